Source: an optimization exercise on an open RTL-to-GDS flow (aim: a short achievable clock period and few clock cycles). Production flows keep margins and buffers that such runs may drop.
The RTL was checked by simulation tests, not by an equivalence proof against the original design.
Order is by start time. A run may have started before the one above it ended, and the first run may already hold edits.
Not every run is shown, and edits may drop behaviour that the tests do not exercise.
Power and IR drop assume default switching activity.

[flow/run.sh]
#!/bin/bash
# synth_recipe.tcl (not shown) runs the flow's synth.tcl, then flattens the netlist and writes it again
# the make line also repeats each setting of config.mk as NAME=value (left out here)
make -C /OpenROAD-flow-scripts/flow DESIGN_CONFIG=/design/flow/config.mk WORK_HOME=/design/flow/orfs CLKGATE_MAP_FILE= SYNTH_SCRIPT=/design/flow/synth_recipe.tcl finish
[flow/config.mk]
export PLATFORM = sky130hd
export DESIGN_NAME = cache_top
export DESIGN_NICKNAME = cache_top
export VERILOG_FILES = /design/flow/design.v
export SDC_FILE = /design/flow/constraint.sdc
export NUM_CORES = 4
export LEC_CHECK = 0
export CAP_MARGIN = 20
export CORE_MARGIN = 2
export CORE_UTILIZATION = 45
export PLACE_DENSITY = 0.6
export SETUP_SLACK_MARGIN = 0.2
export SLEW_MARGIN = 20
[flow/constraint.sdc]
create_clock -name core_clock -period 6.5 [get_ports {clk}]
set_input_delay 1.3000 -clock core_clock [delete_from_list [all_inputs] [get_ports {clk}]]
set_output_delay 1.3000 -clock core_clock [all_outputs]
set_load 0.01 [all_outputs]
[flow/design.v]
`default_nettype none
package cache_pkg;
	localparam int addr_w = 16;  
	localparam int data_w = 32;
	localparam int offset_w = 2;
	localparam int words_per_line = 1 << offset_w;
	localparam int line_w = data_w * words_per_line;  
	typedef enum logic [1:0] {
		cache_access,
		physical_write,
		physical_read
	} ctrl_state_e;
endpackage
`default_nettype wire
`default_nettype none
module cache_control (
	input  wire  clk,
	input  wire  rst,
	input  logic cpu_stb,
	input  logic cpu_we,
	input  logic tag_hit,
	input  logic victim_valid,
	input  logic victim_dirty,
	input  logic mem_ack,
	output logic cpu_ack,
	output logic load_valid,
	output logic load_dirty,
	output logic clear_dirty,
	output logic load_tag,
	output logic load_data,
	output logic load_lru,
	output logic pmem_addr_sel,
	output logic cache_in_sel,
	output logic mem_cyc,
	output logic mem_stb,
	output logic mem_we
);
	cache_pkg::ctrl_state_e state;
	cache_pkg::ctrl_state_e next_state;
	always_comb begin : state_actions
		cpu_ack = 1'b0;
		load_valid = 1'b0;
		load_dirty = 1'b0;
		clear_dirty = 1'b0;
		load_tag = 1'b0;
		load_data = 1'b0;
		load_lru = 1'b0;
		pmem_addr_sel = 1'b0;
		cache_in_sel = 1'b0;
		mem_cyc = 1'b0;
		mem_stb = 1'b0;
		mem_we = 1'b0;
		case (state)
			cache_pkg::cache_access: begin
				if (cpu_stb && tag_hit) begin
					cpu_ack = 1'b1;  
					load_lru = 1'b1;
					if (cpu_we) begin
						load_data = 1'b1;
						load_dirty = 1'b1;
						cache_in_sel = 1'b1;  
					end
				end
			end
			cache_pkg::physical_read: begin
				mem_cyc = 1'b1;
				mem_stb = 1'b1;
				if (mem_ack) begin
					load_data = 1'b1;
					load_tag = 1'b1;
					load_valid = 1'b1;
					clear_dirty = 1'b1;
				end
			end
			cache_pkg::physical_write: begin
				pmem_addr_sel = 1'b1;  
				mem_cyc = 1'b1;
				mem_stb = 1'b1;
				mem_we = 1'b1;
			end
			default: begin
				cpu_ack = 1'b0;
			end
		endcase
	end
	always_comb begin : next_state_logic
		next_state = state;
		case (state)
			cache_pkg::cache_access: begin
				if (cpu_stb && !tag_hit) begin
					if (victim_valid && victim_dirty)
						next_state = cache_pkg::physical_write;
					else
						next_state = cache_pkg::physical_read;
				end
			end
			cache_pkg::physical_read: begin
				if (mem_ack)
					next_state = cache_pkg::cache_access;  
			end
			cache_pkg::physical_write: begin
				if (mem_ack)
					next_state = cache_pkg::physical_read;
			end
			default: begin
				next_state = cache_pkg::cache_access;
			end
		endcase
	end
	always_ff @(posedge clk) begin : state_reg
		if (rst)
			state <= cache_pkg::cache_access;
		else
			state <= next_state;
	end
endmodule
`default_nettype wire
`default_nettype none
module cache_datapath #(
	parameter int index_w = 3
) (
	input  wire                                             clk,
	input  wire                                             rst,
	input  logic [cache_pkg::addr_w-1:0]                    cpu_adr,
	input  logic [cache_pkg::data_w-1:0]                    cpu_dat_w,
	output logic [cache_pkg::data_w-1:0]                    cpu_dat_r,
	input  logic                                            load_valid,
	input  logic                                            load_dirty,
	input  logic                                            clear_dirty,
	input  logic                                            load_tag,
	input  logic                                            load_data,
	input  logic                                            load_lru,
	input  logic                                            pmem_addr_sel,
	input  logic                                            cache_in_sel,
	output logic                                            tag_hit,
	output logic                                            victim_valid,
	output logic                                            victim_dirty,
	output logic [cache_pkg::addr_w-cache_pkg::offset_w-1:0] mem_adr,
	output logic [cache_pkg::line_w-1:0]                    mem_dat_w,
	input  logic [cache_pkg::line_w-1:0]                    mem_dat_r
);
	localparam int tag_w = cache_pkg::addr_w - index_w - cache_pkg::offset_w;
	localparam int sets = 1 << index_w;
	logic [tag_w-1:0]              tag_arr [2][sets];
	logic [cache_pkg::line_w-1:0]  line_arr [2][sets];
	logic [sets-1:0]               valid_arr [2];
	logic [sets-1:0]               dirty_arr [2];
	logic [sets-1:0]               lru;  
	logic [tag_w-1:0]               req_tag;
	logic [index_w-1:0]             req_index;
	logic [cache_pkg::offset_w-1:0] req_offset;
	logic                           hit0;
	logic                           hit1;
	logic                           hit_way;
	logic                           victim_way;
	logic                           wr_way;
	logic [cache_pkg::line_w-1:0]   rd_line;
	logic [cache_pkg::line_w-1:0]   merged_line;
	logic [cache_pkg::line_w-1:0]   line_in;
	logic [tag_w-1:0]               victim_tag;
	assign req_tag = cpu_adr[cache_pkg::addr_w-1 -: tag_w];
	assign req_index = cpu_adr[cache_pkg::offset_w +: index_w];
	assign req_offset = cpu_adr[cache_pkg::offset_w-1:0];
	assign hit0 = valid_arr[0][req_index] && (tag_arr[0][req_index] == req_tag);
	assign hit1 = valid_arr[1][req_index] && (tag_arr[1][req_index] == req_tag);
	assign tag_hit = hit0 || hit1;
	assign hit_way = hit1;
	assign victim_way = lru[req_index];
	assign victim_valid = valid_arr[victim_way][req_index];
	assign victim_dirty = dirty_arr[victim_way][req_index];
	assign victim_tag = tag_arr[victim_way][req_index];
	assign wr_way = tag_hit ? hit_way : victim_way;
	assign rd_line = line_arr[hit_way][req_index];
	assign cpu_dat_r = rd_line[req_offset*cache_pkg::data_w +: cache_pkg::data_w];
	always_comb begin : word_merge
		for (int w = 0; w < cache_pkg::words_per_line; w++) begin
			if (cache_pkg::offset_w'(w) == req_offset)
				merged_line[w*cache_pkg::data_w +: cache_pkg::data_w] = cpu_dat_w;
			else
				merged_line[w*cache_pkg::data_w +: cache_pkg::data_w] =
					rd_line[w*cache_pkg::data_w +: cache_pkg::data_w];
		end
	end
	assign line_in = cache_in_sel ? merged_line : mem_dat_r;
	assign mem_adr = pmem_addr_sel ? {victim_tag, req_index} : {req_tag, req_index};
	assign mem_dat_w = line_arr[victim_way][req_index];
	always_ff @(posedge clk) begin : status_bits
		if (rst) begin
			valid_arr[0] <= '0;
			valid_arr[1] <= '0;
			dirty_arr[0] <= '0;
			dirty_arr[1] <= '0;
			lru <= '0;
		end else begin
			if (load_valid)
				valid_arr[wr_way][req_index] <= 1'b1;
			if (load_dirty)
				dirty_arr[wr_way][req_index] <= 1'b1;
			else if (clear_dirty)
				dirty_arr[wr_way][req_index] <= 1'b0;
			if (load_lru)
				lru[req_index] <= ~hit_way;  
		end
	end
	always_ff @(posedge clk) begin : storage
		if (load_tag)
			tag_arr[wr_way][req_index] <= req_tag;
		if (load_data)
			line_arr[wr_way][req_index] <= line_in;
	end
endmodule
`default_nettype wire
`default_nettype none
module cache_top #(
	parameter int index_w = 3
) (
	input  wire                                             clk,
	input  wire                                             rst,
	input  logic                                            cpu_cyc,
	input  logic                                            cpu_stb,
	input  logic                                            cpu_we,
	input  logic [cache_pkg::addr_w-1:0]                    cpu_adr,
	input  logic [cache_pkg::data_w-1:0]                    cpu_dat_w,
	output logic [cache_pkg::data_w-1:0]                    cpu_dat_r,
	output logic                                            cpu_ack,
	output logic                                            mem_cyc,
	output logic                                            mem_stb,
	output logic                                            mem_we,
	output logic [cache_pkg::addr_w-cache_pkg::offset_w-1:0] mem_adr,
	output logic [cache_pkg::line_w-1:0]                    mem_dat_w,
	input  logic [cache_pkg::line_w-1:0]                    mem_dat_r,
	input  logic                                            mem_ack
);
	logic load_valid;
	logic load_dirty;
	logic clear_dirty;
	logic load_tag;
	logic load_data;
	logic load_lru;
	logic pmem_addr_sel;
	logic cache_in_sel;
	logic tag_hit;
	logic victim_valid;
	logic victim_dirty;
	cache_control control_i (
		.clk           (clk),
		.rst           (rst),
		.cpu_stb       (cpu_cyc && cpu_stb),  
		.cpu_we        (cpu_we),
		.tag_hit       (tag_hit),
		.victim_valid  (victim_valid),
		.victim_dirty  (victim_dirty),
		.mem_ack       (mem_ack),
		.cpu_ack       (cpu_ack),
		.load_valid    (load_valid),
		.load_dirty    (load_dirty),
		.clear_dirty   (clear_dirty),
		.load_tag      (load_tag),
		.load_data     (load_data),
		.load_lru      (load_lru),
		.pmem_addr_sel (pmem_addr_sel),
		.cache_in_sel  (cache_in_sel),
		.mem_cyc       (mem_cyc),
		.mem_stb       (mem_stb),
		.mem_we        (mem_we)
	);
	cache_datapath #(
		.index_w (index_w)
	) datapath_i (
		.clk           (clk),
		.rst           (rst),
		.cpu_adr       (cpu_adr),
		.cpu_dat_w     (cpu_dat_w),
		.cpu_dat_r     (cpu_dat_r),
		.load_valid    (load_valid),
		.load_dirty    (load_dirty),
		.clear_dirty   (clear_dirty),
		.load_tag      (load_tag),
		.load_data     (load_data),
		.load_lru      (load_lru),
		.pmem_addr_sel (pmem_addr_sel),
		.cache_in_sel  (cache_in_sel),
		.tag_hit       (tag_hit),
		.victim_valid  (victim_valid),
		.victim_dirty  (victim_dirty),
		.mem_adr       (mem_adr),
		.mem_dat_w     (mem_dat_w),
		.mem_dat_r     (mem_dat_r)
	);
endmodule
`default_nettype wire
==> reports/results.tsv, run 1 <==
stage	metric	value	unit
synth	synthCells	4869	
clock_network	insertion_delay	880	ps
layout	mostFrequentLayoutCells	2256 x edfxtp_1, 557 x mux2i_1, 539 x mux4_2	
synth	synth_edf_count	2256	
clock_network	cts_tree	done	
power_and_ir_drop	cellPowerDensity	280	nW/µm²
floorplan	die_h	461	µm
synth	syn_area_per_cell	19.3	µm²
critical_path	rr_startpoint	datapath_i.tag_arr[14][10]$_DFFE_PP_	
layout	largest_reg_flops	2048	
synth	synth_cell_types	74	
critical_path	worstPathArrival	4900	ps
grt	grt_pass1_wl	386000	µm
drt	route.detailed.drc	0	
synth	synth_compound_gate_area_share	2.52	%
layout	drive_above_1_share	24.0	%
synth	syn_nets	5060	
drt	num_vias	52300	
critical_path	startpoint_type	input pin	
floorplan	boundaryPins	360	
drt	routed_wl	276000	µm
clock_network	htreeDepth	4	
floorplan	die_w	461	µm
critical_path	endpoint_kind	output pin	
power_and_ir_drop	leakagePower	37.2	nW
placed_design	dpl.hpwl	165000	µm
drt	viasPerCell	6.13	
critical_path	worst_path_max_delay_cell	mux4_2	
job	max_cap_violations	0	
clock_network	clkSinkCount	2266	
clock_network	ctsHoldBuffers	0	
layout	syn2layout_area_growth	18.8	%
placed_design	place_congestion	0.871	
synth	synth_seq_cells	2266	
synth	synthAdderAreaFrac	0.120	%
layout	reg_top3	datapath_i.line_arr: 2048 flops, datapath_i.tag_arr: 176 flops	
sta	fin_crit_sh	95.4	%
synth	synth-simple-area-share	3.49	%
layout	regMostFlops	datapath_i.line_arr	
sta	hold_viol_final	0	
layout	fin_area	111000	µm²
synth	synth_comb_area_leader	multiplexers	
sta	timing.fmax	161	MHz
grt	antenna_found_initial	19	
grt	grt-ovfl-total	0	
critical_path	max_stage_delay	550	ps
synth	synth_area	93900	µm²
worst_hold_path	hold_path.class	reg2reg	
clock_network	cts-root-buf	clkbuf_16	
layout	fin_util	53.8	%
drt	post_drt_wl_per_cell	32.3	µm
critical_path	reg2reg_depth	13	
synth	yosysWarningCount	2	
floorplan	rows	167	
drt	drtIter0Drc	6694	
critical_path	r2r-end	datapath_i.line_arr[15][71]$_DFFE_PP_	
placed_design	io_buffers	359	
placed_design	dpl_cell_area	104000	µm²
synth	ys_async_sr_fraction	0	%
floorplan	core_area	207000	µm²
grt	grt_use_total	25.7	%
critical_path	crit_fanout	27	
grt	grt_pass1_vias	51700	
sta	skew	45.7	ps
sta	max-slew-margin-rel	26.4	%
sta	rsz0062_at_grt	true	
grt	grt_max_degree	120	
sta	tightestPinTransition	1070	ps
synth	seq_area_frac_synth	72.4	%
synth	synthMuxAreaShare	19.1	%
critical_path	cp-endpoint	cpu_dat_r[9]	
layout	finalNetCount	5751	
clock_network	cts_inserted_buffers	227	
drt	drt-pass1-iter-count	7	
floorplan	die-area	212000	µm²
drt	final_antenna_net_count	0	
critical_path	r2r_setup_slack	2000	ps
sta	drv_slew	0	
floorplan	start_util	45.3	%
sta	post-route-min-period	6200	ps
sta	finalSetupViolCount	0	
critical_path	setup.worst_path.class	in2out	
status	status	complete, no violations	
critical_path	cp_cell_sequence	buf_12 > mux4_2 > mux2i_2 > xor2_2 > nand2_1 > and4bb_4 > buf_12 > nand3_1 > nand3_1 > nand4_1 > buf_4 > clkdlybuf4s50_1	
synth	synth_ff_type	edfxtp_1	
layout	final_common_cell	edfxtp_1	
clock_network	cts_max_path_buffers	3	
critical_path	cp-startpoint	cpu_adr[3]	
clock_network	cts.clk_slew.worst_paths	60	ps
synth	yosys.area_share.xor_xnor	0.131	%
power_and_ir_drop	peakVddDrop	0.284	mV
critical_path	cp_data_required_time	5200	ps
[synthesized netlist by cell type (40+ instances only)]
| cell | n | share of area [%] |
|---|---|---|
| a31oi_1 | 132 | 0.88 |
| and2_1 | 99 | 0.66 |
| buf_1 | 69 | 0.28 |
| buf_2 | 40 | 0.21 |
| clkbuf_1 | 184 | 0.74 |
| edfxtp_1 | 2256 | 72 |
| inv_1 | 142 | 0.57 |
| mux2i_1 | 572 | 6.1 |
| mux4_2 | 539 | 13 |
| nand3_1 | 274 | 1.5 |
| nor2_1 | 52 | 0.21 |
| o21ai_0 | 162 | 0.86 |
[worst min-delay path by stage]
| stage | start | end | slack [ps] | cells past startpoint |
|---|---|---|---|---|
| after floorplan | datapath_i.lru[2]$_SDFFE_PP0P_ | datapath_i.lru[2]$_SDFFE_PP0P_ | 440 | 1 |
| after global placement | datapath_i.lru[3]$_SDFFE_PP0P_ | datapath_i.lru[3]$_SDFFE_PP0P_ | 460 | 2 |
| after detailed placement | datapath_i.lru[3]$_SDFFE_PP0P_ | datapath_i.lru[3]$_SDFFE_PP0P_ | 470 | 2 |
| after CTS | datapath_i.lru[3]$_SDFFE_PP0P_ | datapath_i.lru[3]$_SDFFE_PP0P_ | 490 | 2 |
| after global routing | datapath_i.lru[2]$_SDFFE_PP0P_ | datapath_i.lru[2]$_SDFFE_PP0P_ | 520 | 1 |
| final | datapath_i.lru[3]$_SDFFE_PP0P_ | datapath_i.lru[3]$_SDFFE_PP0P_ | 480 | 2 |
[per-stage QoR]
stage / std cells / hold slack [ps] / setup WS, ps / power (W) / setup TNS, ps
after global routing: 8535 / 517 / 178 / 0.0321 / 0
after detailed placement: 8104 / 475 / -26.6 / 0.0187 / -26.6
after global placement: 8103 / 462 / 33.8 / 0.0187 / 0
after floorplan: 4869 / 435 / -1190 / 0.0176 / -2049450
after CTS: 8520 / 486 / 203 / 0.0314 / 0
final: 8540 / 477 / 296 / 0.0312 / 0
[what timing repair did]
| action | CTS | global route |
|---|---|---|
| resized for setup | 13 | 16 |
| setup endpoints to repair | 1 | 21 |
| gates cloned | 2 | 2 |
| pin swaps | 5 | 6 |
| endpoints found under the hold margin | 0 | 0 |
| setup buffers | 2 | 9 |
[cells by family after synthesis]
logic type / after synthesis
multiplexers: 1121
adder cells (fa/ha/maj): 9
flip-flops: 2266
AND/OR/NAND/NOR: 602
XOR/XNOR: 14
buffers and inverters: 467
AO/OA/AOI/OAI: 390
[layout make-up]
| cell class | instances | area (µm²) |
|---|---|---|
| antenna | 9 | 22.5 |
| clock buffer | 278 | 5920 |
| clock inverter | 134 | 1260 |
| fill | 16200 | 95800 |
| inverter | 144 | 548 |
| multi-input combinational | 2136 | 24100 |
| sequential | 2266 | 67900 |
| tap | 2788 | 3490 |
| timing repair buffer | 785 | 8170 |
[per-layer routing]
| layer | routed length [µm] | part of all wire (%) | vias to the layer above | track usage [%] |
|---|---|---|---|---|
| li1 | - | - | 21400 | - |
| met1 | 115000 | 42 | 27800 | 37.1 |
| met2 | 127000 | 46 | 2677 | 39.2 |
| met3 | 24700 | 8.9 | 468 | 5.22 |
| met4 | 9230 | 3.3 | 0 | 8.61 |
| met5 | 0 | 0 | - | 0 |
[critical path, delay by kind of cell]
family | cells | cell delay (ps)
xor gates and xnor gates | 1 | 260
buffers and inverters | 4 | 1150
muxes | 2 | 810
and+or+nand+nor | 5 | 1240
[power breakdown]
part	internal [W]	leakage (nW)	switching, W
combinational	0.000947	13.3	0.00135
clock	0.00728	3.51	0.00555
sequential	0.0161	20.4	0.00000927
total	0.0243	37.2	0.00691
Testbench counts, summed over its fixed seeds: cycles 82,051.
==> run 2, diff against run 1 <==
==> flow/design.v (replaced) <==
`default_nettype none
package cache_pkg;
	localparam int addr_w = 16;  
	localparam int data_w = 32;
	localparam int offset_w = 2;
	localparam int words_per_line = 1 << offset_w;
	localparam int line_w = data_w * words_per_line;  
	localparam int index_w = 3;
	localparam int sets = 1 << index_w;
	localparam int tag_w = addr_w - index_w - offset_w;
endpackage
`default_nettype wire
`default_nettype none
module cache_control (
	input  wire  clk,
	input  wire  rst,
	input  logic miss,         
	input  logic victim_dirty,
	input  logic mem_ack,
	output logic st_wb,        
	output logic st_rd,        
	output logic fill          
);
	always_ff @(posedge clk) begin : state_reg
		if (rst) begin
			st_wb <= 1'b0;
			st_rd <= 1'b0;
		end else if (st_wb) begin
			if (mem_ack) begin
				st_wb <= 1'b0;
				st_rd <= 1'b1;
			end
		end else if (st_rd) begin
			if (mem_ack)
				st_rd <= 1'b0;
		end else if (miss) begin
			st_wb <= victim_dirty;
			st_rd <= !victim_dirty;
		end
	end
	assign fill = st_rd && mem_ack;
endmodule
`default_nettype wire
`default_nettype none
module cache_datapath (
	input  wire                                             clk,
	input  wire                                             rst,
	input  logic                                            req,
	input  logic                                            cpu_we,
	input  logic [cache_pkg::addr_w-1:0]                    cpu_adr,
	input  logic [cache_pkg::data_w-1:0]                    cpu_dat_w,
	output logic [cache_pkg::data_w-1:0]                    cpu_dat_r,
	input  logic                                            st_wb,
	input  logic                                            st_rd,
	input  logic                                            fill,
	output logic                                            hit,
	output logic                                            victim_dirty,
	output logic [cache_pkg::addr_w-cache_pkg::offset_w-1:0] mem_adr,
	output logic [cache_pkg::line_w-1:0]                    mem_dat_w,
	output logic                                            mem_we,
	input  logic [cache_pkg::line_w-1:0]                    mem_dat_r
);
	localparam int tag_w = cache_pkg::tag_w;
	localparam int sets = cache_pkg::sets;
	localparam int data_w = cache_pkg::data_w;
	localparam int words = cache_pkg::words_per_line;
	logic [tag_w-1:0]             tag_arr [2][sets];
	logic [cache_pkg::line_w-1:0] line_arr [2][sets];
	logic [sets-1:0]              valid_arr [2];
	logic [sets-1:0]              dirty_arr [2];
	logic [sets-1:0]              lru;  
	logic [tag_w-1:0]              req_tag;
	logic [cache_pkg::index_w-1:0] req_index;
	logic [cache_pkg::offset_w-1:0] req_offset;
	logic [sets-1:0]               set_sel;
	logic [sets-1:0]               match0;
	logic [sets-1:0]               match1;
	logic                          hit0;
	logic                          hit1;
	logic                          victim_way;
	logic                          victim_valid;
	logic [tag_w-1:0]              victim_tag;
	logic [data_w-1:0]             word0;
	logic [data_w-1:0]             word1;
	logic [data_w-1:0]             word_mem;
	logic                          idle;
	logic                          wb_now;
	logic [cache_pkg::line_w-1:0]  fill_line;
	assign req_tag = cpu_adr[cache_pkg::addr_w-1 -: tag_w];
	assign req_index = cpu_adr[cache_pkg::offset_w +: cache_pkg::index_w];
	assign req_offset = cpu_adr[cache_pkg::offset_w-1:0];
	assign idle = !st_wb && !st_rd;
	always_comb begin : lookup
		for (int s = 0; s < sets; s++) begin
			set_sel[s] = (req_index == cache_pkg::index_w'(s));
			match0[s] = valid_arr[0][s] && (tag_arr[0][s] == req_tag);
			match1[s] = valid_arr[1][s] && (tag_arr[1][s] == req_tag);
		end
	end
	assign hit0 = |(set_sel & match0);
	assign hit1 = |(set_sel & match1);
	assign hit = hit0 || hit1;
	assign victim_way = lru[req_index];
	assign victim_valid = valid_arr[victim_way][req_index];
	assign victim_dirty = victim_valid && dirty_arr[victim_way][req_index];
	assign victim_tag = tag_arr[victim_way][req_index];
	assign word0 = line_arr[0][req_index][req_offset*data_w +: data_w];
	assign word1 = line_arr[1][req_index][req_offset*data_w +: data_w];
	assign word_mem = mem_dat_r[req_offset*data_w +: data_w];
	assign cpu_dat_r = st_rd ? word_mem : (hit1 ? word1 : word0);
	assign wb_now = st_wb || (idle && victim_dirty);
	assign mem_we = wb_now;
	assign mem_adr = wb_now ? {victim_tag, req_index} : cpu_adr[cache_pkg::addr_w-1:cache_pkg::offset_w];
	assign mem_dat_w = line_arr[victim_way][req_index];
	always_comb begin : fill_merge
		for (int w = 0; w < words; w++) begin
			if (cpu_we && req_offset == cache_pkg::offset_w'(w))
				fill_line[w*data_w +: data_w] = cpu_dat_w;
			else
				fill_line[w*data_w +: data_w] = mem_dat_r[w*data_w +: data_w];
		end
	end
	always_ff @(posedge clk) begin : status_bits
		if (rst) begin
			valid_arr[0] <= '0;
			valid_arr[1] <= '0;
			dirty_arr[0] <= '0;
			dirty_arr[1] <= '0;
			lru <= '0;
		end else if (fill) begin
			valid_arr[victim_way][req_index] <= 1'b1;
			dirty_arr[victim_way][req_index] <= cpu_we;
			lru[req_index] <= !victim_way;
		end else if (req && hit) begin
			if (cpu_we)
				dirty_arr[hit1][req_index] <= 1'b1;
			lru[req_index] <= !hit1;
		end
	end
	always_ff @(posedge clk) begin : storage
		if (fill) begin
			tag_arr[victim_way][req_index] <= req_tag;
			line_arr[victim_way][req_index] <= fill_line;
		end else if (req && hit && cpu_we) begin
			line_arr[hit1][req_index][req_offset*data_w +: data_w] <= cpu_dat_w;
		end
	end
endmodule
`default_nettype wire
`default_nettype none
module cache_top #(
	parameter int index_w = 3
) (
	input  wire                                             clk,
	input  wire                                             rst,
	input  logic                                            cpu_cyc,
	input  logic                                            cpu_stb,
	input  logic                                            cpu_we,
	input  logic [cache_pkg::addr_w-1:0]                    cpu_adr,
	input  logic [cache_pkg::data_w-1:0]                    cpu_dat_w,
	output logic [cache_pkg::data_w-1:0]                    cpu_dat_r,
	output logic                                            cpu_ack,
	output logic                                            mem_cyc,
	output logic                                            mem_stb,
	output logic                                            mem_we,
	output logic [cache_pkg::addr_w-cache_pkg::offset_w-1:0] mem_adr,
	output logic [cache_pkg::line_w-1:0]                    mem_dat_w,
	input  logic [cache_pkg::line_w-1:0]                    mem_dat_r,
	input  logic                                            mem_ack
);
	logic req;
	logic hit;
	logic victim_dirty;
	logic st_wb;
	logic st_rd;
	logic fill;
	assign req = cpu_cyc && cpu_stb;  
	cache_control control_i (
		.clk          (clk),
		.rst          (rst),
		.miss         (req && !hit),
		.victim_dirty (victim_dirty),
		.mem_ack      (mem_ack),
		.st_wb        (st_wb),
		.st_rd        (st_rd),
		.fill         (fill)
	);
	cache_datapath datapath_i (
		.clk          (clk),
		.rst          (rst),
		.req          (req),
		.cpu_we       (cpu_we),
		.cpu_adr      (cpu_adr),
		.cpu_dat_w    (cpu_dat_w),
		.cpu_dat_r    (cpu_dat_r),
		.st_wb        (st_wb),
		.st_rd        (st_rd),
		.fill         (fill),
		.hit          (hit),
		.victim_dirty (victim_dirty),
		.mem_adr      (mem_adr),
		.mem_dat_w    (mem_dat_w),
		.mem_we       (mem_we),
		.mem_dat_r    (mem_dat_r)
	);
	assign cpu_ack = (req && hit) || fill;
	assign mem_cyc = (req && !hit) || st_wb || st_rd;
	assign mem_stb = mem_cyc;
endmodule
`default_nettype wire
--- a/flow/config.mk
+++ b/flow/config.mk
@@ -10,4 +10,4 @@
 export CORE_UTILIZATION = 45
 export PLACE_DENSITY = 0.6
-export SETUP_SLACK_MARGIN = 0.2
+export SETUP_SLACK_MARGIN = 2.5
 export SLEW_MARGIN = 20
==> run 2 against run 1 <==
  * Register-to-register slack gained 410 ps
  * Critical path depth up 5
  * Area after synthesis increased by 1.9%
  * Clock power up 4%
  * Maximum frequency rose by 0.79%
  * Global-route usage up 4.5 points
  * Sequential cell count stayed put
  * Utilization up 8.5 points
  * Hold slack improved by 7.6 ps
  * Routed wire length up 42%
  * Largest cell class unchanged
  * Highest routed layer is now met5
==> reports/results.tsv, run 2 <==
stage	metric	value	unit	change
status	status	complete, no violations		
placed_design	io_buffers	359		unchanged
job	max_cap_violations	0		unchanged
critical_path	crit_fanout	6		-78%
drt	drt-pass1-iter-count	8		+1
layout	finalNetCount	7034		+22%
layout	multi_input_area	32400	µm²	+34%
clock_network	cts.clk_slew.worst_paths	60	ps	about the same
clock_network	cts_inserted_buffers	230		+1.3%
layout	fillers	14600		-9.8%
worst_hold_path	hold_path.class	reg2reg		
synth	yosysWarningCount	2		unchanged
synth	synth_area_leaders	edfxtp_1 71%, mux4_2 13%, nand2_1 2.6%		
synth	synth_cell_types	71		-4.1%
synth	yosysTopAreaCellShare	70.8	%	-1.3 points
placed_design	dpl_cell_area	109000	µm²	+4.7%
drt	post_drt_wl_per_cell	39.6	µm	+23%
clock_network	cts_max_path_buffers	3		unchanged
synth	synth_ff_type	edfxtp_1		
drt	route.detailed.drc	0		unchanged
synth	synth_edf_count	2256		unchanged
sta	hold_viol_final	0		unchanged
floorplan	start_util	45.2	%	-0.096 points
power_and_ir_drop	cellPowerDensity	251	nW/µm²	-10%
layout	drive_above_1_share	41.9	%	+18 points
sta	tightestPinTransition	1250	ps	+176 ps
placed_design	dp_slack	-276	ps	-249 ps
synth	synth_seq_cells	2266		unchanged
layout	mostFrequentLayoutCells	2256 x edfxtp_1, 647 x nand2_1, 566 x mux4_2		
power_and_ir_drop	peakVddDrop	0.280	mV	-1.3%
layout	regMostFlops	datapath_i.line_arr		
sta	setup_slack	345	ps	+48.6 ps
critical_path	worstPathArrival	4860	ps	-40 ps
grt	grt_pass1_vias	57200		+11%
layout	register_area	67900	µm²	about the same
clock_network	cts_tree	done		
critical_path	endpoint_kind	output pin		
synth	syn_area_per_cell	17.4	µm²	-9.6%
grt	grt-ovfl-total	0		unchanged
sta	max-slew-margin-rel	14.4	%	-12 points
grt	antenna_found_initial	28		+9
layout	largest_reg_flops	2048		unchanged
sta	whs	485	ps	+7.58 ps
layout	final_common_cell	edfxtp_1		
drt	final_antenna_net_count	0		unchanged
synth	synth_top_area_cell	edfxtp_1		
clock_network	ctsHoldBuffers	0		unchanged
synth	syn_nets	5674		+12%
drt	drtIter0Drc	10600		+58%
critical_path	setup.worst_path.class	in2out		
layout	fin_area	132000	µm²	+18%
floorplan	boundaryPins	360		unchanged
sta	skew	55.5	ps	+9.88 ps
sta	post-route-min-period	6160	ps	-48.6 ps
drt	routed_wl	391000	µm	+42%
critical_path	reg2reg_depth	20		+7
drt	viasPerCell	6.55		+6.9%
floorplan	die-area	216000	µm²	+1.9%
clock_network	cts-root-buf	clkbuf_16		
floorplan	core_area	212000	µm²	+2.1%
synth	synthCells	5486		+13%
sta	fin_crit_sh	94.7	%	-0.75 points
floorplan	rows	169		+1.2%
sta	finalSetupViolCount	0		unchanged
clock_network	insertion_delay	880	ps	about the same
grt	grt_max_degree	173		+44%
synth	synth_top_cells_by_count	2256 x edfxtp_1, 654 x nand2_1, 566 x mux4_2		
clock_network	clkSinkCount	2266		unchanged
drt	num_vias	64700		+24%
grt	grt_pass1_wl	455000	µm	+18%
synth	seq_area_frac_synth	71.0	%	-1.3 points
floorplan	die_w	465	µm	+0.94%
synth	synth_area	95700	µm²	+1.9%
floorplan	die_h	465	µm	+0.94%
placed_design	dpl.hpwl	209000	µm	+27%
grt	grt_use_total	30.2	%	+4.5 points
worst_hold_path	holdPathStages	2		unchanged
critical_path	cp_data_required_time	5200	ps	about the same
clock_network	htreeDepth	4		unchanged
power_and_ir_drop	leakagePower	44.5	nW	+20%
layout	reg_top3	datapath_i.line_arr: 2048 flops, datapath_i.tag_arr: 176 flops		
placed_design	place_congestion	0.938		+7.6%
critical_path	startpoint_type	input pin		
sta	drv_slew	0		unchanged
sta	rsz0062_at_grt	true		
sta	timing.fmax	162	MHz	+0.79%
synth	ys_async_sr_fraction	0	%	unchanged
layout	syn2layout_area_growth	37.9	%	
synth	synth_most_common_cell	edfxtp_1		
run 2: where the power goes:
part           switching, W  internal, W  total (W)
sequential        0.0000203       0.0162     0.0162
combinational       0.00213      0.00146    0.00359
clock               0.00580      0.00745     0.0133
total               0.00795       0.0251     0.0331
run 2: kinds of logic (layout without fill, tap and decap cells):
kind of cell	count (synthesis)	in the layout	share of synthesized area (%)
xor+xnor	176	176	1.61
flops	2266	2266	71.0
other cells	0	21	0
fa+ha+maj	6	6	0.0785
mux	778	778	15.6
simple gates	1260	1261	5.85
compound gates	603	604	3.90
buf+inv	397	1946	1.97
run 2: worst max-delay path, cell delays in order:
cell        delay, ps
buf_12            100
clkinvlp_4        110
ha_4              170
and3b_2           230
nand4_1           140
buf_4             130
nor3_2             30
or4_4             520
nor2_4            190
buf_12            160
buf_12            100
mux2i_1            60
buf_4             160
o211ai_1          820
a41oi_2           260
buf_6             210
buf_2             140
run 2: metrics by stage:
| step | setup TNS (ps) | power [W] | instances | util [%] |
|---|---|---|---|---|
| 4_1_cts | 0 | 0.0326 | 9264 | 56.3 |
| 5_1_grt | 0 | 0.0337 | 9866 | 62.3 |
| 3_3_place_gp | -2450 | 0.0195 | 8714 | 51.4 |
| 3_5_place_dp | -2770 | 0.0195 | 8714 | 51.4 |
| 2_1_floorplan | 0 | 0.0181 | 5486 | - |
| 6_report | 0 | 0.0331 | 9879 | 62.3 |
run 2: path summary, 6_finish.rpt:
path / start / endpoint / slack, ps
max reg2reg: datapath_i.tag_arr[15][7]$_DFFE_PP_ / datapath_i.line_arr[13][114]$_DFFE_PP_ / 2410
min reg2reg: datapath_i.lru[0]$_SDFFE_PP0P_ / datapath_i.lru[0]$_SDFFE_PP0P_ / 480
min: datapath_i.lru[0]$_SDFFE_PP0P_ / datapath_i.lru[0]$_SDFFE_PP0P_ / 480
max: cpu_adr[3] / cpu_dat_r[22] / 340
run 2: area by class of cell:
class / count / share of cell area, %
flip-flops and latches: 2266 / 51.5
multi-input cells: 2825 / 24.6
repair buffers: 1501 / 15.5
clock buffers: 274 / 4.54
well taps: 2821 / 2.68
clock inverters: 149 / 1.08
inverters: 22 / 0.0806
diodes: 21 / 0.0398
run 2: what timing repair did:
item / CTS / global route
hold endpoints to repair: 0 / 0
cloned: 15 / 187
gates resized for setup: 483 / 1247
setup buffers: 112 / 407
endpoints found under the setup margin: 4305 / 3995
pin swaps: 85 / 258
run 2: metal layers:
metal	GRT usage [%]	up-vias	share of wire (%)
met5	0	-	0.030
met4	16.4	10	7.1
met3	5.87	1090	13
met2	46.8	5088	45
met1	40.6	33800	35
li1	-	24800	-
Testbench counts for the RTL of run 2, summed over its fixed seeds: cycles 67,113.
==> run 3, diff against run 2 <==
--- a/flow/design.v
+++ b/flow/design.v
@@ -54,4 +54,5 @@
 	input  logic                                            st_rd,
 	input  logic                                            fill,
+	output logic                                            hit_p,
 	output logic                                            hit,
 	output logic                                            victim_dirty,
@@ -65,83 +66,125 @@
 	localparam int data_w = cache_pkg::data_w;
 	localparam int words = cache_pkg::words_per_line;
-	logic [tag_w-1:0]             tag_arr [2][sets];
-	logic [cache_pkg::line_w-1:0] line_arr [2][sets];
-	logic [sets-1:0]              valid_arr [2];
-	logic [sets-1:0]              dirty_arr [2];
-	logic [sets-1:0]              lru;  
-	logic [tag_w-1:0]              req_tag;
-	logic [cache_pkg::index_w-1:0] req_index;
-	logic [cache_pkg::offset_w-1:0] req_offset;
-	logic [sets-1:0]               set_sel;
-	logic [sets-1:0]               match0;
-	logic [sets-1:0]               match1;
-	logic                          hit0;
-	logic                          hit1;
-	logic                          victim_way;
-	logic                          victim_valid;
-	logic [tag_w-1:0]              victim_tag;
-	logic [data_w-1:0]             word0;
-	logic [data_w-1:0]             word1;
-	logic [data_w-1:0]             word_mem;
-	logic                          idle;
-	logic                          wb_now;
-	logic [cache_pkg::line_w-1:0]  fill_line;
+	localparam int line_w = cache_pkg::line_w;
+	localparam int index_w = cache_pkg::index_w;
+	localparam int offset_w = cache_pkg::offset_w;
+	localparam int line_adr_w = cache_pkg::addr_w - offset_w;
+	logic [tag_w-1:0]  p_tag [sets];
+	logic [line_w-1:0] p_line [sets];
+	logic [sets-1:0]   p_valid;
+	logic [sets-1:0]   p_dirty;
+	logic [tag_w-1:0]  q_tag [sets];
+	logic [line_w-1:0] q_line [sets];
+	logic [sets-1:0]   q_valid;
+	logic [sets-1:0]   q_dirty;
+	logic [tag_w-1:0]      req_tag;
+	logic [index_w-1:0]    req_index;
+	logic [offset_w-1:0]   req_offset;
+	logic [line_adr_w-1:0] line_adr;
+	logic [sets-1:0]       set_dec;
+	logic [words-1:0]      word_dec;
+	logic [sets*words-1:0] set_word_dec;
+	logic [sets-1:0]       match_p;
+	logic [sets-1:0]       match_q;
+	logic                  hit_q;
+	logic [data_w-1:0]     p_word;
+	logic [data_w-1:0]     mem_word;
+	logic [line_w-1:0]     fill_line;
+	logic [line_w-1:0]     victim_line;
+	logic [tag_w-1:0]      victim_tag;
+	logic                  wb_now;
+	logic [sets-1:0]       fill_set;
+	logic [sets-1:0]       write_set;
+	logic [sets-1:0]       swap_set;
 	assign req_tag = cpu_adr[cache_pkg::addr_w-1 -: tag_w];
-	assign req_index = cpu_adr[cache_pkg::offset_w +: cache_pkg::index_w];
-	assign req_offset = cpu_adr[cache_pkg::offset_w-1:0];
-	assign idle = !st_wb && !st_rd;
+	assign req_index = cpu_adr[offset_w +: index_w];
+	assign req_offset = cpu_adr[offset_w-1:0];
+	assign line_adr = cpu_adr[cache_pkg::addr_w-1:offset_w];
+	assign set_dec = sets'(1) << req_index;
+	assign word_dec = words'(1) << req_offset;
+	assign set_word_dec = (sets*words)'(1) << cpu_adr[offset_w+index_w-1:0];
 	always_comb begin : lookup
 		for (int s = 0; s < sets; s++) begin
-			set_sel[s] = (req_index == cache_pkg::index_w'(s));
-			match0[s] = valid_arr[0][s] && (tag_arr[0][s] == req_tag);
-			match1[s] = valid_arr[1][s] && (tag_arr[1][s] == req_tag);
-		end
-	end
-	assign hit0 = |(set_sel & match0);
-	assign hit1 = |(set_sel & match1);
-	assign hit = hit0 || hit1;
-	assign victim_way = lru[req_index];
-	assign victim_valid = valid_arr[victim_way][req_index];
-	assign victim_dirty = victim_valid && dirty_arr[victim_way][req_index];
-	assign victim_tag = tag_arr[victim_way][req_index];
-	assign word0 = line_arr[0][req_index][req_offset*data_w +: data_w];
-	assign word1 = line_arr[1][req_index][req_offset*data_w +: data_w];
-	assign word_mem = mem_dat_r[req_offset*data_w +: data_w];
-	assign cpu_dat_r = st_rd ? word_mem : (hit1 ? word1 : word0);
-	assign wb_now = st_wb || (idle && victim_dirty);
+			match_p[s] = p_valid[s] && ({p_tag[s], index_w'(s)} == line_adr);
+			match_q[s] = q_valid[s] && ({q_tag[s], index_w'(s)} == line_adr);
+		end
+	end
+	assign hit_p = |match_p;
+	assign hit_q = |match_q;
+	assign hit = hit_p || hit_q;
+	always_comb begin : read_word
+		p_word = '0;
+		mem_word = '0;
+		for (int s = 0; s < sets; s++)
+			for (int w = 0; w < words; w++)
+				p_word = p_word | ({data_w{set_word_dec[s*words+w]}} & p_line[s][w*data_w +: data_w]);
+		for (int w = 0; w < words; w++)
+			mem_word = mem_word | ({data_w{word_dec[w]}} & mem_dat_r[w*data_w +: data_w]);
+	end
+	assign cpu_dat_r = st_rd ? mem_word : p_word;
+	always_comb begin : victim
+		victim_line = '0;
+		victim_tag = '0;
+		victim_dirty = 1'b0;
+		for (int s = 0; s < sets; s++) begin
+			victim_line = victim_line | ({line_w{set_dec[s]}} & q_line[s]);
+			victim_tag = victim_tag | ({tag_w{set_dec[s]}} & q_tag[s]);
+			victim_dirty = victim_dirty | (set_dec[s] & q_valid[s] & q_dirty[s]);
+		end
+	end
+	assign wb_now = st_wb || (!st_rd && victim_dirty);
 	assign mem_we = wb_now;
-	assign mem_adr = wb_now ? {victim_tag, req_index} : cpu_adr[cache_pkg::addr_w-1:cache_pkg::offset_w];
-	assign mem_dat_w = line_arr[victim_way][req_index];
+	assign mem_adr = {wb_now ? victim_tag : req_tag, req_index};
+	assign mem_dat_w = victim_line;
 	always_comb begin : fill_merge
-		for (int w = 0; w < words; w++) begin
-			if (cpu_we && req_offset == cache_pkg::offset_w'(w))
-				fill_line[w*data_w +: data_w] = cpu_dat_w;
-			else
-				fill_line[w*data_w +: data_w] = mem_dat_r[w*data_w +: data_w];
+		for (int w = 0; w < words; w++)
+			fill_line[w*data_w +: data_w] = (cpu_we && word_dec[w]) ? cpu_dat_w : mem_dat_r[w*data_w +: data_w];
+	end
+	always_comb begin : set_actions
+		for (int s = 0; s < sets; s++) begin
+			fill_set[s] = fill && set_dec[s];
+			write_set[s] = req && cpu_we && match_p[s];
+			swap_set[s] = req && !hit_p && match_q[s];
 		end
 	end
 	always_ff @(posedge clk) begin : status_bits
-		if (rst) begin
-			valid_arr[0] <= '0;
-			valid_arr[1] <= '0;
-			dirty_arr[0] <= '0;
-			dirty_arr[1] <= '0;
-			lru <= '0;
-		end else if (fill) begin
-			valid_arr[victim_way][req_index] <= 1'b1;
-			dirty_arr[victim_way][req_index] <= cpu_we;
-			lru[req_index] <= !victim_way;
-		end else if (req && hit) begin
-			if (cpu_we)
-				dirty_arr[hit1][req_index] <= 1'b1;
-			lru[req_index] <= !hit1;
+		for (int s = 0; s < sets; s++) begin
+			if (rst) begin
+				p_valid[s] <= 1'b0;
+				p_dirty[s] <= 1'b0;
+				q_valid[s] <= 1'b0;
+				q_dirty[s] <= 1'b0;
+			end else if (fill_set[s]) begin
+				p_valid[s] <= 1'b1;
+				p_dirty[s] <= cpu_we;
+				q_valid[s] <= p_valid[s];
+				q_dirty[s] <= p_dirty[s];
+			end else if (write_set[s]) begin
+				p_dirty[s] <= 1'b1;
+			end else if (swap_set[s]) begin
+				p_valid[s] <= q_valid[s];
+				p_dirty[s] <= q_dirty[s];
+				q_valid[s] <= p_valid[s];
+				q_dirty[s] <= p_dirty[s];
+			end
 		end
 	end
 	always_ff @(posedge clk) begin : storage
-		if (fill) begin
-			tag_arr[victim_way][req_index] <= req_tag;
-			line_arr[victim_way][req_index] <= fill_line;
-		end else if (req && hit && cpu_we) begin
-			line_arr[hit1][req_index][req_offset*data_w +: data_w] <= cpu_dat_w;
+		for (int s = 0; s < sets; s++) begin
+			if (fill_set[s]) begin
+				p_tag[s] <= req_tag;
+				p_line[s] <= fill_line;
+				q_tag[s] <= p_tag[s];
+				q_line[s] <= p_line[s];
+			end else if (swap_set[s]) begin
+				p_tag[s] <= q_tag[s];
+				p_line[s] <= q_line[s];
+				q_tag[s] <= p_tag[s];
+				q_line[s] <= p_line[s];
+			end else begin
+				for (int w = 0; w < words; w++)
+					if (write_set[s] && word_dec[w])
+						p_line[s][w*data_w +: data_w] <= cpu_dat_w;
+			end
 		end
 	end
@@ -170,4 +213,5 @@
 );
 	logic req;
+	logic hit_p;
 	logic hit;
 	logic victim_dirty;
@@ -197,4 +241,5 @@
 		.st_rd        (st_rd),
 		.fill         (fill),
+		.hit_p        (hit_p),
 		.hit          (hit),
 		.victim_dirty (victim_dirty),
@@ -204,5 +249,5 @@
 		.mem_dat_r    (mem_dat_r)
 	);
-	assign cpu_ack = (req && hit) || fill;
+	assign cpu_ack = (req && hit_p) || fill;
 	assign mem_cyc = (req && !hit) || st_wb || st_rd;
 	assign mem_stb = mem_cyc;
--- a/flow/config.mk
+++ b/flow/config.mk
@@ -6,8 +6,9 @@
 export NUM_CORES = 4
 export LEC_CHECK = 0
-export CAP_MARGIN = 20
+export CAP_MARGIN = 40
 export CORE_MARGIN = 2
 export CORE_UTILIZATION = 45
 export PLACE_DENSITY = 0.6
 export SETUP_SLACK_MARGIN = 2.5
-export SLEW_MARGIN = 20
+export SLEW_MARGIN = 40
+export TNS_END_PERCENT = 2
==> run 3 against run 2 <==
  * Still clean on timing, DRC and antenna
  * Setup slack gained 1300 ps
  * Sequential share of layout area grew 1.7 points
  * Routed wire length grew 38%
  * Count of clock-buffer cells in the layout grew 30
  * Final area shrank 3.8%
  * Hold slack lost 57 ps
  * Clock power is essentially flat
  * Via count grew 43%
  * Sequential cell count shrank 8
  * Utilization shrank 6.4 points
  * Clock skew shrank 2.8 ps
  * Cell count grew 26%
  * Critical path type unchanged
  * Critical endpoint is now cpu_dat_r[10]
  * Highest routed layer unchanged
==> reports/results.tsv, run 3 <==
stage	metric	value	unit	change
sta	setup_slack	1620	ps	+1280 ps
synth	yosysTopAreaCellShare	65.0	%	-5.8 points
sta	finalSetupViolCount	0		unchanged
sta	max-slew-margin-rel	34.5	%	+20 points
synth	syn_nets	8832		+56%
synth	ys_async_sr_fraction	0	%	unchanged
drt	drtIter0Drc	19100		+81%
layout	fin_util	55.9	%	-6.4 points
critical_path	worstPathArrival	3580	ps	-1280 ps
drt	final_antenna_net_count	0		unchanged
critical_path	crit_fanout	5		-1
layout	syn2layout_area_growth	23.5	%	
critical_path	cp_data_required_time	5200	ps	about the same
clock_network	cts_tree	done		
synth	syn_area_per_cell	11.9	µm²	-32%
sta	rsz0062_at_grt	true		
status	status	complete, no violations		
clock_network	insertion_delay	950	ps	+70 ps
layout	final_common_cell	edfxtp_1		
drt	drt-pass1-iter-count	9		+1
synth	synth_cell_types	57		-20%
layout	drive_above_1_share	16.6	%	-25 points
sta	skew	52.8	ps	-2.76 ps
floorplan	start_util	45.2	%	about the same
layout	mostFrequentLayoutCells	2224 x edfxtp_1, 1589 x nand2_1, 995 x a22oi_1		
drt	routed_wl	538000	µm	+38%
sta	timing.fmax	205	MHz	+26%
floorplan	die-area	232000	µm²	+7.3%
synth	synth_top_area_cell	edfxtp_1		
synth	synth_seq_cells	2258		-0.35%
placed_design	dpl_cell_area	113000	µm²	+4.3%
floorplan	die_w	482	µm	+3.6%
floorplan	core_area	227000	µm²	+7.3%
synth	yosysWarningCount	6		+4
synth	seq_area_frac_synth	65.7	%	-5.3 points
clock_network	cts_inserted_buffers	234		+1.7%
sta	setup_tns	0	ps	unchanged
synth	synth_area_leaders	edfxtp_1 65%, a22oi_1 7.7%, nand2_1 5.9%		
worst_hold_path	hold_path_startpoint	datapath_i.p_line[2][35]$_DFFE_PP_		
floorplan	die_h	482	µm	+3.6%
drt	post_drt_wl_per_cell	43.1	µm	+8.9%
drt	viasPerCell	7.41		+13%
sta	drv_slew	0		unchanged
critical_path	endpoint_kind	output pin		
worst_hold_path	hold_path.class	reg2reg		
synth	synthCells	8650		+58%
placed_design	io_buffers	359		unchanged
sta	tightestPinTransition	982	ps	-266 ps
synth	synth_edf_count	2224		-1.4%
power_and_ir_drop	peakVddDrop	0.235	mV	-16%
floorplan	rows	175		+3.6%
critical_path	startpoint_type	input pin		
grt	grt_use_total	45.0	%	+15 points
layout	reg_top3	datapath_i.p_line: 1024 flops, datapath_i.q_line: 1024 flops		
floorplan	boundaryPins	360		unchanged
sta	post-route-min-period	4880	ps	-1280 ps
critical_path	rr_startpoint	control_i.st_rd$_SDFFE_PP0P_		
job	max_cap_violations	0		unchanged
synth	synth_ff_type	edfxtp_1		
critical_path	cp-startpoint	cpu_adr[2]		
grt	grt_max_degree	161		-6.9%
synth	synth_area	103000	µm²	+7.4%
layout	fin_area	127000	µm²	-3.8%
clock_network	cts_max_path_buffers	3		unchanged
grt	grt-ovfl-total	0		unchanged
synth	synth_most_common_cell	edfxtp_1		
clock_network	ctsHoldBuffers	0		unchanged
grt	antenna_found_initial	27		-3.6%
critical_path	setup.worst_path.class	in2out		
clock_network	cts.clk_slew.worst_paths	60	ps	about the same
sta	hold_viol_final	0		unchanged
power_and_ir_drop	cellPowerDensity	256	nW/µm²	+2.1%
drt	num_vias	92400		+43%
power_and_ir_drop	leakagePower	41.4	nW	-7.1%
placed_design	place_congestion	0.979		+4.4%
grt	grt_pass1_wl	716000	µm	+58%
sta	fin_crit_sh	75.0	%	-20 points
clock_network	htreeDepth	4		unchanged
placed_design	dp_slack	47.7	ps	+323 ps
drt	route.detailed.drc	0		unchanged
clock_network	cts-root-buf	clkbuf_16		
clock_network	clkSinkCount	2258		-0.35%
placed_design	dpl.hpwl	304000	µm	+46%
synth	synth_top_cells_by_count	2224 x edfxtp_1, 1601 x nand2_1, 1057 x a22oi_1		
layout	finalNetCount	9413		+34%
grt	grt_pass1_vias	85000		+49%
run 3: logic make-up after synthesis:
kind of cell	count (synthesis)	share of synthesized area, %
AND/OR/NAND/NOR	2850	11.7
flip-flops	2258	65.7
XOR/XNOR	177	1.51
AO/OA/AOI/OAI	2435	15.7
buffers and inverters	723	2.87
multiplexers	207	2.60
run 3: timing repair:
item                       4_1_cts  5_1_grt
setup buffers                  216       21
pin swaps                      174       29
gates cloned                    53        3
gates resized for setup        711       67
setup endpoints to repair     3399      376
run 3: critical path, stage by stage:
cell and delay, ps:
buf_12 130, buf_16 140, or3b_4 450, buf_12 150
nor2_4 160, buf_12 150, buf_12 100, buf_12 120
a22oi_1 110, nand2_1 70, nor4_1 50, a31oi_1 280
buf_4 230, buf_6 110
run 3: power by group:
part           internal [W]  switching [W]  total (W)
Sequential           0.0159      0.0000510     0.0160
Combinational       0.00102        0.00183    0.00284
Clock               0.00744        0.00620     0.0136
run 3: worst paths after layout:
kind | end | slack (ps) | depth (start not counted)
setup / recovery | cpu_dat_r[10] | 1620 | 14
hold / removal | datapath_i.q_line[2][35]$_DFFE_PP_ | 430 | 0
setup reg to reg | datapath_i.q_line[0][80]$_DFFE_PP_ | 2390 | 7
hold reg to reg | datapath_i.q_line[2][35]$_DFFE_PP_ | 430 | 0
run 3: routing by layer:
layer / vias up / part of all wire [%] / track usage (%)
met5: - / 0.050 / 0.414
met4: 18 / 11 / 36.2
met2: 10900 / 39 / 60.5
li1: 34500 / - / -
met1: 44100 / 32 / 55.3
met3: 2889 / 19 / 20.7
run 3: cell type report:
type,count,area (µm²)
multi-input cells,5669,34100
fillers,18400,100000
diodes,37,92.6
flip-flops and latches,2258,67500
repair buffers,1053,13900
well taps,3009,3760
clock buffers,304,6220
clock inverters,135,1220
inverters,15,86.3
run 3: per-stage QoR:
step	cells	total power (W)	hold WS [ps]
floorplan	8650	0.0174	425
global placement	11700	0.0187	429
detailed placement	11700	0.0187	433
CTS	12400	0.0322	429
global route	12400	0.0329	440
finish	12500	0.0325	428
Testbench counts for the RTL of run 3, summed over its fixed seeds: cycles 68,699.
==> run 4, diff against run 3 <==
--- a/flow/config.mk
+++ b/flow/config.mk
@@ -10,5 +10,5 @@
 export CORE_UTILIZATION = 45
 export PLACE_DENSITY = 0.6
-export SETUP_SLACK_MARGIN = 2.5
+export SETUP_SLACK_MARGIN = 2.0
 export SLEW_MARGIN = 40
-export TNS_END_PERCENT = 2
+export TNS_END_PERCENT = 25
==> run 4 against run 3 <==
  * Highest routed layer unchanged
  * Via count is 2.0% higher
  * First-iteration DRC count increased by 3.3%
  * Utilization rose by 0.71 points
  * Final area rose by 1.3%
  * Non-clock buffer count is 86 higher
  * Routed wire length increased by 2.6%
  * Critical endpoint is now cpu_dat_r[27]
  * Combinational power grew 2%
  * Maximum frequency fell by 0.26%
  * Critical path depth down 1
  * Die area stayed put
  * Power is 1.6% higher
==> reports/results.tsv, run 4 <==
stage	metric	value	unit	change
drt	wl_met3	105000	µm	+3.9%
clock_network	cts_tree	done		
synth	yosysWarningCount	6		unchanged
sta	post-route-min-period	4890	ps	+12.6 ps
power_and_ir_drop	swShare	24.9	%	+0.039 points
layout	mostFrequentLayoutCells	2224 x edfxtp_1, 1590 x nand2_1, 955 x a22oi_1		
drt	met1_length	174000	µm	+1.5%
drt	dr_wl_met2	217000	µm	+3.9%
power_and_ir_drop	leakagePower	42.3	nW	+2.3%
sta	finalSetupViolCount	0		unchanged
layout	final_common_cell	edfxtp_1		
critical_path	startpoint_type	input pin		
status	status	complete, no violations		
critical_path	setup.worst_path.class	in2out		
drt	route.detailed.drc	0		unchanged
synth	syn_area_per_cell	11.9	µm²	unchanged
sta	setup_slack	1610	ps	-12.6 ps
clock_network	clkSinkCount	2258		unchanged
placed_design	dpl_cell_area	113000	µm²	-0.29%
grt	grt_pass1_wl	731000	µm	+2.0%
power_and_ir_drop	net-switching-power	0.00822	W	+1.8%
sta	fin_crit_sh	75.2	%	+0.19 points
placed_design	io_buffers	359		unchanged
critical_path	cp_data_required_time	5200	ps	about the same
layout	reg_top3	datapath_i.p_line: 1024 flops, datapath_i.q_line: 1024 flops		
grt	grt_max_degree	152		-5.6%
synth	synth_seq_cells	2258		unchanged
drt	viasPerCell	7.50		+1.2%
synth	syn_nets	8832		unchanged
grt	grt-ovfl-total	0		unchanged
synth	synth_area_leaders	edfxtp_1 65%, a22oi_1 7.7%, nand2_1 5.9%		
synth	seq_area_frac_synth	65.7	%	unchanged
layout	fin_area	129000	µm²	+1.3%
layout	syn2layout_area_growth	25.1	%	
clock_network	htreeDepth	4		unchanged
synth	synth_edf_count	2224		unchanged
grt	antenna_found_initial	42		+56%
sta	drv_slew	0		unchanged
synth	synth_area	103000	µm²	unchanged
placed_design	dpl.hpwl	306000	µm	+0.87%
worst_hold_path	hold_path.class	reg2reg		
drt	highest_layer	met5		
synth	synth_top_cells_by_count	2224 x edfxtp_1, 1601 x nand2_1, 1057 x a22oi_1		
power_and_ir_drop	p_int	0.0248	W	+1.6%
sta	tightestPinTransition	1010	ps	+22.8 ps
clock_network	cts_max_path_buffers	3		unchanged
clock_network	cts-root-buf	clkbuf_16		
floorplan	die_h	482	µm	unchanged
drt	drtIter0Drc	19800		+3.3%
synth	synth_most_common_cell	edfxtp_1		
power_and_ir_drop	power_frac_comb	8.8	%	about the same
synth	synth_cell_types	57		unchanged
floorplan	die-area	232000	µm²	unchanged
grt	grt_use_total	46.1	%	+1.0 points
floorplan	rows	175		unchanged
clock_network	cts.clk_slew.worst_paths	70	ps	about the same
power_and_ir_drop	cellPowerDensity	257	nW/µm²	+0.33%
sta	hold_viol_final	0		unchanged
floorplan	die_w	482	µm	unchanged
synth	yosysTopAreaCellShare	65.0	%	unchanged
synth	ys_async_sr_fraction	0	%	unchanged
drt	post_drt_wl_per_cell	43.9	µm	+1.8%
floorplan	core_area	227000	µm²	unchanged
critical_path	crit_fanout	15		+10
job	max_cap_violations	0		unchanged
power_and_ir_drop	peakVddDrop	0.317	mV	+35%
drt	routed_wl	552000	µm	+2.6%
power_and_ir_drop	finalPower	0.0330	W	+1.6%
placed_design	dp_slack	220	ps	+172 ps
sta	timing.fmax	204	MHz	-0.26%
synth	synthCells	8650		unchanged
critical_path	worstPathArrival	3590	ps	about the same
sta	skew	48.1	ps	-4.72 ps
grt	grt_pass1_vias	86000		+1.2%
drt	drt-pass1-iter-count	9		unchanged
sta	setup_tns	0	ps	unchanged
power_and_ir_drop	sequentialPowerShare	48.5	%	-0.8 points
clock_network	insertion_delay	970	ps	+20 ps
drt	num_vias	94300		+2.0%
layout	finalNetCount	9499		+0.91%
sta	max-slew-margin-rel	32.4	%	-2.1 points
critical_path	endpoint_kind	output pin		
clock_network	cts_inserted_buffers	234		unchanged
sta	rsz0062_at_grt	true		
placed_design	place_congestion	0.986		+0.76%
synth	synth_top_area_cell	edfxtp_1		
synth	synth_ff_type	edfxtp_1		
power_and_ir_drop	power.share.clock	42.7	%	+0.7 points
drt	final_antenna_net_count	0		unchanged
layout	drive_above_1_share	18.3	%	+1.7 points
floorplan	start_util	45.2	%	unchanged
floorplan	boundaryPins	360		unchanged
==> run 4: worst paths after layout <==
kind | start | endpoint | slack [ps] | cells past startpoint
max | cpu_adr[3] | cpu_dat_r[27] | 1610 | 13
min | datapath_i.p_line[3][98]$_DFFE_PP_ | datapath_i.q_line[3][98]$_DFFE_PP_ | 430 | 0
max reg2reg | control_i.st_rd$_SDFFE_PP0P_ | datapath_i.q_line[1][112]$_DFFE_PP_ | 2120 | 7
min reg2reg | datapath_i.p_line[3][98]$_DFFE_PP_ | datapath_i.q_line[3][98]$_DFFE_PP_ | 430 | 0
==> run 4: cell families (layout without fill, tap and decap cells) <==
| family | count (synthesis) | count (layout) | share of synthesized area [%] |
|---|---|---|---|
| AOI/OAI and AO/OA | 2435 | 2435 | 15.7 |
| DFF | 2258 | 2258 | 65.7 |
| xor gates and xnor gates | 177 | 177 | 1.51 |
| other | 0 | 51 | 0 |
| and+or+nand+nor | 2850 | 2850 | 11.7 |
| muxes | 207 | 207 | 2.60 |
| buffers and inverters | 723 | 1594 | 2.87 |
==> run 4: metal layers <==
layer,GRT usage (%),up-vias
li1,-,34700
met1,56.3,45200
met2,62.0,11300
met3,21.6,3088
met4,36.6,30
met5,0.725,-
==> run 4: layout make-up <==
class                   instances  area [µm²]
fillers                     18200       98600
flip-flops and latches       2258       67500
multi-input cells            5669       34500
repair buffers               1139       14800
clock buffers                 288        6160
well taps                    3009        3760
clock inverters               152        1580
diodes                         51         128
inverters                      15        86.3
==> run 4: timing repair <==
| action | in CTS | in global routing |
|---|---|---|
| resized for setup | 854 | 151 |
| hold buffers | 0 | 0 |
| endpoints found under the hold margin | 0 | 0 |
| pin swaps | 176 | 103 |
| cloned | 63 | 3 |
| setup buffers | 260 | 71 |
| endpoints found under the setup margin | 1475 | 129 |
==> run 4: power groups by stage <==
stage / clock (W) / sequential [W] / combinational, W
after floorplan: 0 / 0.0163 / 0.00111
after global placement: 0 / 0.0163 / 0.00236
after detailed placement: 0 / 0.0163 / 0.00239
after CTS: 0.0139 / 0.0160 / 0.00269
after global routing: 0.0145 / 0.0160 / 0.00290
final: 0.0141 / 0.0160 / 0.00291
==> run 4: worst max-delay path, stage by stage <==
cell and delay [ps]:
buf_12 120, buf_8 130, buf_4 130, nand3_2 140, buf_6 160, nor2_4 50, buf_12 160, a22oi_1 200
nand4_1 170, nor4_4 410, a32oi_2 200, buf_4 210, buf_6 120
==> run 4: stage by stage <==
stage	hold slack, ps	util (%)	instances
floorplan	425	-	8650
global placement	429	49.6	11700
detailed placement	432	49.8	11700
CTS	422	55.9	12500
global route	431	56.5	12500
finish	425	56.6	12600
==> run 5, diff against run 4 <==
--- a/flow/config.mk
+++ b/flow/config.mk
@@ -8,6 +8,6 @@
 export CAP_MARGIN = 40
 export CORE_MARGIN = 2
-export CORE_UTILIZATION = 45
-export PLACE_DENSITY = 0.6
+export CORE_UTILIZATION = 52
+export PLACE_DENSITY = 0.65
 export SETUP_SLACK_MARGIN = 2.0
 export SLEW_MARGIN = 40
==> run 5 against run 4 <==
  * Combinational power barely moved
  * Non-clock buffer count fell by 22
  * Final area fell by 0.55%
  * Cell count fell by 3.1%
  * Power fell by 0.24%
  * Critical path depth fell by 3
  * Critical path type unchanged
  * Largest cell class unchanged
  * Clock power barely moved
==> reports/results.tsv, run 5 <==
stage	metric	value	unit	change
layout	fillers	14500		-20%
grt	grt_use_total	52.7	%	+6.7 points
power_and_ir_drop	leakagePower	42.2	nW	-0.33%
clock_network	cts_inserted_buffers	231		-1.3%
clock_network	cts_max_path_buffers	3		unchanged
critical_path	rr_startpoint	datapath_i.q_tag[7][8]$_DFFE_PP_		
grt	grt_pass1_wl	721000	µm	-1.4%
critical_path	r2r_setup_slack	2610	ps	+490 ps
critical_path	setup.worst_path.class	in2out		
critical_path	worst_path_max_delay_cell	nand4_1		
critical_path	max_stage_delay	580	ps	+170 ps
layout	register_area	67500	µm²	unchanged
critical_path	endpoint_kind	output pin		
synth	yosysWarningCount	6		unchanged
drt	route.detailed.drc	0		unchanged
synth	synth_area_leaders	edfxtp_1 65%, a22oi_1 7.7%, nand2_1 5.9%		
critical_path	cp-startpoint	cpu_adr[2]		
layout	fin_util	64.9	%	+8.3 points
sta	rsz0062_at_grt	true		
drt	drtIter0Drc	21000		+6.1%
floorplan	core_area	197000	µm²	-13%
critical_path	cp_cell_sequence	buf_12 > buf_16 > nor3b_4 > buf_12 > buf_12 > buf_12 > buf_16 > a22oi_1 > nand4_1 > buf_2		
sta	fin_crit_sh	75.2	%	about the same
clock_network	clkSinkCount	2258		unchanged
synth	yosysTopAreaCellShare	65.0	%	unchanged
synth	seq_area_frac_synth	65.7	%	unchanged
grt	antenna_found_initial	46		+9.5%
status	status	complete, no violations		
clock_network	ctsHoldBuffers	0		unchanged
synth	syn_area_per_cell	11.9	µm²	unchanged
power_and_ir_drop	finalPower	0.0329	W	-0.24%
critical_path	startpoint_type	input pin		
layout	fin_area	128000	µm²	-0.55%
layout	multi_input_area	34400	µm²	-0.30%
critical_path	r2r-end	datapath_i.p_line[7][52]$_DFFE_PP_		
sta	hold_viol_final	0		unchanged
floorplan	rows	163		-6.9%
floorplan	boundaryPins	360		unchanged
job	max_cap_violations	0		unchanged
placed_design	dpl.hpwl	297000	µm	-3.2%
drt	viasPerCell	7.85		+4.7%
synth	ys_async_sr_fraction	0	%	unchanged
clock_network	cts-root-buf	clkbuf_16		
sta	timing.fmax	205	MHz	about the same
clock_network	htreeDepth	4		unchanged
floorplan	die-area	201000	µm²	-13%
clock_network	cts.clk_slew.worst_paths	70	ps	about the same
power_and_ir_drop	cellPowerDensity	258	nW/µm²	+0.32%
drt	routed_wl	544000	µm	-1.4%
synth	synth_top_area_cell	edfxtp_1		
sta	finalSetupViolCount	0		unchanged
synth	synth_ff_type	edfxtp_1		
grt	grt_pass1_vias	86800		+0.92%
synth	synth_area	103000	µm²	unchanged
drt	post_drt_wl_per_cell	44.6	µm	+1.7%
drt	drt-pass1-iter-count	14		+5
floorplan	die_w	448	µm	-6.9%
synth	synth_top_cells_by_count	2224 x edfxtp_1, 1601 x nand2_1, 1057 x a22oi_1		
synth	synthCells	8650		unchanged
sta	setup_tns	0	ps	unchanged
floorplan	die_h	448	µm	-6.9%
placed_design	io_buffers	359		unchanged
sta	post-route-min-period	4890	ps	-0.470 ps
critical_path	cpMostUsedCell	buf_12		
sta	drv_slew	0		unchanged
grt	grt_max_degree	152		unchanged
placed_design	place_congestion	1.03		+4.4%
synth	syn_nets	8832		unchanged
layout	finalNetCount	9474		-0.26%
layout	reg_top3	datapath_i.p_line: 1024 flops, datapath_i.q_line: 1024 flops		
layout	mostFrequentLayoutCells	2224 x edfxtp_1, 1594 x nand2_1, 965 x a22oi_1		
critical_path	cp-endpoint	mem_dat_w[33]		
power_and_ir_drop	peakVddDrop	0.351	mV	+11%
sta	max-slew-margin-rel	29.3	%	-3.1 points
floorplan	start_util	52.2	%	+7.0 points
grt	grt-ovfl-total	0		unchanged
placed_design	dpl_cell_area	112000	µm²	-0.97%
critical_path	reg2reg_depth	9		+2
synth	synth_seq_cells	2258		unchanged
critical_path	crit_fanout	7		-8
layout	drive_above_1_share	17.9	%	-0.33 points
sta	tightestPinTransition	1060	ps	+55.7 ps
critical_path	cp_data_required_time	5200	ps	about the same
critical_path	worstPathArrival	3590	ps	about the same
synth	synth_most_common_cell	edfxtp_1		
worst_hold_path	hold_path.class	reg2reg		
synth	synth_edf_count	2224		unchanged
clock_network	cts_tree	done		
synth	synth_cell_types	57		unchanged
layout	final_common_cell	edfxtp_1		
drt	num_vias	95700		+1.5%
layout	syn2layout_area_growth	24.4	%	
sta	skew	44.0	ps	-4.07 ps
drt	final_antenna_net_count	0		unchanged
clock_network	insertion_delay	950	ps	-20 ps
run 5: cell count changes in the layout (fill, tap and decap cells not counted), sizes merged:
cell,before,now
clkdlybuf4s50,172,181
buf,826,794
clkdlybuf4s15,21,13
bufbuf,16,23
clkbuf,293,284
dlymetal6s2s,3,0
clkinv,106,97
diode,51,60
clkinvlp,24,25
bufinv,27,31
inv,10,19
dlygate4sd2,96,95
run 5: logic make-up after synthesis:
family	share of synthesized area [%]
AOI/OAI and AO/OA	15.7
xor gates and xnor gates	1.51
buffers and inverters	2.87
DFF	65.7
muxes	2.60
and+or+nand+nor	11.7
run 5: worst min path at each step:
stage,from,endpoint,depth (start not counted)
2_1_floorplan,datapath_i.p_line[0][103]$_DFFE_PP_,datapath_i.q_line[0][103]$_DFFE_PP_,0
3_3_place_gp,datapath_i.p_line[4][23]$_DFFE_PP_,datapath_i.q_line[4][23]$_DFFE_PP_,0
3_5_place_dp,datapath_i.p_line[4][44]$_DFFE_PP_,datapath_i.q_line[4][44]$_DFFE_PP_,0
4_1_cts,datapath_i.p_line[1][2]$_DFFE_PP_,datapath_i.q_line[1][2]$_DFFE_PP_,0
5_1_grt,datapath_i.p_line[3][93]$_DFFE_PP_,datapath_i.q_line[3][93]$_DFFE_PP_,0
6_report,datapath_i.p_line[1][34]$_DFFE_PP_,datapath_i.q_line[1][34]$_DFFE_PP_,0
run 5: cell type report:
class | instances | share of cell area [%]
diodes | 60 | 0.117
clock buffers | 273 | 4.65
clock inverters | 157 | 1.34
inverters | 15 | 0.0676
multi-input cells | 5669 | 26.9
flip-flops and latches | 2258 | 52.8
well taps | 2640 | 2.58
repair buffers | 1117 | 11.5
run 5: what timing repair did:
item | CTS | global route
setup buffers | 244 | 71
pin swaps | 183 | 86
cloned | 78 | 8
resized for setup | 806 | 147
setup endpoints to repair | 1697 | 101
hold endpoints to repair | 0 | 0
run 5: routing by layer:
layer  up-vias  part of all wire, %  global-route usage (%)
li1      34600                    -                       -
met1     44800                   30                    61.6
met2     12400                   38                    68.4
met3      3855                   20                    29.7
met4        54                   12                    46.2
met5         -                 0.18                    2.33
run 5: per-stage QoR:
| stage | hold WS, ps | cells | setup WS, ps |
|---|---|---|---|
| global route | 446 | 12100 | 1740 |
| finish | 436 | 12200 | 1610 |
| CTS | 423 | 12000 | 1770 |
| detailed placement | 433 | 11300 | 377 |
| global placement | 426 | 11300 | 380 |
| floorplan | 425 | 8650 | 1040 |
run 5: worst max-delay path: cells and delay by family:
kind	cells	cell delay (ps)
buf+inv	7	1210
compound gates	1	290
simple gates	2	740
run 5: power by group:
group	switching, W	internal [W]
registers	0.0000549	0.0159
clock network	0.00627	0.00776
logic	0.00186	0.00104
total	0.00819	0.0247
==> run 6, diff against run 5 <==
--- a/flow/config.mk
+++ b/flow/config.mk
@@ -10,5 +10,5 @@
 export CORE_UTILIZATION = 52
 export PLACE_DENSITY = 0.65
-export SETUP_SLACK_MARGIN = 2.0
+export SETUP_SLACK_MARGIN = 1.9
 export SLEW_MARGIN = 40
-export TNS_END_PERCENT = 25
+export TNS_END_PERCENT = 50
==> run 6 against run 5 <==
  * Power shrank 0.21%
  * Largest power group unchanged
  * Largest cell class unchanged
  * Hold slack lost 5.7 ps
  * Via count shrank 0.62%
  * Setup slack gained 33 ps
==> reports/results.tsv, run 6 <==
stage	metric	value	unit	change
clock_network	insertion_delay	970	ps	+20 ps
synth	synth_seq_cells	2258		unchanged
clock_network	htreeDepth	4		unchanged
drt	drtIter0Drc	21800		+3.8%
grt	antenna_found_initial	39		-15%
clock_network	cts_inserted_buffers	231		unchanged
layout	mostFrequentLayoutCells	2224 x edfxtp_1, 1591 x nand2_1, 991 x a22oi_1		
layout	finalNetCount	9399		-0.79%
critical_path	cp_cell_sequence	buf_12 > buf_8 > nor3b_4 > buf_4 > buf_8 > buf_16 > a22oi_1 > nand4_1 > dlygate4sd2_1		
grt	grt_pass1_vias	86400		-0.41%
power_and_ir_drop	peakVddDrop	0.336	mV	-4.4%
drt	num_vias	95100		-0.62%
drt	post_drt_wl_per_cell	44.1	µm	-1.1%
synth	synth_top_area_cell	edfxtp_1		
critical_path	crit_family	buffers and inverters		
sta	fin_crit_sh	74.7	%	-0.51 points
job	max_cap_violations	0		unchanged
sta	timing.fmax	206	MHz	+0.68%
sta	rsz0062_at_grt	true		
placed_design	dpl.hpwl	297000	µm	unchanged
power_and_ir_drop	leakagePower	41.8	nW	-0.96%
floorplan	die-area	201000	µm²	unchanged
critical_path	startpoint_type	input pin		
sta	setup_slack	1640	ps	+33.2 ps
sta	whs	430	ps	-5.69 ps
synth	yosysWarningCount	6		unchanged
critical_path	setup.worst_path.class	in2out		
critical_path	crit_fanout	18		+11
layout	syn2layout_area_growth	23.3	%	
synth	seq_area_frac_synth	65.7	%	unchanged
floorplan	rows	163		unchanged
critical_path	cpMostUsedCell	buf_8		
layout	final_common_cell	edfxtp_1		
drt	final_antenna_net_count	0		unchanged
sta	tightestPinTransition	1010	ps	-46.3 ps
synth	yosysTopAreaCellShare	65.0	%	unchanged
synth	synth_edf_count	2224		unchanged
critical_path	cp_data_required_time	5200	ps	about the same
clock_network	cts.clk_slew.worst_paths	70	ps	about the same
layout	reg_top3	datapath_i.p_line: 1024 flops, datapath_i.q_line: 1024 flops		
placed_design	dpl.cell_count	11300		unchanged
synth	synthCells	8650		unchanged
critical_path	endpoint_kind	output pin		
sta	drv_slew	0		unchanged
critical_path	max_stage_delay	550	ps	-30 ps
power_and_ir_drop	cellPowerDensity	259	nW/µm²	+0.66%
floorplan	boundaryPins	360		unchanged
critical_path	worst_path_max_delay_cell	nand4_1		
sta	skew	50.9	ps	+6.88 ps
clock_network	cts-root-buf	clkbuf_16		
synth	synth_most_common_cell	edfxtp_1		
sta	hold_viol_final	0		unchanged
layout	fillers	14600		+0.86%
grt	grt_pass1_wl	709000	µm	-1.7%
clock_network	cts_max_path_buffers	3		unchanged
drt	viasPerCell	7.84		about the same
floorplan	start_util	52.2	%	unchanged
placed_design	io_buffers	359		unchanged
sta	finalSetupViolCount	0		unchanged
synth	yosys.area_share.xor_xnor	1.51	%	unchanged
drt	routed_wl	535000	µm	-1.7%
grt	grt-ovfl-total	0		unchanged
synth	synth_area	103000	µm²	unchanged
layout	register_area	67500	µm²	unchanged
synth	synth_area_leaders	edfxtp_1 65%, a22oi_1 7.7%, nand2_1 5.9%		
synth	synthAdderAreaFrac	0	%	unchanged
sta	max-slew-margin-rel	32.4	%	+3.1 points
placed_design	dp_slack	377	ps	unchanged
grt	grt_max_degree	152		unchanged
status	status	complete, no violations		
layout	multi_input_area	34300	µm²	-0.21%
layout	drive_above_1_share	17.0	%	-0.96 points
floorplan	die_w	448	µm	unchanged
synth	synth-simple-area-share	11.7	%	unchanged
synth	ys_async_sr_fraction	0	%	unchanged
clock_network	clkSinkCount	2258		unchanged
critical_path	worstPathArrival	3560	ps	-30 ps
synth	synth_compound_gate_area_share	15.7	%	unchanged
floorplan	core_area	197000	µm²	unchanged
clock_network	cts_tree	done		
worst_hold_path	hold_path.class	reg2reg		
critical_path	cp_num_buf_inv	6		-1
synth	synthMuxAreaShare	2.60	%	unchanged
drt	drt-pass1-iter-count	14		unchanged
synth	syn_nets	8832		unchanged
synth	synth_comb_area_leader	compound AO/OA/AOI/OAI gates		
placed_design	place_congestion	1.03		unchanged
sta	post-route-min-period	4860	ps	-33.2 ps
drt	route.detailed.drc	0		unchanged
synth	synth_cell_types	57		unchanged
layout	final_cells	12100		-0.54%
placed_design	dpl_cell_area	112000	µm²	unchanged
synth	synth_ff_type	edfxtp_1		
floorplan	die_h	448	µm	unchanged
grt	grt_use_total	51.6	%	-1.1 points
synth	synth_top_cells_by_count	2224 x edfxtp_1, 1601 x nand2_1, 1057 x a22oi_1		
sta	setup_tns	0	ps	unchanged
layout	fin_area	127000	µm²	-0.87%
synth	syn_area_per_cell	11.9	µm²	unchanged
run 6: changes by cell type in the layout (fill, tap and decap cells not counted), sizes merged:
| cell | delta |
|---|---|
| diode | +9 |
| buf | -78 |
| dlygate4sd2 | -56 |
| dlymetal6s2s | +32 |
| clkbuf | +4 |
| clkdlybuf4s50 | +33 |
| clkdlybuf4s15 | -3 |
| bufbuf | -7 |
run 6: final cells by class:
cell class / instances / share of cell area [%]
clock buffers: 273 / 4.69
inverters: 15 / 0.0682
clock inverters: 157 / 1.35
flip-flops and latches: 2258 / 53.3
well taps: 2640 / 2.61
repair buffers: 1042 / 10.8
diodes: 69 / 0.136
multi-input cells: 5669 / 27.1
run 6: final timing paths:
kind,start,endpoint,slack [ps],cells past startpoint
worst max-delay path,cpu_adr[4],mem_dat_w[33],1640,9
worst min-delay path,datapath_i.p_line[5][34]$_DFFE_PP_,datapath_i.q_line[5][34]$_DFFE_PP_,430,0
worst max register to register,datapath_i.q_tag[7][8]$_DFFE_PP_,datapath_i.p_line[7][42]$_DFFE_PP_,2620,8
worst min register to register,datapath_i.p_line[5][34]$_DFFE_PP_,datapath_i.q_line[5][34]$_DFFE_PP_,430,0
run 6: layer usage:
| layer | GRT usage [%] | wire, µm | share of wire, % | vias to the layer above |
|---|---|---|---|---|
| met5 | 1.15 | 249 | 0.047 | - |
| met4 | 44.8 | 62900 | 12 | 22 |
| met3 | 26.0 | 104000 | 20 | 3669 |
| met2 | 68.1 | 207000 | 39 | 12200 |
| met1 | 61.7 | 161000 | 30 | 44700 |
| li1 | - | - | - | 34500 |
run 6: through the flow:
| stage | utilization [%] | total power (W) |
|---|---|---|
| final | 64.4 | 0.0329 |
| after global routing | 64.3 | 0.0332 |
| after CTS | 63.5 | 0.0324 |
| after detailed placement | 56.9 | 0.0186 |
| after global placement | 56.6 | 0.0186 |
| after floorplan | - | 0.0174 |
run 6: kinds of logic after synthesis:
| kind of cell | Yosys count |
|---|---|
| simple gates | 2850 |
| compound gates | 2435 |
| xor+xnor | 177 |
| flops | 2258 |
| buf+inv | 723 |
| mux | 207 |
run 6: where the power goes:
| part | total (W) | internal, W | switching, W | leakage [nW] |
|---|---|---|---|---|
| clock network | 0.0140 | 0.00776 | 0.00626 | 3.71 |
| registers | 0.0160 | 0.0159 | 0.0000538 | 20.3 |
| logic | 0.00284 | 0.00101 | 0.00182 | 17.8 |
run 6: what timing repair did:
action                                  in CTS  in global routing
endpoints found under the setup margin    1198                136
hold buffers                                 0                  0
gates cloned                                57                 11
setup buffers                              211                 48
resized for setup                          654                175
pin swaps                                  138                104

==> port drivers added, routing unchanged <==
How much do the figures lean on ideal ports? The routed layouts below were timed once more, with nothing changed but the port constraints. Step 1 (the two cells are an assumption about what drives the block):
set clk [get_ports {clk}]
set_driving_cell -lib_cell sky130_fd_sc_hd__clkbuf_16 $clk
set_driving_cell -lib_cell sky130_fd_sc_hd__buf_2 [delete_from_list [all_inputs] $clk]
Step 2 times the ports against the registers' clock, not the clock port: input delays grow and output delays shrink by t, the midpoint of the rising clock arrivals with the driver on. a / b / c = ideal / step 1 / step 2; a / b = the first two.
| run | t (ns) | slack for setup (ns) | slew at the worst register clock pin (ns) | worst data-port slew with drivers (ns) |
|---|---|---|---|---|
| run 1 | 0.943 | 0.296 / 0.231 / 0.231 | 0.07 / 0.07 | 0.17 |
| run 2 | 0.952 | 0.345 / 0.264 / 0.264 | 0.07 / 0.07 | 0.25 |
| run 3 | 1.014 | 1.622 / 1.300 / 1.140 | 0.07 / 0.07 | 0.45 |
| run 4 | 1.031 | 1.610 / 1.409 / 1.207 | 0.08 / 0.08 | 0.29 |
| run 5 | 1.025 | 1.610 / 1.388 / 0.805 | 0.07 / 0.07 | 0.32 |
| run 6 | 1.047 | 1.643 / 1.414 / 0.857 | 0.07 / 0.07 | 0.31 |
After both steps every run listed still meets setup and hold. The setup slack of run 5, which loses most, moves by -0.222 ns with the drivers and by -0.805 ns with both steps.
